This design comes from an exercise in tuning for small area on the open sky130 flow, not from production work. In this exercise RTL edits were held to simulation tests only and were not proved equivalent to the original. Order is by start time. A run may have started before the one above it ended, and the first run may already hold edits. Some runs may be left out. An edit can pass the tests and still lose a function that they never use. The flow treats the clock pin as an ideal source, which a real chip does not have. No activity file was given, so power comes from the tool's default toggle rates.

[run.sh]
#!/bin/bash
# synth_recipe.tcl (not shown) runs the flow's synth.tcl, then flattens the netlist and writes it again
# the make line also repeats each setting of config.mk as NAME=value (left out here)
make -C /OpenROAD-flow-scripts/flow DESIGN_CONFIG=/design/flow/config.mk WORK_HOME=/design/flow/orfs CLKGATE_MAP_FILE= SYNTH_SCRIPT=/design/flow/synth_recipe.tcl finish
[config.mk]
export PLATFORM = sky130hd
export DESIGN_NAME = fir_coeff_loader
export DESIGN_NICKNAME = fir_coeff_loader
export VERILOG_FILES = /design/flow/design.v
export SDC_FILE = /design/flow/constraint.sdc
export NUM_CORES = 4
export LEC_CHECK = 0
export CAP_MARGIN = 20
export CORE_AREA = 10 10 630 630
export DIE_AREA = 0 0 640 640
export SLEW_MARGIN = 20
[constraint.sdc]
create_clock -name core_clock -period 5.0 [get_ports {clk}]
set_input_delay 1.0000 -clock core_clock [delete_from_list [all_inputs] [get_ports {clk}]]
set_output_delay 1.0000 -clock core_clock [all_outputs]
set_load 0.01 [all_outputs]
[design.v]
package fir_pkg;
    localparam int FIR_FILTER_SIZE = 172;
    localparam int FIR_COEFF_W     = 16;
    localparam int FIR_HALF_TAPS   = FIR_FILTER_SIZE / 2;
    localparam int FIR_PTR_W       = $clog2(FIR_HALF_TAPS);
    typedef enum logic [1:0] {
        IDLE  = 2'd0,
        LOAD  = 2'd1,
        FULL  = 2'd2,
        CHECK = 2'd3
    } fir_state_t;
endpackage
module fir_coeff_bank #(
    parameter  int N  = fir_pkg::FIR_HALF_TAPS,
    parameter  int W  = fir_pkg::FIR_COEFF_W,
    localparam int AW = $clog2(N)
) (
    input  logic            clk,
    input  logic            reset,
    input  logic            wr_en,
    input  logic [AW-1:0]   wr_addr,
    input  logic [W-1:0]    wr_data,
    input  logic            copy_en,
    output logic [N*W-1:0]  bank
);
    logic [W-1:0] shadow [N];
    logic [W-1:0] active [N];
    always_ff @(posedge clk or posedge reset) begin
        if (reset) begin
            for (int unsigned i = 0; i < N; i++) begin
                shadow[i] <= '0;
            end
        end else if (wr_en) begin
            shadow[wr_addr] <= wr_data;
        end
    end
    always_ff @(posedge clk or posedge reset) begin
        if (reset) begin
            for (int unsigned i = 0; i < N; i++) begin
                active[i] <= '0;
            end
        end else if (copy_en) begin
            for (int unsigned i = 0; i < N; i++) begin
                active[i] <= shadow[i];
            end
        end
    end
    always_comb begin
        bank = '0;
        for (int unsigned i = 0; i < N; i++) begin
            bank[i*W +: W] = active[i];
        end
    end
endmodule
module fir_coeff_loader #(
    parameter  int FILTER_SIZE = fir_pkg::FIR_FILTER_SIZE,
    parameter  int COEFF_W     = fir_pkg::FIR_COEFF_W,
    localparam int HALF_TAPS   = FILTER_SIZE / 2,
    localparam int PTR_W       = $clog2(HALF_TAPS)
) (
    input  logic                      clk,
    input  logic                      reset,
    input  logic                      load_start,
    input  logic [COEFF_W-1:0]        coeff_in,
    input  logic                      coeff_valid,
    output logic                      coeff_ready,
    input  logic                      commit,
    output logic [HALF_TAPS*COEFF_W-1:0] coeff_bank,
    output logic                      coeff_update,
    output logic                      bank_full,
    output logic                      load_err
);
    fir_pkg::fir_state_t state, state_nxt;
    logic [PTR_W-1:0]   ptr;
    logic               accept;
    logic               last_word;
    logic               wr_en;
    logic               copy_en;
    logic               ptr_clr;
    logic               err_set;
    logic               upd_set;
    assign coeff_ready = (state == fir_pkg::LOAD);
    assign bank_full = (state == fir_pkg::FULL);
    assign accept    = coeff_valid & coeff_ready;
    assign last_word = (ptr == PTR_W'(HALF_TAPS - 1));
    always_ff @(posedge clk or posedge reset) begin
        if (reset) begin
            state <= fir_pkg::IDLE;
        end else begin
            state <= state_nxt;
        end
    end
    always_comb begin
        state_nxt = state;
        wr_en     = 1'b0;
        copy_en   = 1'b0;
        ptr_clr   = 1'b0;
        err_set   = 1'b0;
        upd_set   = 1'b0;
        case (state)
            fir_pkg::IDLE: begin
                if (load_start) begin
                    state_nxt = fir_pkg::LOAD;
                    ptr_clr   = 1'b1;
                end
            end
            fir_pkg::LOAD: begin
                if (load_start) begin
                    ptr_clr = 1'b1;
                    err_set = 1'b1;
                end else if (accept) begin
                    wr_en = 1'b1;
                    if (last_word) begin
                        ptr_clr   = 1'b1;
                        state_nxt = fir_pkg::FULL;
                    end
                end
            end
            fir_pkg::FULL: begin
                if (commit) begin
                    state_nxt = fir_pkg::IDLE;
                    copy_en   = 1'b1;
                    upd_set   = 1'b1;
                end else if (load_start) begin
                    state_nxt = fir_pkg::LOAD;
                    ptr_clr   = 1'b1;
                end
            end
            default: begin
                state_nxt = fir_pkg::IDLE;
            end
        endcase
    end
    always_ff @(posedge clk or posedge reset) begin
        if (reset) begin
            ptr <= '0;
        end else if (ptr_clr) begin
            ptr <= '0;
        end else if (wr_en) begin
            ptr <= ptr + 1'b1;
        end
    end
    always_ff @(posedge clk or posedge reset) begin
        if (reset) begin
            coeff_update <= 1'b0;
            load_err     <= 1'b0;
        end else begin
            coeff_update <= upd_set;
            load_err     <= err_set;
        end
    end
    fir_coeff_bank #(
        .N (HALF_TAPS),
        .W (COEFF_W)
    ) u_bank (
        .clk     (clk),
        .reset   (reset),
        .wr_en   (wr_en),
        .wr_addr (ptr),
        .wr_data (coeff_in),
        .copy_en (copy_en),
        .bank    (coeff_bank)
    );
endmodule
==> flow_summary_export.csv, run 1 <==
group,metric,value,unit
status,outcome,"finished clean",
sta,fin_crit,3.69,ns
sta,setup_viol,0,
global_routing,grt_overflow_total,0,
route,wl_per_cell,24.1,um
setup_path,slowest_stage,"clkdlybuf4s50_1",
route,drtAntennaViolNets,0,
global_routing,antenna_found_initial,27,
clocking,htreeDepth,5,
min_path,min_path_type,"reg -> reg",
sta,drv_slew,0,
setup_path,reg2reg_slack,1.46,ns
global_routing,grt_pass1_vias,70800,
layout,drive_gt1_share,20.5,%
clocking,cts_sinks,2763,
synth,ys_warn_count,4,
clocking,cts_tree,"built",
pwr,seqPwrFrac,48.0,%
global_routing,grtUsageTotal,17.7,%
sta,hold_viol,0,
floorplan,ios,1401,
clocking,hold_buffers,0,
placement,place_congestion,0.782,
pwr,clkPwrFrac,49.5,%
placement,portBuffers,1400,
clocking,cts_max_path_buffers,4,
synth,syn_area,104000,um^2
sta,worstMarginPinSlew,1.32,ns
synth,synth_nets,9021,
sta,rsz0062_at_grt,"false",
synth,synth_seq_cells,2763,
setup_path,worst-path-buf-inv,1,
synth,syn_avg_cell_area,11.6,um^2
setup_path,worstRegToRegCells,5,
layout,fin_util,35.3,%
synth,synth-edff-count,0,
floorplan,core-area,383000,um^2
layout,area_delta_synth_final,29.4,%
synth,async_flop_share,100,%
pwr,power.switching,0.0107,W
setup_path,worst_r2r_startpoint,"ptr[0]$_DFFE_PP0P_",
route,vias_per_cell,4.51,
setup_path,cp_max_fo,5,
pwr,pwr-share-comb,2.4,%
layout,finish.instance_area,135000,um^2
placement,postPlaceCellArea,125000,um^2
pwr,leakagePower,69.7,nW
sta,fin_skew,0.0641,ns
synth,synth_commonest_cells,"nand2_1, dfrtp_1, mux2_2",
synth,ys_types,44,
clocking,root_buffer,"clkbuf_16",
pwr,max-vdd-ir-drop,283,uV
clocking,clkTransAtPathRegs,0.06,ns
pwr,p_int,0.0361,W
route,wirelength,377000,um
min_path,holdPathEnd,"u_bank.active[71][14]$_DFFE_PP0P_",
pwr,power_density,347,nW/um^2
floorplan,die_y,640,um
layout,nets,10400,
synth,synth.area.top_cells,"dfrtp_1, nand2_1, mux2_2",
global_routing,grt_max_degree,206,
sta,holdWs,0.425,ns
setup_path,arrival,2.69,ns
clocking,clock_latency,0.92,ns
route,first_pass_iters,5,
sta,timing.fmax,271,MHz
placement,hpwl,250000,um
clocking,numCtsBuffers,308,
floorplan,die_area,410000,um^2
layout,fin_cells,15700,
synth,synth_most_common_cell,"nand2_1",
floorplan,rows,227,
setup_path,cp.required,4.00,ns
setup_path,cp_cell_sequence,"nor2b_1 > clkdlybuf4s50_1",
clocking,postCtsSetupRepairBufs,0,
synth,syn_inst,8996,
setup_path,crit_family,"buffers and inverters",
setup_path,max_stage_delay,0.92,ns
placement,dp.cells,15100,
synth,yosysTopAreaCell,"dfrtp_1",
sta,tns,0,ns
setup_path,rr_endpoint,"u_bank.shadow[40][2]$_DFFE_PP0P_",
synth,synth_top_area_share,66.3,%
route,drc,0,
setup_path,end_kind,"output pin",
synth,synth-seq-area-share,66.3,%
min_path,min_from,"u_bank.shadow[71][14]$_DFFE_PP0P_",
setup_path,crit_type,"reg -> out",
synth,synthFlopType,"dfrtp_1",
run,maxCapViolCount,0,
floorplan,initial_utilization,27.3,%
clocking,cts-resized-gates,0,
floorplan,die_w,640,um
setup_path,start_kind,"register",
sta,fin_crit_sh,73.9,%
route,first_iter_violations,5746,
sta,slew_headroom,12.1,%
route,vias,70500,
pwr,p_sw_share,22.9,%
min_path,whs_path_depth,2,
global_routing,grt_pass1_wl,535000,um
-- flip-flops by register name, summed over array words and instances (netlist names) --
signal / flops
u_bank.active: 1376
u_bank.shadow: 1376
ptr: 7
state: 2
coeff_update: 1
load_err: 1
-- cell families (layout without fill, tap and decap cells) --
| kind of cell | count (synthesis) | count (layout) | share of synthesized area [%] |
|---|---|---|---|
| simple gates | 4274 | 4274 | 16.0 |
| flops | 2763 | 2763 | 66.3 |
| mux | 1376 | 1376 | 15.1 |
| buf+inv | 569 | 2171 | 2.49 |
| compound gates | 5 | 5 | 0.0300 |
| xor+xnor | 5 | 5 | 0.0420 |
| fa+ha+maj | 4 | 4 | 0.0480 |
| other cells | 0 | 15 | 0 |
-- stage by stage --
step	power [W]	setup slack, ns
2_1_floorplan	0.0236	-34.44
3_3_place_gp	0.0241	0.823
3_5_place_dp	0.0241	0.793
4_1_cts	0.0474	1.05
5_1_grt	0.0484	1.17
6_report	0.0468	1.31
-- cell type report --
type / instances / area (um^2)
Inverter: 4 / 26.3
Clock inverter: 102 / 1270
Multi-Input combinational cell: 5664 / 32700
Clock buffer: 457 / 9070
Timing Repair Buffer: 1608 / 16500
Fill cell: 37800 / 248000
Tap cell: 5038 / 6300
Antenna cell: 15 / 37.5
Sequential cell: 2763 / 69100
-- power groups by stage --
stage / combinational (W) / clock (W) / sequential, W
6_report: 0.00114 / 0.0232 / 0.0225
5_1_grt: 0.00125 / 0.0247 / 0.0225
4_1_cts: 0.00120 / 0.0237 / 0.0225
3_5_place_dp: 0.00120 / 0 / 0.0229
3_3_place_gp: 0.00119 / 0 / 0.0229
2_1_floorplan: 0.000562 / 0 / 0.0231
-- layout by cell type, fill, tap and decap left out, types with 18 or more instances in the layout --
cell / instances
clkbuf_16: 314
clkdlybuf4s50_1: 1384
buf_4: 138
mux2_2: 1293
nor2_4: 18
dfrtp_1: 2763
clkbuf_1: 75
buf_12: 73
clkbuf_8: 68
mux2_4: 80
nand2_1: 4154
nor2_2: 20
clkinv_2: 43
-- worst register-to-register path, delay by kind of cell (launching register included) --
kind | cells | cell delay, ns
fa+ha+maj | 1 | 0.79
buf+inv | 1 | 0.13
mux | 1 | 0.42
flops | 1 | 0.43
simple gates | 2 | 1.61
-- how the worst max path moves through the flow --
stage / start / to / cells past startpoint
2_1_floorplan: reset / coeff_update$_DFF_PP0_ / 1
3_3_place_gp: load_start / u_bank.shadow[62][11]$_DFFE_PP0P_ / 6
3_5_place_dp: load_start / u_bank.shadow[62][8]$_DFFE_PP0P_ / 6
4_1_cts: state[0]$_DFFE_PP0P_ / coeff_ready / 2
5_1_grt: state[0]$_DFFE_PP0P_ / bank_full / 2
6_report: state[0]$_DFFE_PP0P_ / bank_full / 2
-- metal layers --
layer / wire length (um) / vias to the layer above / global-route usage, %
li1: - / 31300 / -
met1: 156000 / 36500 / 22.7
met2: 179000 / 2155 / 29.0
met4: 19000 / 0 / 7.80
met5: 0 / - / 0
met3: 24000 / 585 / 3.75
==> run 2, diff against run 1 <==
==> design.v (replaced) <==
package fir_pkg;
    localparam int FIR_FILTER_SIZE = 172;
    localparam int FIR_COEFF_W     = 16;
    localparam int FIR_HALF_TAPS   = FIR_FILTER_SIZE / 2;
    localparam int FIR_PTR_W       = $clog2(FIR_HALF_TAPS);
    typedef enum logic [1:0] {
        IDLE  = 2'd0,
        LOAD  = 2'd1,
        FULL  = 2'd2,
        CHECK = 2'd3
    } fir_state_t;
endpackage
module fir_coeff_bank #(
    parameter  int N  = fir_pkg::FIR_HALF_TAPS,
    parameter  int W  = fir_pkg::FIR_COEFF_W
) (
    input  logic            clk,
    input  logic            reset,
    input  logic            sh_en,
    input  logic            sh_hold,
    input  logic [W-1:0]    din,
    input  logic            cp_en,
    input  logic            cp_hold,
    output logic [N*W-1:0]  bank
);
    logic [N*W-1:0] shadow;
    logic [N*W-1:0] shadow_in;
    assign shadow_in = {din, shadow[N*W-1:W]};
    always_ff @(posedge clk) begin
        shadow <= (shadow_in & {(N*W){sh_en}}) | (shadow & {(N*W){sh_hold}});
    end
    always_ff @(posedge clk or posedge reset) begin
        if (reset) begin
            bank <= '0;
        end else begin
            bank <= (shadow & {(N*W){cp_en}}) | (bank & {(N*W){cp_hold}});
        end
    end
endmodule
module fir_coeff_loader #(
    parameter  int FILTER_SIZE = fir_pkg::FIR_FILTER_SIZE,
    parameter  int COEFF_W     = fir_pkg::FIR_COEFF_W,
    localparam int HALF_TAPS   = FILTER_SIZE / 2
) (
    input  logic                      clk,
    input  logic                      reset,
    input  logic                      load_start,
    input  logic [COEFF_W-1:0]        coeff_in,
    input  logic                      coeff_valid,
    output logic                      coeff_ready,
    input  logic                      commit,
    output logic [HALF_TAPS*COEFF_W-1:0] coeff_bank,
    output logic                      coeff_update,
    output logic                      bank_full,
    output logic                      load_err
);
    logic       st_load;
    logic       st_full;
    logic [6:0] ptr;
    localparam logic [6:0] PTR_FIRST = 7'd1;
    localparam logic [6:0] PTR_LAST  = 7'b1101100;
    logic last_word;
    logic do_commit;
    logic go_load;
    logic sh_en;
    assign coeff_ready = st_load;
    assign bank_full   = st_full;
    assign last_word   = (ptr == PTR_LAST);
    assign do_commit   = st_full & commit;
    assign go_load     = load_start & ~do_commit;
    always_ff @(posedge clk or posedge reset) begin
        if (reset) begin
            st_load      <= 1'b0;
            st_full      <= 1'b0;
            coeff_update <= 1'b0;
            load_err     <= 1'b0;
        end else begin
            st_load      <= go_load | (st_load & ~(coeff_valid & last_word));
            st_full      <= (st_load & ~load_start & coeff_valid & last_word) |
                            (st_full & ~commit & ~load_start);
            coeff_update <= do_commit;
            load_err     <= st_load & load_start;
        end
    end
    always_ff @(posedge clk) begin
        if (load_start) begin
            ptr <= PTR_FIRST;
        end else if (coeff_valid) begin
            ptr <= {ptr[5:0], ptr[6] ^ ptr[5]};
        end
    end
    assign sh_en = coeff_valid & ~st_full;
    fir_coeff_bank #(
        .N (HALF_TAPS),
        .W (COEFF_W)
    ) u_bank (
        .clk     (clk),
        .reset   (reset),
        .sh_en   (sh_en),
        .sh_hold (~sh_en),
        .din     (coeff_in),
        .cp_en   (do_commit),
        .cp_hold (~do_commit),
        .bank    (coeff_bank)
    );
endmodule
--- a/config.mk
+++ b/config.mk
@@ -11 +11,2 @@
 export SLEW_MARGIN = 20
+export SYNTH_HIERARCHICAL = 1
==> flow_summary_export.csv, run 2 <==
group,metric,value,unit
synth,syn_avg_cell_area,14.7,um^2
pwr,p_sw_share,23.1,%
layout,fillers,37500,
sta,hold_viol,0,
global_routing,grtUsageTotal,16.0,%
layout,final_cell_mix,"a22o_1, clkdlybuf4s50_1, dfxtp_1, dfrtp_1, clkbuf_16",
clocking,htreeDepth,5,
route,first_iter_violations,5905,
placement,postPlaceCellArea,109000,um^2
setup_path,cp.required,4.00,ns
pwr,power_density,401,nW/um^2
synth,synth-seq-area-share,68.8,%
synth,syn_inst,6159,
floorplan,ios,1401,
setup_path,worst-path-buf-inv,1,
sta,setup_viol,0,
route,drtAntennaViolNets,0,
sta,tns,0,ns
sta,slew_headroom,16.2,%
setup_path,slowest_stage,"clkdlybuf4s50_1",
floorplan,initial_utilization,23.6,%
sta,rsz0062_at_grt,"false",
status,outcome,"finished clean",
setup_path,max_stage_delay,0.98,ns
setup_path,cp_max_fo,2,
global_routing,antenna_found_initial,6,
route,wirelength,349000,um
setup_path,start_kind,"register",
pwr,pwr-share-comb,2.8,%
floorplan,core-area,383000,um^2
pwr,seqPwrFrac,49.4,%
route,vias_per_cell,4.88,
placement,hpwl,250000,um
synth,synth_top_area_share,38.2,%
sta,timing.fmax,310,MHz
pwr,p_int,0.0367,W
floorplan,rows,227,
synth,ys_types,20,
layout,nets,7418,
synth,syn_area,90400,um^2
synth,synth_seq_cells,2763,
route,drc,0,
layout,area_delta_synth_final,31.5,%
clocking,root_buffer,"clkbuf_16",
global_routing,grt_pass1_wl,489000,um
synth,synthSimpleGateAreaFrac,0.0858,%
floorplan,die_y,640,um
setup_path,crit_family,"buffers and inverters",
route,vias,61900,
placement,place_congestion,0.884,
setup_path,arrival,2.23,ns
sta,fin_crit,3.23,ns
route,wl_per_cell,27.5,um
synth,synth_most_common_cell,"a22o_1",
setup_path,end_kind,"output pin",
layout,finish.instance_area,119000,um^2
synth,synth-xor-area-share,0.00969,%
pwr,max-vdd-ir-drop,243,uV
pwr,clkPwrFrac,47.8,%
clocking,cts_sinks,2763,
synth,synthFlopType,"dfxtp_1",
global_routing,grt_max_degree,200,
floorplan,die_area,410000,um^2
setup_path,cp_cell_sequence,"clkdlybuf4s50_1",
placement,portBuffers,1400,
synth,yosysTopAreaCell,"dfrtp_1",
setup_path,crit_type,"reg -> out",
layout,layout_commonest_cell,"a22o_1",
route,first_pass_iters,5,
min_path,min_path_type,"in -> async",
clocking,cts_tree,"built",
layout,drive_gt1_share,8.36,%
sta,fin_skew,0.0552,ns
synth,synth_nets,6180,
pwr,power.switching,0.0110,W
global_routing,grt_pass1_vias,61100,
sta,fin_crit_sh,64.6,%
sta,worstMarginPinSlew,1.26,ns
layout,reg_top3,"u_bank.bank: 1376 flops, u_bank.shadow: 1376 flops, ptr: 7 flops",
global_routing,grt_overflow_total,0,
clocking,numCtsBuffers,293,
synth,async_flop_share,49.9,%
clocking,cts-resized-gates,0,
pwr,leakagePower,50.3,nW
clocking,clkTransAtPathRegs,0.06,ns
synth,synth_commonest_cells,"a22o_1, dfxtp_1, dfrtp_1",
synth,ys_warn_count,8,
run,maxCapViolCount,0,
synth,synth_fa_ha_area_share,0,%
synth,synth.area.top_cells,"dfrtp_1, dfxtp_1, a22o_1",
synth,synth_compound_area_share,26.7,%
synth,synth-edff-count,0,
clocking,postCtsSetupRepairBufs,0,
synth,synth_mux_area_share,0.0664,%
sta,drv_slew,0,
clocking,cts_max_path_buffers,4,
synth,synth_comb_area_leader,"compound AO/OA/AOI/OAI gates",
floorplan,die_w,640,um
clocking,clock_latency,0.90,ns
clocking,hold_buffers,0,
## run 2: final timing paths
| path | cells after the start | slack (ns) | from | to |
|---|---|---|---|---|
| worst max-delay path | 1 | 1.77 | u_bank.bank[9]$_DFF_PP0_ | coeff_bank[9] |
| worst min-delay path | 2 | 0.38 | reset | load_err$_DFF_PP0_ |
| worst max register to register | 4 | 2.50 | st_full$_DFF_PP0_ | u_bank.bank[954]$_DFF_PP0_ |
| worst min register to register | 1 | 0.47 | u_bank.shadow[2]$_DFF_P_ | u_bank.bank[2]$_DFF_PP0_ |
| max in group asynchronous | 5 | 3.03 | reset | u_bank.bank[788]$_DFF_PP0_ |
| min in group core_clock | 1 | 0.47 | u_bank.shadow[2]$_DFF_P_ | u_bank.bank[2]$_DFF_PP0_ |
## run 2: through the flow
step | instances | total power [W] | hold WS (ns) | setup WS [ns] | util [%]
global placement | 12100 | 0.0253 | 0.459 | 1.46 | 28.4
CTS | 12700 | 0.0482 | 0.289 | 1.49 | 31.1
floorplan | 6159 | 0.0247 | 0.443 | -15.04 | -
global route | 12700 | 0.0493 | 0.350 | 1.55 | 31.1
finish | 12700 | 0.0477 | 0.383 | 1.77 | 31.1
detailed placement | 12100 | 0.0254 | 0.463 | 1.41 | 28.4
## run 2: cell type report
class                      count  area [um^2]  area share (%)
antenna                        3         7.51         0.00631
multi-input combinational   2777        24300            20.4
timing repair buffer        1557        15900            13.4
clock buffer                 414         8430            7.09
inverter                       5         37.5          0.0316
tap                         5038         6300            5.30
sequential                  2763        62200            52.3
clock inverter               125         1740            1.46
## run 2: power groups by stage
stage / sequential, W / clock, W / combinational, W
final: 0.0236 / 0.0228 / 0.00134
after CTS: 0.0236 / 0.0233 / 0.00137
after global placement: 0.0240 / 0 / 0.00133
after floorplan: 0.0236 / 0 / 0.00107
after detailed placement: 0.0240 / 0 / 0.00136
after global routing: 0.0236 / 0.0242 / 0.00148
## run 2: routing by layer
metal	part of all wire (%)	vias up	track usage [%]
met2	48	2458	26.3
met5	0.0077	-	0
met3	7.6	490	4.17
met4	4.6	4	6.50
met1	40	32400	19.9
li1	-	26600	-
## run 2: cells by family after synthesis
family / Yosys count
muxes: 6
AOI/OAI and AO/OA: 2755
xor gates and xnor gates: 1
buffers and inverters: 619
and+or+nand+nor: 15
DFF: 2763
==> run 3, diff against run 2 <==
==> flow/run.sh (new file) <==
#!/bin/bash
# Own layout flow: the standard ORFS flow (standard.sh) with
#  - the port buffers taken from the smallest buffer, sky130_fd_sc_hd__buf_1
#    (repair may still resize them), instead of the one buffer_ports picks;
#  - clock tree synthesis settings from flow/cts_args.txt (no dummy loads).
# Each tool's output goes to a log file of its own in this folder; ORFS keeps its
# per-step logs under orfs/logs/.
set -euo pipefail
cd "$(dirname "$0")/.."
{
  echo "export BUFFER_PORTS_ARGS = -buffer_cell sky130_fd_sc_hd__buf_1"
  echo "export CTS_ARGS = $(cat flow/cts_args.txt)"
} >> config.mk
bash standard.sh finish > standard_flow.log 2>&1
==> flow/cts_args.txt (new file) <==
-sink_clustering_enable -repair_clock_nets -dont_use_dummy_load
==> standard.sh (new file) <==
#!/bin/bash
# synth_recipe.tcl (not shown) runs the flow's synth.tcl, then flattens the netlist and writes it again
# the make line also repeats each setting of config.mk as NAME=value (left out here)
make -C /OpenROAD-flow-scripts/flow DESIGN_CONFIG=/design/flow/config.mk WORK_HOME=/design/flow/orfs CLKGATE_MAP_FILE= SYNTH_SCRIPT=/design/flow/synth_recipe.tcl "${@:-finish}"
--- a/config.mk
+++ b/config.mk
@@ -8,5 +8,8 @@
 export CAP_MARGIN = 20
-export CORE_AREA = 10 10 630 630
-export DIE_AREA = 0 0 640 640
+export CORE_AREA = 5 5 405 405
+export DIE_AREA = 0 0 410 410
+export PLACE_DENSITY = 0.72
 export SLEW_MARGIN = 20
 export SYNTH_HIERARCHICAL = 1
+export BUFFER_PORTS_ARGS = -buffer_cell sky130_fd_sc_hd__buf_1
+export CTS_ARGS = -sink_clustering_enable -repair_clock_nets -dont_use_dummy_load
removed: run.sh
==> flow_summary_export.csv, run 3 <==
group,metric,value,unit
global_routing,grt_overflow_total,0,
floorplan,die_area,168000,um^2
global_routing,grt_use_met1,46.3,%
clocking,cts_tree,"built",
setup_path,crit_end,"coeff_bank[993]",
setup_path,slowest_stage,"buf_1",
sta,worstMarginPinSlew,1.19,ns
synth,synth_fa_ha_area_share,0,%
global_routing,grt_max_degree,238,
synth,synth_top_area_share,38.2,%
synth,synth_seq_cells,2763,
route,drc,0,
setup_path,cp_cell_sequence,"buf_1",
setup_path,crit_cells,1,
pwr,max-vdd-ir-drop,348,uV
synth,synthSimpleGateAreaFrac,0.0858,%
sta,fin_crit,2.83,ns
sta,hold_viol,0,
clocking,postCtsSetupRepairBufs,0,
route,first_iter_violations,7826,
synth,synth_compound_area_share,26.7,%
clocking,root_buffer,"clkbuf_16",
floorplan,core-area,159000,um^2
route,vias,62600,
placement,place_congestion,0.942,
status,outcome,"finished clean",
setup_path,end_kind,"output pin",
synth,yosysTopAreaCell,"dfrtp_1",
layout,finish.instance_area,103000,um^2
global_routing,antenna_found_initial,5,
sta,slew_headroom,20.6,%
synth,synth_comb_area_leader,"compound AO/OA/AOI/OAI gates",
setup_path,cp-startpoint,"u_bank.bank[993]$_DFF_PP0_",
synth,syn_area,90400,um^2
floorplan,initial_utilization,57.0,%
layout,fin_cells,9394,
synth,synth_most_common_cell,"a22o_1",
layout,reg_top3,"u_bank.bank: 1376 flops, u_bank.shadow: 1376 flops, ptr: 7 flops",
floorplan,die_w,410,um
setup_path,max_stage_delay,0.56,ns
clocking,numCtsBuffers,285,
layout,nets,7341,
min_path,min_path_type,"in -> async",
synth,syn_avg_cell_area,14.7,um^2
layout,fillers,11700,
sta,worst_slack,2.17,ns
placement,portBuffers,1400,
setup_path,worst-path-buf-inv,1,
setup_path,reg2reg_slack,2.21,ns
clocking,cts_max_path_buffers,4,
synth,syn_inst,6159,
setup_path,arrival,1.83,ns
synth,synth_commonest_cells,"a22o_1, dfxtp_1, dfrtp_1",
sta,drv_slew,0,
placement,postPlaceCellArea,95600,um^2
pwr,power_density,415,nW/um^2
route,vias_per_cell,6.67,
global_routing,met3_usage,11.2,%
synth,ys_types,20,
sta,fin_crit_sh,56.6,%
run,maxCapViolCount,0,
synth,ys_warn_count,8,
clocking,cts_sinks,2763,
sta,setup_viol,0,
layout,final_cell_mix,"a22o_1, buf_1, dfxtp_1, dfrtp_1, clkbuf_16",
placement,hpwl,214000,um
clocking,cts-resized-gates,0,
global_routing,met2_usage,51.3,%
route,first_pass_iters,6,
floorplan,ios,1401,
synth,async_flop_share,49.9,%
global_routing,grtUsageTotal,35.4,%
sta,fin_skew,0.0680,ns
route,wirelength,308000,um
setup_path,rr_endpoint,"u_bank.bank[196]$_DFF_PP0_",
layout,area_delta_synth_final,13.7,%
global_routing,grt_busiest_layer,"met2",
setup_path,crit_type,"reg -> out",
clocking,clock_latency,0.90,ns
route,drtAntennaViolNets,0,
clocking,clkTransAtPathRegs,0.07,ns
setup_path,worstRegToRegCells,4,
clocking,hold_buffers,0,
setup_path,worst_r2r_startpoint,"st_full$_DFF_PP0_",
layout,drive_gt1_share,5.18,%
setup_path,cp.required,4.00,ns
synth,synthFlopType,"dfxtp_1",
sta,tns,0,ns
layout,layout_commonest_cell,"a22o_1",
synth,synth.area.top_cells,"dfrtp_1, dfxtp_1, a22o_1",
global_routing,grt_pass1_vias,59500,
sta,timing.fmax,353,MHz
sta,rsz0062_at_grt,"false",
clocking,htreeDepth,5,
synth,synth_nets,6180,
pwr,finalPower,0.0427,W
synth,synth_mux_area_share,0.0664,%
setup_path,cp_max_fo,2,
floorplan,rows,146,
synth,synth-edff-count,0,
setup_path,crit_family,"buffers and inverters",
floorplan,die_y,410,um
setup_path,start_kind,"register",
global_routing,grt_pass1_wl,442000,um
route,wl_per_cell,32.8,um
pwr,leakagePower,45.3,nW
placement,pre_cts_slack,1.40,ns
placement,dp.cells,9104,
synth,synth-xor-area-share,0.00969,%
synth,synth-seq-area-share,68.8,%
## run 3: cell counts after synthesis
No cell type changed its count.
## run 3: cell families (layout without fill, tap and decap cells)
logic type | count (synthesis) | count (layout)
AO/OA/AOI/OAI | 2755 | 2755
other | 0 | 4
XOR/XNOR | 1 | 1
AND/OR/NAND/NOR | 15 | 15
multiplexers | 6 | 6
buffers and inverters | 619 | 1778
flip-flops | 2763 | 2763
## run 3: routing by layer
layer | up-vias | share of wire, %
met5 | - | 0.0042
met4 | 2 | 8.0
met3 | 725 | 10
met2 | 3263 | 44
met1 | 32500 | 38
li1 | 26100 | -
## run 3: per-stage QoR
| step | hold WS, ns | util [%] |
|---|---|---|
| final | 0.0682 | 64.8 |
| after global routing | 0.0413 | 64.8 |
| after CTS | 0.0250 | 64.7 |
| after detailed placement | 0.456 | 60.2 |
| after global placement | 0.458 | 60.2 |
| after floorplan | 0.443 | - |
## run 3: how the worst min path moves through the flow
stage                             start                  endpoint  slack [ns]
4_1_cts                           reset        load_err$_DFF_PP0_        0.03
5_1_grt                           reset    coeff_update$_DFF_PP0_        0.04
6_report                          reset        load_err$_DFF_PP0_        0.07
3_3_place_gp   u_bank.shadow[9]$_DFF_P_  u_bank.shadow[9]$_DFF_P_        0.46
3_5_place_dp   u_bank.shadow[6]$_DFF_P_  u_bank.shadow[6]$_DFF_P_        0.46
2_1_floorplan  u_bank.shadow[0]$_DFF_P_  u_bank.shadow[0]$_DFF_P_        0.44
## run 3: power breakdown
| part | switching (W) | total, W | internal (W) |
|---|---|---|---|
| combinational | 0.000743 | 0.00126 | 0.000516 |
| clock | 0.00788 | 0.0179 | 0.0100 |
| sequential | 0.000687 | 0.0235 | 0.0228 |
| total | 0.00931 | 0.0427 | 0.0333 |
## run 3: layout make-up
type                    count  area, um^2  area share [%]
flip-flops and latches   2763       62200            60.5
multi-input cells        2777       24300            23.6
clock buffers             285        7130            6.94
repair buffers           1488        6520            6.35
well taps                2072        2590            2.52
inverters                   5        37.5          0.0365
diodes                      4        10.0         0.00974
## run 3: worst register-to-register path: cells and delay by family (launching register included)
kind / cells / cell delay, ns
DFF: 1 / 0.42
buffers and inverters: 2 / 1.58
AOI/OAI and AO/OA: 1 / 0.33
and+or+nand+nor: 1 / 0.39
==> run 4, diff against run 3 <==
==> flow/cts_args.txt (replaced) <==
-sink_clustering_enable -repair_clock_nets -dont_use_dummy_load -buf_list {sky130_fd_sc_hd__clkbuf_8} -sink_clustering_size 18 -sink_clustering_max_diameter 40
--- a/config.mk
+++ b/config.mk
@@ -14,2 +14,2 @@
 export BUFFER_PORTS_ARGS = -buffer_cell sky130_fd_sc_hd__buf_1
-export CTS_ARGS = -sink_clustering_enable -repair_clock_nets -dont_use_dummy_load
+export CTS_ARGS = -sink_clustering_enable -repair_clock_nets -dont_use_dummy_load -buf_list {sky130_fd_sc_hd__clkbuf_8} -sink_clustering_size 18 -sink_clustering_max_diameter 40
==> flow_summary_export.csv, run 4 <==
group,metric,value,unit
floorplan,die_y,410,um
sta,slew_headroom,18.9,%
synth,syn_avg_cell_area,14.7,um^2
clocking,hold_buffers,1,
route,first_pass_iters,6,
setup_path,max_stage_delay,0.46,ns
clocking,clock_latency,1.04,ns
setup_path,slowest_stage,"dfrtp_1",
clocking,cts_sinks,2763,
synth,synth_nets,6180,
global_routing,grt_pass1_wl,439000,um
synth,synth_seq_cells,2763,
setup_path,arrival,1.98,ns
sta,hold_viol,0,
pwr,power_density,376,nW/um^2
floorplan,initial_utilization,57.0,%
layout,nets,7369,
setup_path,cp_cell_sequence,"buf_1",
setup_path,end_kind,"output pin",
synth,ys_types,20,
synth,synth_fa_ha_area_share,0,%
synth,synth_mux_area_share,0.0664,%
placement,place_congestion,0.942,
pwr,max-vdd-ir-drop,269,uV
setup_path,start_kind,"register",
synth,synth_comb_area_leader,"compound AO/OA/AOI/OAI gates",
sta,worstMarginPinSlew,1.22,ns
synth,async_flop_share,49.9,%
floorplan,ios,1401,
synth,synthSimpleGateAreaFrac,0.0858,%
pwr,leakagePower,44.1,nW
synth,synth_most_common_cell,"a22o_1",
layout,layout_commonest_cell,"a22o_1",
sta,fin_crit,2.98,ns
run,maxCapViolCount,0,
floorplan,rows,146,
sta,fin_crit_sh,59.5,%
route,vias_per_cell,6.61,
clocking,postCtsSetupRepairBufs,0,
clocking,cts_tree,"built",
status,outcome,"finished clean",
floorplan,die_area,168000,um^2
synth,synth-seq-area-share,68.8,%
sta,setup_viol,0,
sta,tns,0,ns
layout,final_cell_mix,"a22o_1, buf_1, dfxtp_1, dfrtp_1, clkbuf_8",
clocking,htreeDepth,5,
sta,fin_skew,0.111,ns
clocking,numCtsBuffers,313,
sta,worst_slack,2.02,ns
placement,portBuffers,1400,
floorplan,core-area,159000,um^2
synth,ys_warn_count,8,
synth,synth_compound_area_share,26.7,%
route,first_iter_violations,7632,
setup_path,worst-path-buf-inv,1,
placement,hpwl,214000,um
sta,drv_slew,0,
clocking,root_buffer,"clkbuf_8",
setup_path,cp_max_fo,2,
synth,synth.area.top_cells,"dfrtp_1, dfxtp_1, a22o_1",
synth,synthFlopType,"dfxtp_1",
route,wl_per_cell,32.6,um
clocking,clkTransAtPathRegs,0.10,ns
route,drtAntennaViolNets,0,
min_path,min_path_type,"in -> reg",
route,vias,62300,
layout,reg_top3,"u_bank.bank: 1376 flops, u_bank.shadow: 1376 flops, ptr: 7 flops",
placement,pre_cts_slack,1.40,ns
synth,syn_area,90400,um^2
global_routing,grt_overflow_total,0,
synth,synth-xor-area-share,0.00969,%
setup_path,crit_family,"flip-flops",
synth,synth-edff-count,0,
route,wirelength,307000,um
global_routing,grt_max_degree,238,
route,drc,0,
floorplan,die_w,410,um
global_routing,grtUsageTotal,35.2,%
setup_path,crit_type,"reg -> out",
layout,area_delta_synth_final,10.5,%
setup_path,cp.required,4.00,ns
sta,rsz0062_at_grt,"false",
sta,timing.fmax,336,MHz
synth,synth_commonest_cells,"a22o_1, dfxtp_1, dfrtp_1",
clocking,cts_max_path_buffers,4,
global_routing,antenna_found_initial,6,
synth,syn_inst,6159,
synth,synth_top_area_share,38.2,%
clocking,cts-resized-gates,0,
layout,drive_gt1_share,5.53,%
synth,yosysTopAreaCell,"dfrtp_1",
global_routing,grt_pass1_vias,58900,
-- run 4: kinds of logic (layout without fill, tap and decap cells) --
kind of cell	Yosys count	in the layout
DFF	2763	2763
AOI/OAI and AO/OA	2755	2755
buffers and inverters	619	1806
and+or+nand+nor	15	15
muxes	6	6
xor gates and xnor gates	1	1
other	0	3
-- run 4: layer usage --
layer / track usage, % / routed length [um]
met1: 46.3 / 118000
met2: 51.2 / 134000
met3: 11.4 / 31300
met4: 21.4 / 23100
met5: 0 / 46
-- run 4: path summary, 6_finish.rpt --
kind / start / endpoint / slack (ns) / depth (start not counted)
hold reg to reg: u_bank.shadow[563]$_DFF_P_ / u_bank.bank[563]$_DFF_PP0_ / 0.44 / 1
setup reg to reg: st_full$_DFF_PP0_ / u_bank.bank[196]$_DFF_PP0_ / 2.21 / 4
min in group asynchronous: reset / st_load$_DFF_PP0_ / 0.51 / 3
setup / recovery: u_bank.bank[710]$_DFF_PP0_ / coeff_bank[710] / 2.02 / 1
max in group asynchronous: reset / u_bank.bank[669]$_DFF_PP0_ / 3.04 / 4
hold / removal: coeff_in[1] / u_bank.shadow[1361]$_DFF_P_ / 0.16 / 2
-- run 4: report_power, final --
part	leakage, nW	total (W)	internal [W]	switching (W)
registers	30.5	0.0235	0.0228	0.000683
clock network	2.25	0.0128	0.00557	0.00728
logic	11.3	0.00126	0.000514	0.000742
total	44.1	0.0376	0.0289	0.00870
-- run 4: stage by stage --
step,instance area [um^2],hold WS [ns],power (W),utilization (%),instances
6_report,100000,0.160,0.0376,63.0,9421
5_1_grt,100000,0.0720,0.0389,63.0,9420
3_3_place_gp,95600,0.458,0.0251,60.2,9104
2_1_floorplan,90400,0.443,0.0247,-,6159
3_5_place_dp,95600,0.456,0.0252,60.2,9104
4_1_cts,100000,0.0435,0.0377,63.0,9418
-- run 4: layout make-up --
class | count | area (um^2)
Antenna cell | 3 | 7.51
Clock buffer | 313 | 4310
Fill cell | 12100 | 58800
Inverter | 5 | 37.5
Multi-Input combinational cell | 2777 | 24300
Sequential cell | 2763 | 62200
Tap cell | 2072 | 2590
Timing Repair Buffer | 1488 | 6510
==> run 5, diff against run 4 <==
==> flow/cts_args.txt (replaced) <==
-sink_clustering_enable -repair_clock_nets -dont_use_dummy_load -buf_list {sky130_fd_sc_hd__clkbuf_16} -sink_clustering_size 28 -sink_clustering_max_diameter 50
--- a/config.mk
+++ b/config.mk
@@ -14,2 +14,2 @@
 export BUFFER_PORTS_ARGS = -buffer_cell sky130_fd_sc_hd__buf_1
-export CTS_ARGS = -sink_clustering_enable -repair_clock_nets -dont_use_dummy_load -buf_list {sky130_fd_sc_hd__clkbuf_8} -sink_clustering_size 18 -sink_clustering_max_diameter 40
+export CTS_ARGS = -sink_clustering_enable -repair_clock_nets -dont_use_dummy_load -buf_list {sky130_fd_sc_hd__clkbuf_16} -sink_clustering_size 28 -sink_clustering_max_diameter 50
==> flow_summary_export.csv, run 5 <==
group,metric,value,unit
status,outcome,"finished clean",
floorplan,rows,146,
synth,async_flop_share,49.9,%
layout,fin_util,63.0,%
clocking,cts-resized-gates,0,
synth,synth-edff-count,0,
synth,synth_seq_cells,2763,
route,wl_per_cell,32.7,um
synth,synth_nets,6180,
layout,final_cell_mix,"a22o_1, buf_1, dfxtp_1, dfrtp_1, clkbuf_16",
setup_path,reg2reg_slack,2.19,ns
synth,ys_warn_count,8,
min_path,min_path_type,"in -> async",
floorplan,ios,1401,
setup_path,arrival,3.52,ns
clocking,clkTransAtPathRegs,0.08,ns
sta,slew_headroom,12.5,%
layout,drive_gt1_share,3.75,%
synth,yosysTopAreaCell,"dfrtp_1",
setup_path,cp_max_fo,98,
layout,nets,7232,
route,dr_wl_met2,134000,um
global_routing,grt_pass1_vias,58000,
sta,drv_slew,0,
synth,ys_types,20,
sta,worst_slack,2.15,ns
layout,reg_top3,"u_bank.bank: 1376 flops, u_bank.shadow: 1376 flops, ptr: 7 flops",
layout,layout_commonest_cell,"a22o_1",
pwr,max-vdd-ir-drop,340,uV
sta,fin_skew,0.0812,ns
synth,synth_commonest_cells,"a22o_1, dfxtp_1, dfrtp_1",
synth,synth_most_common_cell,"a22o_1",
setup_path,end_kind,"register",
pwr,leakagePower,44.0,nW
route,first_iter_violations,8211,
global_routing,grt_pass1_wl,435000,um
route,vias,61800,
synth,synthFlopType,"dfxtp_1",
placement,pre_cts_slack,1.40,ns
floorplan,core-area,159000,um^2
clocking,cts_max_path_buffers,3,
global_routing,grt_max_degree,238,
synth,syn_avg_cell_area,14.7,um^2
sta,fin_crit_sh,56.9,%
pwr,finalPower,0.0380,W
sta,timing.fmax,351,MHz
placement,place_congestion,0.942,
synth,syn_area,90400,um^2
floorplan,initial_utilization,57.0,%
setup_path,cp.required,5.68,ns
route,wl_met1,117000,um
floorplan,die_y,410,um
clocking,root_buffer,"clkbuf_16",
sta,hold_viol,0,
sta,setup_viol,0,
synth,synth-seq-area-share,68.8,%
global_routing,grtUsageTotal,34.9,%
clocking,hold_buffers,0,
global_routing,grt_overflow_total,0,
route,drc,0,
layout,area_delta_synth_final,10.7,%
clocking,numCtsBuffers,177,
route,vias_per_cell,6.65,
sta,tns,0,ns
sta,rsz0062_at_grt,"false",
clocking,clock_latency,0.81,ns
clocking,htreeDepth,4,
floorplan,die_w,410,um
placement,hpwl,214000,um
clocking,postCtsSetupRepairBufs,0,
setup_path,start_kind,"input pin",
clocking,cts_sinks,2763,
pwr,power_density,379,nW/um^2
route,topRoutingLayerUsed,"met5",
clocking,cts_tree,"built",
floorplan,die_area,168000,um^2
placement,portBuffers,1400,
run,maxCapViolCount,0,
sta,worstMarginPinSlew,1.31,ns
route,met3WireLength,30200,um
synth,syn_inst,6159,
sta,fin_crit,2.85,ns
route,drtAntennaViolNets,0,
setup_path,crit_type,"in -> reg",
synth,synth_top_area_share,38.2,%
global_routing,antenna_found_initial,5,
sta,holdWs,0.165,ns
route,wirelength,304000,um
synth,synth.area.top_cells,"dfrtp_1, dfxtp_1, a22o_1",
route,first_pass_iters,6,
-- run 5: layer usage --
layer / track usage (%) / vias to the layer above
met1: 46.1 / 32100
met2: 51.2 / 3051
li1: - / 25900
met5: 0 / -
met4: 20.5 / 2
met3: 10.7 / 624
-- run 5: logic make-up after synthesis --
group | count (synthesis) | synth area share, %
AOI/OAI and AO/OA | 2755 | 26.7
xor gates and xnor gates | 1 | 0.00969
buffers and inverters | 619 | 4.36
DFF | 2763 | 68.8
muxes | 6 | 0.0664
and+or+nand+nor | 15 | 0.0858
-- run 5: cell type report --
class                      count  area (um^2)
tap                         2072         2590
timing repair buffer        1487         6500
sequential                  2763        62200
multi-input combinational   2777        24300
clock buffer                 177         4430
antenna                        4         10.0
inverter                       5         37.5
fill                       12000        58700
-- run 5: worst max-delay path, cell delays in order --
cell,delay (ns)
buf_1,0.45
nand2_4,0.43
inv_8,0.72
buf_4,0.56
a22o_1,0.23
-- run 5: where the power goes --
part           switching (W)  leakage (nW)  internal, W
registers           0.000683          30.5       0.0228
logic               0.000742          11.3     0.000513
clock network        0.00699          2.18      0.00625
total                0.00842          44.0       0.0296
-- run 5: final timing paths --
path,start,end,cells past startpoint
worst max-delay path,coeff_valid,u_bank.shadow[586]$_DFF_P_,5
worst min-delay path,reset,st_full$_DFF_PP0_,2
worst max register to register,st_full$_DFF_PP0_,u_bank.bank[41]$_DFF_PP0_,4
worst min register to register,u_bank.shadow[6]$_DFF_P_,u_bank.bank[6]$_DFF_PP0_,1
max in group asynchronous,reset,u_bank.bank[963]$_DFF_PP0_,3
min in group core_clock,coeff_in[3],u_bank.shadow[1363]$_DFF_P_,2
-- run 5: through the flow --
stage,area [um^2],cells
after floorplan,90400,6159
after global placement,95600,9104
after detailed placement,95600,9104
after CTS,100000,9281
after global routing,100000,9282
final,100000,9285
==> run 6, diff against run 5 <==
--- a/design.v
+++ b/design.v
@@ -23,17 +23,18 @@
     input  logic            cp_hold,
+    input  logic            bank_valid,
     output logic [N*W-1:0]  bank
 );
-    logic [N*W-1:0] shadow;
+    logic [N*W-1:0] shadow_n;
     logic [N*W-1:0] shadow_in;
-    assign shadow_in = {din, shadow[N*W-1:W]};
+    logic [N*W-1:0] active_n;
+    logic           show;
+    assign shadow_in = {~din, shadow_n[N*W-1:W]};
     always_ff @(posedge clk) begin
-        shadow <= (shadow_in & {(N*W){sh_en}}) | (shadow & {(N*W){sh_hold}});
+        shadow_n <= (shadow_in & {(N*W){sh_en}}) | (shadow_n & {(N*W){sh_hold}});
     end
-    always_ff @(posedge clk or posedge reset) begin
-        if (reset) begin
-            bank <= '0;
-        end else begin
-            bank <= (shadow & {(N*W){cp_en}}) | (bank & {(N*W){cp_hold}});
-        end
+    always_ff @(posedge clk) begin
+        active_n <= (shadow_n & {(N*W){cp_en}}) | (active_n & {(N*W){cp_hold}});
     end
+    assign show = bank_valid & ~reset;
+    assign bank = ~active_n & {(N*W){show}};
 endmodule
@@ -65,2 +66,3 @@
     logic sh_en;
+    logic bank_valid;
     assign coeff_ready = st_load;
@@ -76,2 +78,3 @@
             load_err     <= 1'b0;
+            bank_valid   <= 1'b0;
         end else begin
@@ -82,2 +85,3 @@
             load_err     <= st_load & load_start;
+            bank_valid   <= bank_valid | do_commit;
         end
@@ -103,2 +107,3 @@
         .cp_hold (~do_commit),
+        .bank_valid (bank_valid),
         .bank    (coeff_bank)
==> flow/cts_args.txt (replaced) <==
-sink_clustering_enable -repair_clock_nets -dont_use_dummy_load -buf_list {sky130_fd_sc_hd__clkbuf_8} -sink_clustering_size 18 -sink_clustering_max_diameter 40
--- a/config.mk
+++ b/config.mk
@@ -14,2 +14,2 @@
 export BUFFER_PORTS_ARGS = -buffer_cell sky130_fd_sc_hd__buf_1
-export CTS_ARGS = -sink_clustering_enable -repair_clock_nets -dont_use_dummy_load -buf_list {sky130_fd_sc_hd__clkbuf_16} -sink_clustering_size 28 -sink_clustering_max_diameter 50
+export CTS_ARGS = -sink_clustering_enable -repair_clock_nets -dont_use_dummy_load -buf_list {sky130_fd_sc_hd__clkbuf_8} -sink_clustering_size 18 -sink_clustering_max_diameter 40
==> flow_summary_export.csv, run 6 <==
group,metric,value,unit
sta,slew_headroom,27.9,%
setup_path,worst_r2r_startpoint,"st_full$_DFF_PP0_",
sta,tns,0,ns
min_path,min_path_type,"in -> reg",
setup_path,worstRegToRegCells,4,
sta,fin_crit_sh,88.5,%
global_routing,grtUsageTotal,34.3,%
pwr,power_density,374,nW/um^2
sta,hold_viol,0,
setup_path,cp.required,4.00,ns
setup_path,reg2reg_slack,2.31,ns
sta,fin_crit,4.43,ns
floorplan,ios,1401,
route,first_pass_iters,6,
global_routing,antenna_found_initial,6,
clocking,htreeDepth,5,
setup_path,crit_end,"coeff_bank[62]",
route,first_iter_violations,8455,
setup_path,slowest_stage,"dlygate4sd3_1",
placement,place_congestion,0.998,
layout,register_area,55400,um^2
placement,portBuffers,1400,
layout,final_cell_mix,"dfxtp_1, a22o_1, buf_1, nor2_1, clkbuf_8",
synth,synthFlopType,"dfxtp_1",
layout,fillers,12900,
synth,synth_commonest_cells,"dfxtp_1, a22o_1, nor2_1",
clocking,clkTransAtPathRegs,0.08,ns
clocking,cts_max_path_buffers,4,
placement,postPlaceCellArea,94200,um^2
sta,drv_slew,0,
synth,syn_avg_cell_area,11.6,um^2
setup_path,cp-startpoint,"reset",
synth,synth_most_common_cell,"dfxtp_1",
synth,syn_area,89100,um^2
sta,worst_slack,0.574,ns
setup_path,end_kind,"output pin",
clocking,cts-resized-gates,0,
pwr,max-vdd-ir-drop,225,uV
setup_path,max_stage_delay,0.54,ns
floorplan,rows,146,
synth,synth.area.top_cells,"dfxtp_1, a22o_1, nor2_1",
layout,layout_commonest_cell,"dfxtp_1",
clocking,cts_tree,"built",
floorplan,core-area,159000,um^2
layout,nets,8774,
setup_path,crit_family,"buffers and inverters",
synth,synth_nets,7729,
synth,syn_inst,7708,
clocking,clock_latency,1.00,ns
synth,async_flop_share,0.181,%
synth,synth-edff-count,0,
sta,fin_skew,0.108,ns
pwr,leakagePower,41.9,nW
setup_path,rr_endpoint,"u_bank.shadow_n[1361]$_DFF_P_",
route,wirelength,308000,um
synth,ys_types,23,
global_routing,grt_pass1_wl,438000,um
sta,worstMarginPinSlew,1.08,ns
route,drc,0,
floorplan,die_w,410,um
clocking,postCtsSetupRepairBufs,0,
layout,reg_top3,"u_bank.active_n: 1376 flops, u_bank.shadow_n: 1376 flops, ptr: 7 flops",
status,outcome,"finished clean",
layout,multiInputGateArea,29500,um^2
placement,pre_cts_slack,1.20,ns
sta,setup_viol,0,
floorplan,die_area,168000,um^2
route,wl_per_cell,28.5,um
route,vias,68900,
global_routing,grt_max_degree,204,
run,maxCapViolCount,0,
setup_path,crit_cells,7,
synth,synth_seq_cells,2764,
setup_path,crit_type,"in -> out",
global_routing,grt_overflow_total,0,
sta,timing.fmax,226,MHz
sta,rsz0062_at_grt,"false",
synth,ys_warn_count,8,
route,drtAntennaViolNets,0,
layout,area_delta_synth_final,10.3,%
global_routing,grt_pass1_vias,63200,
setup_path,crit_top_cell,"buf_1",
clocking,root_buffer,"clkbuf_8",
sta,holdWs,0.192,ns
setup_path,cp_max_fo,21,
synth,yosysTopAreaCell,"dfxtp_1",
clocking,hold_buffers,1,
floorplan,initial_utilization,56.2,%
setup_path,arrival,3.43,ns
layout,finish.instance_area,98300,um^2
synth,synth-seq-area-share,62.1,%
layout,drive_gt1_share,4.74,%
synth,synth_top_area_share,62.0,%
clocking,cts_sinks,2764,
setup_path,start_kind,"input pin",
setup_path,cp_cell_sequence,"dlygate4sd3_1 > buf_1 > nand2b_4 > buf_12 > buf_4 > nor2_1 > buf_1",
route,vias_per_cell,6.37,
floorplan,die_y,410,um
placement,hpwl,217000,um
clocking,numCtsBuffers,299,
setup_path,worst-path-buf-inv,5,
run 6: cell count changes in the layout (fill, tap and decap cells not counted), moves of 2 or more:
cell / change
clkbuf_8: +299
clkbuf_16: -177
dfrtp_1: -1375
a21oi_1: +2
buf_4: +15
dfxtp_1: +1376
nand2_1: +16
nor2_1: +1376
buf_12: +7
o21ai_0: +16
a22o_1: -16
run 6: cell families after synthesis:
group	share of synthesized area (%)
simple gates	5.98
buf+inv	4.85
compound gates	27.0
mux	0.0561
xor+xnor	0.00983
flops	62.1
run 6: how the worst min path moves through the flow:
stage | depth (start not counted) | startpoint | slack [ns] | to
finish | 2 | coeff_in[11] | 0.19 | u_bank.shadow_n[1371]$_DFF_P_
global route | 2 | coeff_in[11] | 0.14 | u_bank.shadow_n[1371]$_DFF_P_
CTS | 2 | coeff_in[11] | 0.1 | u_bank.shadow_n[1371]$_DFF_P_
detailed placement | 1 | u_bank.shadow_n[3]$_DFF_P_ | 0.46 | u_bank.active_n[3]$_DFF_P_
global placement | 1 | u_bank.shadow_n[5]$_DFF_P_ | 0.45 | u_bank.active_n[5]$_DFF_P_
floorplan | 1 | bank_valid$_DFF_PP0_ | 0.44 | bank_valid$_DFF_PP0_
run 6: final cells by class:
type | count | area share (%)
Inverter | 5 | 0.0343
Timing Repair Buffer | 1510 | 6.87
Multi-Input combinational cell | 4173 | 30.0
Clock buffer | 299 | 4.18
Tap cell | 2072 | 2.64
Sequential cell | 2764 | 56.3
Antenna cell | 5 | 0.0127
run 6: metrics by stage:
step | instances | total power, W | utilization (%)
finish | 10800 | 0.0368 | 62.0
global route | 10800 | 0.0379 | 61.9
detailed placement | 10500 | 0.0248 | 59.3
floorplan | 7708 | 0.0244 | -
global placement | 10500 | 0.0248 | 59.3
CTS | 10800 | 0.0369 | 61.9
run 6: metal layers:
layer	GRT usage, %	part of all wire (%)
met4	20.6	7.0
met2	52.0	44
met5	0	0.016
met3	6.95	8.1
met1	45.6	41
run 6: power by group:
group | switching (W) | internal (W) | total [W] | leakage [nW]
Sequential | 0.000702 | 0.0226 | 0.0233 | 22.3
Combinational | 0.000523 | 0.000505 | 0.00103 | 17.4
Clock | 0.00708 | 0.00533 | 0.0124 | 2.15
==> run 7, diff against run 6 <==
--- a/flow/run.sh
+++ b/flow/run.sh
@@ -4,3 +4,5 @@
 #    (repair may still resize them), instead of the one buffer_ports picks;
-#  - clock tree synthesis settings from flow/cts_args.txt (no dummy loads).
+#  - clock tree synthesis settings from flow/cts_args.txt (no dummy loads);
+#  - flow/fix_clk.tcl after CTS: upsizes the clock buffers whose flip-flop
+#    clock pins have too slow a slew.
 # Each tool's output goes to a log file of its own in this folder; ORFS keeps its
@@ -12,2 +14,3 @@
   echo "export CTS_ARGS = $(cat flow/cts_args.txt)"
+  echo "export POST_CTS_TCL = $PWD/flow/fix_clk.tcl"
 } >> config.mk
==> flow/cts_args.txt (replaced) <==
-sink_clustering_enable -repair_clock_nets -dont_use_dummy_load -buf_list {sky130_fd_sc_hd__clkbuf_8} -sink_clustering_size 22 -sink_clustering_max_diameter 50
==> flow/fix_clk.tcl (new file) <==
# Upsize clock-tree buffers that drive flip-flop clock pins with a slew over
# the target, then legalize again. Runs as ORFS's POST_CTS_TCL hook.
set fix_thr 0.105
set fix_up [dict create \
  sky130_fd_sc_hd__clkbuf_2 sky130_fd_sc_hd__clkbuf_4 \
  sky130_fd_sc_hd__clkbuf_4 sky130_fd_sc_hd__clkbuf_8 \
  sky130_fd_sc_hd__clkbuf_8 sky130_fd_sc_hd__clkbuf_16]
estimate_parasitics -placement
for {set it 0} {$it < 5} {incr it} {
  set drivers [dict create]
  set worst 0
  foreach pin [all_registers -clock_pins] {
    set s [get_property $pin slew_max]
    if {$s > $worst} { set worst $s }
    if {$s > $fix_thr} {
      set net [get_nets -of_objects $pin]
      foreach dp [get_pins -of_objects $net -filter "direction==output"] {
        dict set drivers [get_full_name [get_cells -of_objects $dp]] 1
      }
    }
  }
  puts "fix_clk: pass $it worst clock-pin slew $worst, [dict size $drivers] drivers over $fix_thr"
  if {[dict size $drivers] == 0} { break }
  set changed 0
  foreach name [dict keys $drivers] {
    set inst [get_cells $name]
    set master [get_property $inst ref_name]
    if {[dict exists $fix_up $master]} {
      replace_cell $inst [dict get $fix_up $master]
      incr changed
    }
  }
  puts "fix_clk: upsized $changed buffers"
  if {$changed == 0} { break }
  detailed_placement
  estimate_parasitics -placement
}
--- a/config.mk
+++ b/config.mk
@@ -14,2 +14,3 @@
 export BUFFER_PORTS_ARGS = -buffer_cell sky130_fd_sc_hd__buf_1
-export CTS_ARGS = -sink_clustering_enable -repair_clock_nets -dont_use_dummy_load -buf_list {sky130_fd_sc_hd__clkbuf_8} -sink_clustering_size 18 -sink_clustering_max_diameter 40
+export CTS_ARGS = -sink_clustering_enable -repair_clock_nets -dont_use_dummy_load -buf_list {sky130_fd_sc_hd__clkbuf_8} -sink_clustering_size 22 -sink_clustering_max_diameter 50
+export POST_CTS_TCL = /design/flow/flow/fix_clk.tcl
==> flow_summary_export.csv, run 7 <==
group,metric,value,unit
sta,drv_slew,0,
synth,synth-seq-area-share,62.1,%
synth,synth_seq_cells,2764,
layout,multiInputGateArea,29500,um^2
sta,worst_slack,0.582,ns
synth,synth_nets,7729,
status,outcome,"finished clean",
placement,postPlaceCellArea,94200,um^2
synth,ys_types,23,
placement,pre_cts_slack,1.20,ns
route,drc,0,
placement,hpwl,217000,um
route,vias,68200,
route,wirelength,307000,um
synth,synth.area.top_cells,"dfxtp_1, a22o_1, nor2_1",
synth,synth_top_area_share,62.0,%
layout,finish.instance_area,97500,um^2
floorplan,die_area,168000,um^2
global_routing,grt_use_met1,45.9,%
placement,dp.cells,10500,
setup_path,max_stage_delay,0.53,ns
clocking,clock_latency,0.94,ns
synth,async_flop_share,0.181,%
sta,timing.fmax,226,MHz
global_routing,grt_overflow_total,0,
synth,syn_area,89100,um^2
route,drtAntennaViolNets,0,
global_routing,grt_pass1_vias,62400,
global_routing,antenna_found_initial,11,
clocking,clkTransAtPathRegs,0.09,ns
route,wl_per_cell,28.7,um
setup_path,cp_max_fo,51,
min_path,min_path_type,"in -> reg",
pwr,seqPwrFrac,65.8,%
pwr,p_sw_share,22.5,%
pwr,pwr-share-comb,2.9,%
pwr,leakagePower,41.4,nW
synth,syn_avg_cell_area,11.6,um^2
floorplan,initial_utilization,56.2,%
setup_path,crit_type,"in -> out",
sta,fin_skew,0.125,ns
global_routing,grtUsageTotal,34.2,%
setup_path,start_kind,"input pin",
placement,place_congestion,0.998,
run,maxCapViolCount,0,
sta,tns,0,ns
route,first_iter_violations,8605,
sta,worstMarginPinSlew,1.09,ns
setup_path,cp.required,4.00,ns
global_routing,grt_busiest_layer,"met2",
pwr,power_density,364,nW/um^2
pwr,p_int,0.0275,W
sta,setup_viol,0,
synth,synth_commonest_cells,"dfxtp_1, a22o_1, nor2_1",
synth,yosysTopAreaCell,"dfxtp_1",
route,first_pass_iters,6,
layout,reg_top3,"u_bank.active_n: 1376 flops, u_bank.shadow_n: 1376 flops, ptr: 7 flops",
global_routing,met3_usage,6.71,%
setup_path,arrival,3.42,ns
floorplan,core-area,159000,um^2
global_routing,grt_max_degree,204,
sta,fin_crit,4.42,ns
floorplan,die_w,410,um
synth,synthFlopType,"dfxtp_1",
pwr,max-vdd-ir-drop,230,uV
global_routing,grt_pass1_wl,436000,um
synth,synth_most_common_cell,"dfxtp_1",
synth,ys_warn_count,8,
sta,rsz0062_at_grt,"false",
sta,hold_viol,0,
pwr,power.switching,0.00798,W
floorplan,rows,146,
layout,drive_gt1_share,3.51,%
layout,area_delta_synth_final,9.33,%
floorplan,ios,1401,
synth,syn_inst,7708,
setup_path,crit_top_cell,"buf_1",
route,vias_per_cell,6.37,
synth,synth-edff-count,0,
placement,portBuffers,1400,
setup_path,cp_cell_sequence,"dlygate4sd3_1 > buf_1 > nand2b_4 > buf_12 > buf_4 > nor2_1 > buf_1",
layout,fin_cells,10700,
clocking,cts_tree,"built",
sta,slew_headroom,27.5,%
floorplan,die_y,410,um
global_routing,met2_usage,52.0,%
layout,final_cell_mix,"dfxtp_1, a22o_1, buf_1, nor2_1, clkbuf_8",
clocking,cts_sinks,2764,
layout,fillers,13000,
layout,register_area,55400,um^2
layout,nets,8662,
sta,fin_crit_sh,88.4,%
pwr,clkPwrFrac,31.3,%
setup_path,end_kind,"output pin",
layout,layout_commonest_cell,"dfxtp_1",
setup_path,slowest_stage,"dlygate4sd3_1",
-- run 7: through the flow --
| step | power, W | utilization, % | hold slack (ns) |
|---|---|---|---|
| detailed placement | 0.0248 | 59.3 | 0.457 |
| global route | 0.0365 | 61.4 | 0.157 |
| finish | 0.0355 | 61.4 | 0.213 |
| global placement | 0.0248 | 59.3 | 0.451 |
| floorplan | 0.0244 | - | 0.436 |
-- run 7: power by group through the flow --
stage	Combinational, W	Sequential, W	Clock (W)
2_1_floorplan	0.000898	0.0235	0
3_3_place_gp	0.000988	0.0238	0
3_5_place_dp	0.00102	0.0238	0
5_1_grt	0.00112	0.0234	0.0120
6_report	0.00103	0.0233	0.0111
-- run 7: routing by layer --
layer / wire (um) / vias up / part of all wire, %
li1: - / 30100 / -
met4: 20300 / 14 / 6.6
met2: 137000 / 3388 / 44
met5: 76 / - / 0.025
met3: 24900 / 612 / 8.1
met1: 125000 / 34100 / 41
-- run 7: area by class of cell --
type	instances	area share [%]
antenna	6	0.0154
timing repair buffer	1510	6.93
sequential	2764	56.8
tap	2072	2.66
multi-input combinational	4173	30.2
inverter	5	0.0347
clock buffer	187	3.31
-- run 7: worst max-delay path: cells and delay by family --
kind	cells	cell delay (ns)
simple gates	2	0.81
buf+inv	5	1.48
-- run 7: path summary, 6_finish.rpt --
path | from | to | slack, ns | cells past startpoint
worst min register to register | u_bank.shadow_n[636]$_DFF_P_ | u_bank.active_n[636]$_DFF_P_ | 0.41 | 1
worst max-delay path | reset | coeff_bank[633] | 0.58 | 7
worst max register to register | st_full$_DFF_PP0_ | u_bank.shadow_n[1367]$_DFF_P_ | 2.30 | 4
worst min-delay path | coeff_in[15] | u_bank.shadow_n[1375]$_DFF_P_ | 0.21 | 2
max in group asynchronous | reset | st_load$_DFF_PP0_ | 4.29 | 3
min in group asynchronous | reset | coeff_update$_DFF_PP0_ | 0.49 | 3
-- run 7: kinds of logic after synthesis --
family | after synthesis | synth area share, %
xor+xnor | 1 | 0.00983
compound gates | 2756 | 27.0
simple gates | 1411 | 5.98
mux | 5 | 0.0561
buf+inv | 771 | 4.85
flops | 2764 | 62.1
==> run 8, diff against run 7 <==
==> flow/cts_args.txt (replaced) <==
-sink_clustering_enable -repair_clock_nets -dont_use_dummy_load -buf_list {sky130_fd_sc_hd__clkbuf_8} -sink_clustering_size 30 -sink_clustering_max_diameter 60
==> config.mk (replaced) <==
export PLATFORM = sky130hd
export DESIGN_NAME = fir_coeff_loader
export DESIGN_NICKNAME = fir_coeff_loader
export VERILOG_FILES = /design/flow/design.v
export SDC_FILE = /design/flow/constraint.sdc
export NUM_CORES = 4
export LEC_CHECK = 0
export CAP_MARGIN = 20
export CORE_AREA = 5 5 385 385
export DIE_AREA = 0 0 390 390
export PLACE_DENSITY = 0.78
export SLEW_MARGIN = 20
export SYNTH_HIERARCHICAL = 1
export BUFFER_PORTS_ARGS = -buffer_cell sky130_fd_sc_hd__buf_1
export CTS_ARGS = -sink_clustering_enable -repair_clock_nets -dont_use_dummy_load -buf_list {sky130_fd_sc_hd__clkbuf_8} -sink_clustering_size 30 -sink_clustering_max_diameter 60
export POST_CTS_TCL = /design/flow/flow/fix_clk.tcl
==> flow_summary_export.csv, run 8 <==
group,metric,value,unit
route,vias,68700,
sta,setup_viol,0,
global_routing,met3_usage,8.26,%
sta,slew_headroom,25.2,%
pwr,max-vdd-ir-drop,268,uV
global_routing,grt_busiest_layer,"met2",
global_routing,grt_pass1_wl,436000,um
route,wirelength,306000,um
layout,area_delta_synth_final,8.71,%
setup_path,crit_type,"in -> out",
sta,tns,0,ns
clocking,cts_tree,"built",
global_routing,antenna_found_initial,17,
synth,syn_area,89100,um^2
route,vias_per_cell,6.55,
floorplan,die_w,390,um
setup_path,max_stage_delay,0.53,ns
synth,synth.area.top_cells,"dfxtp_1, a22o_1, nor2_1",
floorplan,initial_utilization,62.1,%
placement,hpwl,219000,um
sta,drv_slew,0,
setup_path,cp_cell_sequence,"buf_1 > nand2b_4 > buf_12 > buf_4 > nor2_1 > buf_1",
floorplan,rows,139,
floorplan,die_area,152000,um^2
setup_path,crit_top_cell,"buf_1",
synth,synthFlopType,"dfxtp_1",
route,wl_per_cell,29.2,um
floorplan,die_y,390,um
clocking,cts_sinks,2764,
synth,synth_commonest_cells,"dfxtp_1, a22o_1, nor2_1",
synth,synth_top_area_share,62.0,%
global_routing,grt_overflow_total,0,
layout,drive_gt1_share,2.86,%
synth,yosysTopAreaCell,"dfxtp_1",
sta,fin_crit,4.01,ns
layout,nets,8603,
setup_path,arrival,3.01,ns
route,first_pass_iters,6,
clocking,clock_latency,0.94,ns
setup_path,cp.required,4.00,ns
global_routing,grt_use_met1,50.2,%
pwr,leakagePower,41.2,nW
min_path,min_path_type,"in -> async",
run,maxCapViolCount,0,
floorplan,ios,1401,
global_routing,grtUsageTotal,37.9,%
synth,syn_inst,7708,
clocking,clkTransAtPathRegs,0.08,ns
synth,ys_types,23,
sta,timing.fmax,249,MHz
setup_path,start_kind,"input pin",
synth,syn_avg_cell_area,11.6,um^2
setup_path,end_kind,"output pin",
sta,hold_viol,0,
route,drtAntennaViolNets,0,
layout,reg_top3,"u_bank.active_n: 1376 flops, u_bank.shadow_n: 1376 flops, ptr: 7 flops",
pwr,power_density,364,nW/um^2
placement,pre_cts_slack,1.02,ns
global_routing,grt_max_degree,215,
synth,synth-edff-count,0,
floorplan,core-area,143000,um^2
synth,synth_seq_cells,2764,
setup_path,cp_max_fo,47,
synth,synth_most_common_cell,"dfxtp_1",
route,drc,0,
sta,worstMarginPinSlew,1.12,ns
placement,portBuffers,1400,
sta,fin_crit_sh,80.3,%
placement,place_congestion,0.976,
sta,fin_skew,0.107,ns
sta,worst_slack,0.985,ns
setup_path,worstRegToRegCells,4,
global_routing,met2_usage,56.7,%
global_routing,grt_pass1_vias,62300,
status,outcome,"finished clean",
synth,async_flop_share,0.181,%
synth,ys_warn_count,8,
setup_path,slowest_stage,"nand2b_4",
sta,rsz0062_at_grt,"false",
layout,final_cell_mix,"dfxtp_1, a22o_1, buf_1, nor2_1, clkbuf_16",
synth,synth-seq-area-share,62.1,%
layout,layout_commonest_cell,"dfxtp_1",
synth,synth_nets,7729,
route,first_iter_violations,9295,
==> run 8: kinds of logic (layout without fill, tap and decap cells) <==
logic type	after synthesis	after routing	synth area share [%]
XOR/XNOR	1	1	0.00983
other	0	1	0
multiplexers	5	5	0.0561
AND/OR/NAND/NOR	1411	1411	5.98
AO/OA/AOI/OAI	2756	2756	27.0
flip-flops	2764	2764	62.1
buffers and inverters	771	1643	4.85
==> run 8: routing by layer <==
layer  share of wire [%]  vias up
met5               0.046        -
met4                 7.7       22
met3                 9.4      730
met2                  44     3720
met1                  39    34200
li1                    -    30000
==> run 8: final cells by class <==
type / instances / area, um^2
antenna: 1 / 2.50
inverter: 5 / 33.8
sequential: 2764 / 55400
clock buffer: 142 / 3090
multi-input combinational: 4173 / 29500
fill: 10900 / 46600
tap: 1903 / 2380
timing repair buffer: 1496 / 6560
==> run 8: final timing paths <==
check | start | to | slack, ns
worst max-delay path | reset | coeff_bank[1222] | 0.99
worst min-delay path | reset | bank_valid$_DFF_PP0_ | 0.11
worst max register to register | st_full$_DFF_PP0_ | u_bank.active_n[828]$_DFF_P_ | 2.13
worst min register to register | u_bank.shadow_n[6]$_DFF_P_ | u_bank.active_n[6]$_DFF_P_ | 0.44
max in group asynchronous | reset | coeff_update$_DFF_PP0_ | 4.71
min in group core_clock | coeff_in[4] | u_bank.shadow_n[1364]$_DFF_P_ | 0.28
==> run 8: metrics by stage <==
stage          util, %  total power (W)  hold slack [ns]  area (um^2)  instances
6_report          67.5           0.0353            0.111        96900      10500
2_1_floorplan        -           0.0244            0.436        89100       7708
3_5_place_dp      65.4           0.0248            0.460        93800      10300
5_1_grt           67.5           0.0363           0.0669        96900      10500
3_3_place_gp      65.4           0.0248            0.451        93800      10300
==> run 8: worst max-delay path, delay by kind of cell <==
kind	cells	cell delay, ns
and+or+nand+nor	2	0.64
buffers and inverters	4	1.21
==> run 8: power by group <==
group	internal, W	switching [W]
clock network	0.00433	0.00656
registers	0.0226	0.000705
logic	0.000505	0.000528
total	0.0275	0.00780
==> run 9, diff against run 8 <==
--- a/config.mk
+++ b/config.mk
@@ -7,3 +7,3 @@
 export LEC_CHECK = 0
-export CAP_MARGIN = 20
+export CAP_MARGIN = 10
 export CORE_AREA = 5 5 385 385
@@ -11,3 +11,3 @@
 export PLACE_DENSITY = 0.78
-export SLEW_MARGIN = 20
+export SLEW_MARGIN = 10
 export SYNTH_HIERARCHICAL = 1
==> flow_summary_export.csv, run 9 <==
group,metric,value,unit
sta,fin_skew,0.107,ns
setup_path,arrival,3.01,ns
pwr,power_density,364,nW/um^2
synth,synth_commonest_cells,"dfxtp_1, a22o_1, nor2_1",
floorplan,rows,139,
synth,synth_mux_area_share,0.0561,%
route,drc,0,
synth,synth-edff-count,0,
floorplan,die_y,390,um
synth,ys_warn_count,8,
sta,hold_viol,0,
setup_path,reg2reg_slack,2.13,ns
global_routing,grt_pass1_vias,62300,
synth,synthFlopType,"dfxtp_1",
sta,worstMarginPinSlew,1.12,ns
synth,synth_top_area_share,62.0,%
min_path,min_path_type,"in -> async",
sta,tns,0,ns
floorplan,die_area,152000,um^2
pwr,p_int,0.0275,W
synth,synth_fa_ha_area_share,0,%
setup_path,cp_max_fo,47,
layout,nets,8603,
synth,synth_comb_area_leader,"compound AO/OA/AOI/OAI gates",
global_routing,antenna_found_initial,17,
synth,syn_area,89100,um^2
sta,fin_crit_sh,80.3,%
layout,reg_top3,"u_bank.active_n: 1376 flops, u_bank.shadow_n: 1376 flops, ptr: 7 flops",
synth,syn_avg_cell_area,11.6,um^2
global_routing,grt_overflow_total,0,
setup_path,cp.required,4.00,ns
synth,synth_seq_cells,2764,
sta,worst_slack,0.985,ns
setup_path,end_kind,"output pin",
setup_path,crit_type,"in -> out",
global_routing,grt_pass1_wl,436000,um
run,maxCapViolCount,0,
placement,portBuffers,1400,
sta,setup_viol,0,
route,drtAntennaViolNets,0,
synth,synth_nets,7729,
sta,slew_headroom,25.2,%
placement,place_congestion,0.976,
sta,timing.fmax,249,MHz
synth,synth_most_common_cell,"dfxtp_1",
layout,layout_commonest_cell,"dfxtp_1",
clocking,clkTransAtPathRegs,0.08,ns
route,first_iter_violations,9295,
floorplan,initial_utilization,62.1,%
synth,async_flop_share,0.181,%
layout,final_cell_mix,"dfxtp_1, a22o_1, buf_1, nor2_1, clkbuf_16",
synth,synth-xor-area-share,0.00983,%
placement,dp.cells,10300,
floorplan,ios,1401,
sta,rsz0062_at_grt,"false",
synth,syn_inst,7708,
route,wl_per_cell,29.2,um
placement,hpwl,219000,um
layout,area_delta_synth_final,8.71,%
route,wirelength,306000,um
sta,fin_crit,4.01,ns
route,first_pass_iters,6,
synth,ys_types,23,
pwr,leakagePower,41.2,nW
placement,pre_cts_slack,1.02,ns
global_routing,grt_max_degree,215,
clocking,clock_latency,0.94,ns
global_routing,grtUsageTotal,37.9,%
pwr,seqPwrFrac,66.2,%
sta,drv_slew,0,
synth,synth-seq-area-share,62.1,%
pwr,max-vdd-ir-drop,268,uV
layout,drive_gt1_share,2.86,%
pwr,p_sw_share,22.1,%
synth,synth_compound_area_share,27.0,%
pwr,pwr-share-comb,2.9,%
layout,fin_cells,10500,
clocking,cts_sinks,2764,
route,vias_per_cell,6.55,
route,vias,68700,
pwr,clkPwrFrac,30.9,%
floorplan,die_w,390,um
clocking,cts_tree,"built",
synth,yosysTopAreaCell,"dfxtp_1",
floorplan,core-area,143000,um^2
status,outcome,"finished clean",
setup_path,start_kind,"input pin",
synth,synth.area.top_cells,"dfxtp_1, a22o_1, nor2_1",
pwr,power.switching,0.00780,W
synth,synthSimpleGateAreaFrac,5.98,%
[run 9: cell families (layout without fill, tap and decap cells)]
kind of cell | after synthesis | in the layout
other | 0 | 1
AOI/OAI and AO/OA | 2756 | 2756
and+or+nand+nor | 1411 | 1411
muxes | 5 | 5
DFF | 2764 | 2764
buffers and inverters | 771 | 1643
xor gates and xnor gates | 1 | 1
[run 9: metal layers]
layer | share of wire [%] | GRT usage (%) | up-vias | wire [um]
li1 | - | - | 30000 | -
met1 | 39 | 50.2 | 34200 | 119000
met2 | 44 | 56.7 | 3720 | 135000
met3 | 9.4 | 8.26 | 730 | 28700
met4 | 7.7 | 23.8 | 22 | 23500
met5 | 0.046 | 0 | - | 142
[run 9: worst max-delay path, stage by stage]
cell      delay (ns)
buf_1           0.24
nand2b_4        0.53
buf_12          0.37
buf_4           0.45
nor2_1          0.11
buf_1           0.15
[run 9: path summary, 6_finish.rpt]
check                                      startpoint                       endpoint  cells past startpoint
max                                             reset               coeff_bank[1222]                      6
min reg2reg                u_bank.shadow_n[6]$_DFF_P_     u_bank.active_n[6]$_DFF_P_                      1
min in group core_clock                   coeff_in[4]  u_bank.shadow_n[1364]$_DFF_P_                      2
max in group asynchronous                       reset         coeff_update$_DFF_PP0_                      2
max reg2reg                         st_full$_DFF_PP0_   u_bank.active_n[828]$_DFF_P_                      4
min                                             reset           bank_valid$_DFF_PP0_                      2
[run 9: final cells by class]
cell class / instances / area [um^2]
antenna: 1 / 2.50
clock buffer: 142 / 3090
fill: 10900 / 46600
inverter: 5 / 33.8
multi-input combinational: 4173 / 29500
sequential: 2764 / 55400
tap: 1903 / 2380
timing repair buffer: 1496 / 6560
[run 9: metrics by stage]
step / util [%] / power, W / instance area [um^2] / hold WS (ns)
2_1_floorplan: - / 0.0244 / 89100 / 0.436
3_3_place_gp: 65.4 / 0.0248 / 93800 / 0.451
3_5_place_dp: 65.4 / 0.0248 / 93800 / 0.460
5_1_grt: 67.5 / 0.0363 / 96900 / 0.0669
6_report: 67.5 / 0.0353 / 96900 / 0.111
[run 9: power by group through the flow]
stage / combinational (W) / sequential [W] / clock [W]
global placement: 0.000986 / 0.0238 / 0
finish: 0.00103 / 0.0233 / 0.0109
detailed placement: 0.00102 / 0.0238 / 0
global route: 0.00111 / 0.0234 / 0.0118
floorplan: 0.000898 / 0.0235 / 0
==> run 10, diff against run 9 <==
--- a/flow/run.sh
+++ b/flow/run.sh
@@ -5,4 +5,5 @@
 #  - clock tree synthesis settings from flow/cts_args.txt (no dummy loads);
-#  - flow/fix_clk.tcl after CTS: upsizes the clock buffers whose flip-flop
-#    clock pins have too slow a slew.
+#  - flow/size_clk.tcl after CTS: gives each clock buffer that drives
+#    flip-flop clock pins the smallest clock buffer type that keeps their slew
+#    under a target (and splits a leaf that is too slow even at the largest).
 # Each tool's output goes to a log file of its own in this folder; ORFS keeps its
@@ -14,3 +15,3 @@
   echo "export CTS_ARGS = $(cat flow/cts_args.txt)"
-  echo "export POST_CTS_TCL = $PWD/flow/fix_clk.tcl"
+  echo "export POST_CTS_TCL = $PWD/flow/size_clk.tcl"
 } >> config.mk
==> flow/cts_args.txt (replaced) <==
-sink_clustering_enable -repair_clock_nets -dont_use_dummy_load -buf_list {sky130_fd_sc_hd__clkbuf_8} -sink_clustering_size 16 -sink_clustering_max_diameter 60
==> flow/size_clk.tcl (new file) <==
# After CTS: give every clock buffer that drives flip-flop clock pins the
# smallest clock buffer type that keeps those pins' slew under clk_thr; a leaf
# that is too slow even as the largest type is split in two (a twin on the same
# input net takes the half of its sinks on one side), then sized again.
set clk_thr 0.105
set clk_sizes {sky130_fd_sc_hd__clkbuf_2 sky130_fd_sc_hd__clkbuf_4 sky130_fd_sc_hd__clkbuf_8 sky130_fd_sc_hd__clkbuf_16}
set block [ord::get_db_block]
set split_n 0

proc leaf_worst {inst} {
  set w 0
  foreach p [get_pins -of_objects [get_nets -of_objects [get_pins -of_objects $inst -filter "direction==output"]] -filter "direction==input"] {
    set s [get_property $p slew_max]
    if {$s > $w} { set w $s }
  }
  return $w
}

proc leaves {} {
  set d [dict create]
  foreach pin [all_registers -clock_pins] {
    foreach dp [get_pins -of_objects [get_nets -of_objects $pin] -filter "direction==output"] {
      dict set d [get_full_name [get_cells -of_objects $dp]] 1
    }
  }
  return [dict keys $d]
}

proc split_leaf {name} {
  global block split_n
  set dbi [$block findInst $name]
  set in_net [[$dbi findITerm A] getNet]
  set out_net [[$dbi findITerm X] getNet]
  set sinks {}
  foreach it2 [$out_net getITerms] {
    if {[$it2 getIoType] == "INPUT"} {
      set bb [[$it2 getInst] getBBox]
      lappend sinks [list $it2 [$bb xMin] [$bb yMin]]
    }
  }
  set n [llength $sinks]
  if {$n < 4} { return 0 }
  set xs [lsort -integer [lmap s $sinks {lindex $s 1}]]
  set ys [lsort -integer [lmap s $sinks {lindex $s 2}]]
  set ax [expr {([lindex $xs end] - [lindex $xs 0]) >= ([lindex $ys end] - [lindex $ys 0]) ? 1 : 2}]
  set sorted [lsort -integer -index $ax $sinks]
  set half [lrange $sorted [expr {$n / 2}] end]
  set keep [lrange $sorted 0 [expr {$n / 2 - 1}]]
  incr split_n
  set nname "${name}_split$split_n"
  set newnet [odb::dbNet_create $block "${nname}_net"]
  $newnet setSigType CLOCK
  set newi [odb::dbInst_create $block [$dbi getMaster] $nname]
  [$newi findITerm A] connect $in_net
  [$newi findITerm X] connect $newnet
  set sx 0; set sy 0
  foreach s $half { [lindex $s 0] disconnect; [lindex $s 0] connect $newnet; set sx [expr {$sx + [lindex $s 1]}]; set sy [expr {$sy + [lindex $s 2]}] }
  set kx 0; set ky 0
  foreach s $keep { set kx [expr {$kx + [lindex $s 1]}]; set ky [expr {$ky + [lindex $s 2]}] }
  $newi setLocation [expr {$sx / [llength $half]}] [expr {$sy / [llength $half]}]
  $newi setPlacementStatus PLACED
  $dbi setLocation [expr {$kx / [llength $keep]}] [expr {$ky / [llength $keep]}]
  return 1
}

estimate_parasitics -placement
for {set pass 0} {$pass < 4} {incr pass} {
  set nsplit 0
  set ndown 0
  foreach name [leaves] {
    set inst [get_cells $name]
    set orig [get_property $inst ref_name]
    if {[lsearch $clk_sizes $orig] < 0} { continue }
    set chosen ""
    foreach m $clk_sizes {
      if {$m ne [get_property $inst ref_name]} { replace_cell $inst $m }
      if {[leaf_worst $inst] <= $clk_thr} { set chosen $m; break }
    }
    if {$chosen eq ""} {
      # too slow even as the largest: split, size both halves on the next pass
      incr nsplit [split_leaf $name]
    } elseif {$chosen ne $orig} {
      incr ndown
    }
  }
  detailed_placement
  estimate_parasitics -placement
  set worst 0
  foreach pin [all_registers -clock_pins] {
    set s [get_property $pin slew_max]
    if {$s > $worst} { set worst $s }
  }
  puts "size_clk: pass $pass resized $ndown split $nsplit worst clock-pin slew $worst"
  if {$nsplit == 0 && $worst <= $clk_thr} { break }
}
==> config.mk (replaced) <==
export PLATFORM = sky130hd
export DESIGN_NAME = fir_coeff_loader
export DESIGN_NICKNAME = fir_coeff_loader
export VERILOG_FILES = /design/flow/design.v
export SDC_FILE = /design/flow/constraint.sdc
export NUM_CORES = 4
export LEC_CHECK = 0
export CAP_MARGIN = 20
export CORE_AREA = 5 5 385 385
export DIE_AREA = 0 0 390 390
export PLACE_DENSITY = 0.78
export SLEW_MARGIN = 20
export SYNTH_HIERARCHICAL = 1
export BUFFER_PORTS_ARGS = -buffer_cell sky130_fd_sc_hd__buf_1
export CTS_ARGS = -sink_clustering_enable -repair_clock_nets -dont_use_dummy_load -buf_list {sky130_fd_sc_hd__clkbuf_8} -sink_clustering_size 16 -sink_clustering_max_diameter 60
export POST_CTS_TCL = /design/flow/flow/size_clk.tcl
removed: flow/fix_clk.tcl
==> flow_summary_export.csv, run 10 <==
group,metric,value,unit
pwr,pwr-share-comb,3.0,%
setup_path,cp.required,4.00,ns
sta,timing.fmax,220,MHz
setup_path,worstRegToRegCells,4,
synth,synth_commonest_cells,"dfxtp_1, a22o_1, nor2_1",
synth,synth_most_common_cell,"dfxtp_1",
global_routing,grt_pass1_vias,63000,
pwr,clkPwrFrac,29.2,%
layout,nets,8656,
synth,synth-edff-count,0,
placement,portBuffers,1400,
layout,layout_commonest_cell,"dfxtp_1",
min_path,whs_path_depth,2,
sta,worst_slack,0.446,ns
setup_path,cp-startpoint,"reset",
clocking,clock_latency,0.95,ns
placement,postPlaceCellArea,93800,um^2
clocking,clkTransAtPathRegs,0.09,ns
route,drtAntennaViolNets,0,
setup_path,crit_cells,7,
layout,area_delta_synth_final,8.25,%
min_path,min_path_type,"in -> reg",
global_routing,grt_overflow_total,0,
global_routing,grtUsageTotal,38.0,%
sta,worstMarginPinSlew,1.12,ns
synth,synthSimpleGateAreaFrac,5.98,%
setup_path,cp_max_fo,47,
setup_path,end_kind,"output pin",
pwr,seqPwrFrac,67.8,%
min_path,min_from,"coeff_in[1]",
setup_path,worst-path-buf-inv,5,
pwr,power_density,357,nW/um^2
layout,reg_top3,"u_bank.active_n: 1376 flops, u_bank.shadow_n: 1376 flops, ptr: 7 flops",
pwr,leakagePower,41.0,nW
layout,fin_cells,10500,
setup_path,crit_top_cell,"buf_1",
clocking,cts_sinks,2764,
sta,drv_slew,0,
floorplan,die_w,390,um
synth,synth.area.top_cells,"dfxtp_1, a22o_1, nor2_1",
sta,fin_skew,0.118,ns
synth,synth_fa_ha_area_share,0,%
global_routing,grt_max_degree,215,
layout,finish.instance_area,96500,um^2
sta,setup_viol,0,
pwr,power.switching,0.00783,W
route,drc,0,
synth,ys_types,23,
synth,syn_area,89100,um^2
route,vias,69000,
layout,drive_gt1_share,3.44,%
run,maxCapViolCount,0,
floorplan,core-area,143000,um^2
sta,hold_viol,0,
synth,synth-seq-area-share,62.1,%
placement,hpwl,219000,um
synth,synth_top_area_share,62.0,%
layout,final_cell_mix,"dfxtp_1, a22o_1, buf_1, nor2_1, clkbuf_8",
setup_path,start_kind,"input pin",
route,wirelength,307000,um
placement,place_congestion,0.976,
setup_path,arrival,3.55,ns
global_routing,antenna_found_initial,15,
synth,synthFlopType,"dfxtp_1",
sta,fin_crit,4.55,ns
synth,syn_avg_cell_area,11.6,um^2
setup_path,crit_family,"buffers and inverters",
setup_path,cp_cell_sequence,"dlygate4sd3_1 > buf_1 > nand2b_4 > buf_12 > buf_4 > nor2_1 > buf_1",
sta,tns,0,ns
route,vias_per_cell,6.55,
floorplan,die_area,152000,um^2
synth,synth_mux_area_share,0.0561,%
route,first_iter_violations,9367,
floorplan,die_y,390,um
pwr,max-vdd-ir-drop,239,uV
route,wl_per_cell,29.1,um
synth,synth_nets,7729,
synth,synth_comb_area_leader,"compound AO/OA/AOI/OAI gates",
global_routing,grt_pass1_wl,437000,um
synth,ys_warn_count,8,
pwr,p_sw_share,22.8,%
synth,syn_inst,7708,
synth,synth_compound_area_share,27.0,%
synth,async_flop_share,0.181,%
setup_path,crit_type,"in -> out",
synth,yosysTopAreaCell,"dfxtp_1",
placement,pre_cts_slack,1.02,ns
synth,synth-xor-area-share,0.00983,%
route,first_pass_iters,6,
placement,dp.cells,10300,
floorplan,initial_utilization,62.1,%
setup_path,max_stage_delay,0.53,ns
sta,rsz0062_at_grt,"false",
status,outcome,"finished clean",
pwr,p_int,0.0266,W
setup_path,worst_r2r_startpoint,"st_full$_DFF_PP0_",
sta,slew_headroom,25.6,%
floorplan,ios,1401,
synth,synth_seq_cells,2764,
clocking,cts_tree,"built",
floorplan,rows,139,
setup_path,slowest_stage,"nand2b_4",
sta,fin_crit_sh,91.1,%
run 10: cell types whose count changed in the layout (fill, tap and decap cells not counted), sizes merged:
cell	before	now
dlygate4sd3	0	1
clkbuf	142	194
diode	1	9
run 10: metrics by stage:
stage | utilization [%] | hold slack (ns) | power, W
after detailed placement | 65.4 | 0.460 | 0.0248
after floorplan | - | 0.436 | 0.0244
after global placement | 65.4 | 0.451 | 0.0248
after global routing | 67.2 | 0.247 | 0.0354
final | 67.3 | 0.299 | 0.0344
run 10: final timing paths:
kind	end	slack (ns)
setup / recovery	coeff_bank[1222]	0.45
hold / removal	u_bank.shadow_n[1361]$_DFF_P_	0.30
max in group asynchronous	load_err$_DFF_PP0_	4.21
min in group asynchronous	st_full$_DFF_PP0_	0.60
setup reg to reg	u_bank.active_n[828]$_DFF_P_	2.04
hold reg to reg	u_bank.active_n[824]$_DFF_P_	0.45
run 10: power by group through the flow:
stage / combinational (W) / sequential (W) / clock, W
2_1_floorplan: 0.000898 / 0.0235 / 0
3_3_place_gp: 0.000986 / 0.0238 / 0
3_5_place_dp: 0.00102 / 0.0238 / 0
5_1_grt: 0.00112 / 0.0234 / 0.0109
6_report: 0.00103 / 0.0233 / 0.0100
run 10: kinds of logic (layout without fill, tap and decap cells):
kind of cell              after synthesis  count (layout)
buffers and inverters                 771            1696
DFF                                  2764            2764
muxes                                   5               5
other                                   0               9
and+or+nand+nor                      1411            1411
xor gates and xnor gates                1               1
AOI/OAI and AO/OA                    2756            2756
run 10: layer usage:
| layer | GRT usage (%) | vias to the layer above | share of wire [%] |
|---|---|---|---|
| met1 | 49.9 | 34300 | 39 |
| met5 | 0 | - | 0.038 |
| li1 | - | 30100 | - |
| met2 | 56.5 | 3791 | 44 |
| met4 | 24.8 | 18 | 7.7 |
| met3 | 8.81 | 779 | 9.7 |
run 10: cell type report, without the clock buffers:
class                   instances  area, um^2
flip-flops and latches       2764       55400
fillers                     11000       47000
multi-input cells            4173       29500
repair buffers               1497        6570
well taps                    1903        2380
inverters                       5        33.8
diodes                          9        22.5
==> run 11, diff against run 10 <==
--- a/design.v
+++ b/design.v
@@ -23,18 +23,17 @@
     input  logic            cp_hold,
-    input  logic            bank_valid,
     output logic [N*W-1:0]  bank
 );
-    logic [N*W-1:0] shadow_n;
+    logic [N*W-1:0] shadow;
     logic [N*W-1:0] shadow_in;
-    logic [N*W-1:0] active_n;
-    logic           show;
-    assign shadow_in = {~din, shadow_n[N*W-1:W]};
+    assign shadow_in = {din, shadow[N*W-1:W]};
     always_ff @(posedge clk) begin
-        shadow_n <= (shadow_in & {(N*W){sh_en}}) | (shadow_n & {(N*W){sh_hold}});
+        shadow <= (shadow_in & {(N*W){sh_en}}) | (shadow & {(N*W){sh_hold}});
     end
-    always_ff @(posedge clk) begin
-        active_n <= (shadow_n & {(N*W){cp_en}}) | (active_n & {(N*W){cp_hold}});
+    always_ff @(posedge clk or posedge reset) begin
+        if (reset) begin
+            bank <= '0;
+        end else begin
+            bank <= (shadow & {(N*W){cp_en}}) | (bank & {(N*W){cp_hold}});
+        end
     end
-    assign show = bank_valid & ~reset;
-    assign bank = ~active_n & {(N*W){show}};
 endmodule
@@ -66,3 +65,2 @@
     logic sh_en;
-    logic bank_valid;
     assign coeff_ready = st_load;
@@ -78,3 +76,2 @@
             load_err     <= 1'b0;
-            bank_valid   <= 1'b0;
         end else begin
@@ -85,3 +82,2 @@
             load_err     <= st_load & load_start;
-            bank_valid   <= bank_valid | do_commit;
         end
@@ -107,3 +103,2 @@
         .cp_hold (~do_commit),
-        .bank_valid (bank_valid),
         .bank    (coeff_bank)
==> flow_summary_export.csv, run 11 <==
group,metric,value,unit
route,first_iter_violations,7559,
synth,async_flop_share,49.9,%
clocking,cts_sinks,2763,
layout,reg_top3,"u_bank.bank: 1376 flops, u_bank.shadow: 1376 flops, ptr: 7 flops",
global_routing,grt_max_degree,236,
layout,layout_commonest_cell,"a22o_1",
min_path,min_from,"coeff_in[10]",
min_path,min_path_type,"in -> reg",
layout,register_area,62200,um^2
synth,yosysTopAreaCell,"dfrtp_1",
layout,multiInputGateArea,24300,um^2
setup_path,cp_max_fo,2,
route,vias_per_cell,6.83,
floorplan,ios,1401,
sta,hold_viol,0,
setup_path,start_kind,"register",
floorplan,rows,139,
setup_path,rr_endpoint,"u_bank.shadow[642]$_DFF_P_",
setup_path,cp_cell_sequence,"buf_1",
global_routing,grtUsageTotal,38.6,%
clocking,cts_tree,"built",
pwr,power_density,354,nW/um^2
pwr,finalPower,0.0348,W
floorplan,die_y,390,um
synth,syn_inst,6159,
route,vias,62500,
sta,fin_crit,2.95,ns
synth,synth_top_area_share,38.2,%
sta,drv_slew,0,
synth,synth_seq_cells,2763,
setup_path,crit_family,"buffers and inverters",
synth,synth-seq-area-share,68.8,%
route,drc,0,
sta,fin_skew,0.0916,ns
synth,synth_most_common_cell,"a22o_1",
setup_path,worst_r2r_startpoint,"st_full$_DFF_PP0_",
sta,worstMarginPinSlew,1.37,ns
sta,setup_viol,0,
setup_path,arrival,1.95,ns
setup_path,reg2reg_slack,2.30,ns
synth,syn_area,90400,um^2
sta,timing.fmax,339,MHz
synth,ys_warn_count,8,
sta,rsz0062_at_grt,"false",
setup_path,end_kind,"output pin",
status,outcome,"finished clean",
layout,area_delta_synth_final,8.71,%
synth,synth_nets,6180,
clocking,clock_latency,0.95,ns
sta,fin_crit_sh,59.1,%
floorplan,initial_utilization,63.0,%
global_routing,antenna_found_initial,20,
floorplan,die_w,390,um
synth,syn_avg_cell_area,14.7,um^2
global_routing,grt_overflow_total,0,
pwr,leakagePower,43.3,nW
placement,portBuffers,1400,
setup_path,worst-path-buf-inv,1,
sta,tns,0,ns
placement,hpwl,217000,um
synth,synth-edff-count,0,
layout,fillers,10300,
layout,drive_gt1_share,4.13,%
setup_path,crit_type,"reg -> out",
route,first_pass_iters,6,
route,wirelength,304000,um
route,drtAntennaViolNets,0,
synth,ys_types,20,
setup_path,max_stage_delay,0.64,ns
floorplan,die_area,152000,um^2
layout,nets,7262,
synth,synth_commonest_cells,"a22o_1, dfxtp_1, dfrtp_1",
global_routing,grt_pass1_wl,433000,um
setup_path,slowest_stage,"buf_1",
pwr,max-vdd-ir-drop,362,uV
run,maxCapViolCount,0,
min_path,whs_path_depth,2,
sta,slew_headroom,8.45,%
global_routing,grt_pass1_vias,58400,
synth,synth.area.top_cells,"dfrtp_1, dfxtp_1, a22o_1",
setup_path,cp.required,4.00,ns
clocking,clkTransAtPathRegs,0.10,ns
setup_path,worstRegToRegCells,5,
layout,final_cell_mix,"a22o_1, buf_1, dfxtp_1, dfrtp_1, clkbuf_8",
synth,synthFlopType,"dfxtp_1",
min_path,holdPathEnd,"u_bank.shadow[1370]$_DFF_P_",
placement,place_congestion,0.958,
route,wl_per_cell,33.2,um
floorplan,core-area,143000,um^2
[run 11: kinds of logic after synthesis]
family                 Yosys count  synth area share, %
AND/OR/NAND/NOR                 15               0.0858
XOR/XNOR                         1              0.00969
AO/OA/AOI/OAI                 2755                 26.7
multiplexers                     6               0.0664
flip-flops                    2763                 68.8
buffers and inverters          619                 4.36
[run 11: worst max-delay path by stage]
stage | startpoint | end | cells after the start | slack (ns)
3_3_place_gp | coeff_valid | u_bank.shadow[970]$_DFF_P_ | 5 | 1.61
5_1_grt | u_bank.bank[990]$_DFF_PP0_ | coeff_bank[990] | 1 | 1.98
3_5_place_dp | coeff_valid | u_bank.shadow[1050]$_DFF_P_ | 5 | 1.56
2_1_floorplan | reset | u_bank.bank[0]$_DFF_PP0_ | 1 | -15.04
6_report | u_bank.bank[990]$_DFF_PP0_ | coeff_bank[990] | 1 | 2.05
[run 11: cell type report, without the clock buffers]
class / count / area share (%)
diodes: 12 / 0.0305
inverters: 5 / 0.0382
well taps: 1903 / 2.42
repair buffers: 1498 / 6.82
multi-input cells: 2777 / 24.7
flip-flops and latches: 2763 / 63.3
[run 11: metal layers]
layer	share of wire (%)	wire length [um]	track usage [%]
met1	38	114000	51.6
met2	44	133000	55.0
met5	0.0092	28	0
met4	8.4	25500	26.8
met3	10	31200	10.6
[run 11: stage by stage]
step / cell area [um^2] / setup slack [ns] / instances / hold slack [ns] / util [%]
global route: 98300 / 1.98 / 9152 / 0.204 / 68.5
floorplan: 90400 / -15.04 / 6159 / 0.443 / -
global placement: 95600 / 1.61 / 8945 / 0.458 / 66.6
detailed placement: 95600 / 1.56 / 8945 / 0.463 / 66.6
finish: 98300 / 2.05 / 9154 / 0.252 / 68.5
[run 11: report_power, final]
| part | internal [W] | leakage, nW | switching (W) |
|---|---|---|---|
| Combinational | 0.000521 | 11.4 | 0.000746 |
| Clock | 0.00344 | 1.39 | 0.00665 |
| Sequential | 0.0228 | 30.5 | 0.000677 |
==> run 12, diff against run 11 <==
--- a/design.v
+++ b/design.v
@@ -23,17 +23,18 @@
     input  logic            cp_hold,
+    input  logic            bank_valid,
     output logic [N*W-1:0]  bank
 );
-    logic [N*W-1:0] shadow;
+    logic [N*W-1:0] shadow_n;
     logic [N*W-1:0] shadow_in;
-    assign shadow_in = {din, shadow[N*W-1:W]};
+    logic [N*W-1:0] active_n;
+    logic           show;
+    assign shadow_in = {~din, shadow_n[N*W-1:W]};
     always_ff @(posedge clk) begin
-        shadow <= (shadow_in & {(N*W){sh_en}}) | (shadow & {(N*W){sh_hold}});
+        shadow_n <= (shadow_in & {(N*W){sh_en}}) | (shadow_n & {(N*W){sh_hold}});
     end
-    always_ff @(posedge clk or posedge reset) begin
-        if (reset) begin
-            bank <= '0;
-        end else begin
-            bank <= (shadow & {(N*W){cp_en}}) | (bank & {(N*W){cp_hold}});
-        end
+    always_ff @(posedge clk) begin
+        active_n <= (shadow_n & {(N*W){cp_en}}) | (active_n & {(N*W){cp_hold}});
     end
+    assign show = bank_valid & ~reset;
+    assign bank = ~active_n & {(N*W){show}};
 endmodule
@@ -65,2 +66,3 @@
     logic sh_en;
+    logic bank_valid;
     assign coeff_ready = st_load;
@@ -76,2 +78,3 @@
             load_err     <= 1'b0;
+            bank_valid   <= 1'b0;
         end else begin
@@ -82,2 +85,3 @@
             load_err     <= st_load & load_start;
+            bank_valid   <= bank_valid | do_commit;
         end
@@ -103,2 +107,3 @@
         .cp_hold (~do_commit),
+        .bank_valid (bank_valid),
         .bank    (coeff_bank)
==> flow/cts_args.txt (replaced) <==
-sink_clustering_enable -repair_clock_nets -dont_use_dummy_load -buf_list {sky130_fd_sc_hd__clkbuf_8} -sink_clustering_size 18 -sink_clustering_max_diameter 60
--- a/flow/size_clk.tcl
+++ b/flow/size_clk.tcl
@@ -4,3 +4,3 @@
 # input net takes the half of its sinks on one side), then sized again.
-set clk_thr 0.105
+set clk_thr 0.112
 set clk_sizes {sky130_fd_sc_hd__clkbuf_2 sky130_fd_sc_hd__clkbuf_4 sky130_fd_sc_hd__clkbuf_8 sky130_fd_sc_hd__clkbuf_16}
--- a/config.mk
+++ b/config.mk
@@ -14,3 +14,3 @@
 export BUFFER_PORTS_ARGS = -buffer_cell sky130_fd_sc_hd__buf_1
-export CTS_ARGS = -sink_clustering_enable -repair_clock_nets -dont_use_dummy_load -buf_list {sky130_fd_sc_hd__clkbuf_8} -sink_clustering_size 16 -sink_clustering_max_diameter 60
+export CTS_ARGS = -sink_clustering_enable -repair_clock_nets -dont_use_dummy_load -buf_list {sky130_fd_sc_hd__clkbuf_8} -sink_clustering_size 18 -sink_clustering_max_diameter 60
 export POST_CTS_TCL = /design/flow/flow/size_clk.tcl
==> flow_summary_export.csv, run 12 <==
group,metric,value,unit
synth,synth-edff-count,0,
synth,synth-xor-area-share,0.00983,%
setup_path,start_kind,"input pin",
placement,hpwl,219000,um
clocking,cts_tree,"built",
setup_path,reg2reg_slack,2.03,ns
floorplan,die_y,390,um
route,first_pass_iters,8,
pwr,leakagePower,40.9,nW
route,dr_wl_met2,136000,um
setup_path,end_kind,"output pin",
floorplan,rows,139,
layout,nets,8639,
sta,drv_slew,0,
route,first_iter_violations,9286,
floorplan,initial_utilization,62.1,%
synth,syn_avg_cell_area,11.6,um^2
layout,finish.instance_area,96200,um^2
route,drc,0,
setup_path,crit_type,"in -> out",
global_routing,antenna_found_initial,18,
synth,synthSimpleGateAreaFrac,5.98,%
sta,fin_skew,0.114,ns
route,drtAntennaViolNets,0,
synth,syn_area,89100,um^2
sta,setup_viol,0,
global_routing,grt_max_degree,215,
layout,layout_commonest_cell,"dfxtp_1",
floorplan,core-area,143000,um^2
route,wirelength,307000,um
pwr,pwr-share-comb,3.0,%
sta,fin_crit,4.52,ns
synth,synth_nets,7729,
run,maxCapViolCount,0,
layout,fillers,11000,
route,met3WireLength,30800,um
min_path,min_from,"coeff_in[1]",
global_routing,grtUsageTotal,38.0,%
synth,synthFlopType,"dfxtp_1",
synth,synth_comb_area_leader,"compound AO/OA/AOI/OAI gates",
pwr,finalPower,0.0341,W
synth,synth_fa_ha_area_share,0,%
setup_path,rr_endpoint,"u_bank.active_n[767]$_DFF_P_",
synth,yosysTopAreaCell,"dfxtp_1",
synth,synth_most_common_cell,"dfxtp_1",
synth,ys_warn_count,8,
sta,slew_headroom,21.1,%
placement,portBuffers,1400,
sta,tns,0,ns
sta,hold_viol,0,
setup_path,cp_cell_sequence,"dlygate4sd3_1 > buf_1 > nand2b_4 > buf_12 > buf_12 > nor2_1 > buf_1",
setup_path,max_stage_delay,0.53,ns
synth,synth_commonest_cells,"dfxtp_1, a22o_1, nor2_1",
floorplan,die_area,152000,um^2
pwr,seqPwrFrac,68.6,%
min_path,holdPathEnd,"u_bank.shadow_n[1361]$_DFF_P_",
setup_path,worst_r2r_startpoint,"st_full$_DFF_PP0_",
synth,synth_seq_cells,2764,
route,wl_met1,118000,um
sta,holdWs,0.285,ns
synth,synth_top_area_share,62.0,%
setup_path,worst-path-buf-inv,5,
setup_path,arrival,3.52,ns
synth,syn_inst,7708,
floorplan,ios,1401,
pwr,clkPwrFrac,28.4,%
min_path,min_path_type,"in -> reg",
sta,rsz0062_at_grt,"false",
setup_path,slowest_stage,"dlygate4sd3_1",
synth,synth_mux_area_share,0.0561,%
status,outcome,"finished clean",
synth,synth_compound_area_share,27.0,%
global_routing,grt_pass1_wl,436000,um
synth,synth.area.top_cells,"dfxtp_1, a22o_1, nor2_1",
clocking,clkTransAtPathRegs,0.11,ns
pwr,max-vdd-ir-drop,212,uV
route,vias_per_cell,6.54,
layout,area_delta_synth_final,7.97,%
placement,place_congestion,0.976,
route,wl_per_cell,29.2,um
setup_path,cp.required,4.00,ns
pwr,power_density,354,nW/um^2
pwr,power.switching,0.00776,W
placement,postPlaceCellArea,93800,um^2
clocking,cts_sinks,2764,
sta,worstMarginPinSlew,1.18,ns
sta,fin_crit_sh,90.4,%
pwr,p_int,0.0263,W
min_path,whs_path_depth,2,
route,topRoutingLayerUsed,"met5",
route,vias,68900,
synth,synth-seq-area-share,62.1,%
sta,timing.fmax,221,MHz
setup_path,crit_family,"buffers and inverters",
pwr,p_sw_share,22.8,%
synth,ys_types,23,
setup_path,cp_max_fo,47,
layout,final_cell_mix,"dfxtp_1, a22o_1, buf_1, nor2_1, clkbuf_8",
synth,async_flop_share,0.181,%
clocking,clock_latency,0.95,ns
global_routing,grt_overflow_total,0,
setup_path,worstRegToRegCells,4,
layout,reg_top3,"u_bank.active_n: 1376 flops, u_bank.shadow_n: 1376 flops, ptr: 7 flops",
floorplan,die_w,390,um
layout,drive_gt1_share,3.25,%
global_routing,grt_pass1_vias,62500,
run 12: worst max-delay path by stage:
stage / from / endpoint / cells past startpoint
3_5_place_dp: reset / coeff_bank[1222] / 6
5_1_grt: reset / coeff_bank[1222] / 7
6_report: reset / coeff_bank[536] / 7
2_1_floorplan: reset / coeff_bank[1000] / 6
3_3_place_gp: reset / coeff_bank[536] / 6
run 12: cell type report, without the clock buffers:
class                   count  area [um^2]  area share [%]
flip-flops and latches   2764        55400            57.5
multi-input cells        4173        29500            30.6
repair buffers           1497         6570            6.83
well taps                1903         2380            2.47
inverters                   5         33.8          0.0351
diodes                      5         12.5          0.0130
run 12: cell families after synthesis:
kind of cell / count (synthesis)
compound gates: 2756
xor+xnor: 1
buf+inv: 771
flops: 2764
mux: 5
simple gates: 1411
run 12: metrics by stage:
step                cells  utilization, %  worst slack (ns)
floorplan            7708               -              2.15
global placement    10300            65.4              1.08
detailed placement  10300            65.4              1.02
global route        10500            67.1             0.400
finish              10500            67.1             0.478
run 12: power groups by stage:
stage	combinational (W)	sequential (W)	clock, W
5_1_grt	0.00111	0.0234	0.0105
3_5_place_dp	0.00102	0.0238	0
2_1_floorplan	0.000898	0.0235	0
3_3_place_gp	0.000986	0.0238	0
6_report	0.00103	0.0233	0.00968
run 12: layer usage:
layer / up-vias / global-route usage, %
li1: 30000 / -
met1: 34200 / 50.0
met2: 3911 / 57.3
met3: 726 / 8.80
met4: 22 / 22.7
met5: - / 0
==> run 13, diff against run 12 <==
--- a/config.mk
+++ b/config.mk
@@ -10,3 +10,3 @@
 export DIE_AREA = 0 0 390 390
-export PLACE_DENSITY = 0.78
+export PLACE_DENSITY = 0.9
 export SLEW_MARGIN = 20
==> flow_summary_export.csv, run 13 <==
group,metric,value,unit
route,drc,0,
pwr,p_sw_share,22.9,%
route,vias,70200,
placement,portBuffers,1400,
setup_path,slowest_stage,"dlygate4sd3_1",
layout,fin_cells,10500,
setup_path,worst_r2r_startpoint,"st_full$_DFF_PP0_",
synth,synth-seq-area-share,62.1,%
status,outcome,"finished clean",
route,wirelength,311000,um
floorplan,initial_utilization,62.1,%
synth,ys_warn_count,8,
synth,synthFlopType,"dfxtp_1",
setup_path,worst-path-buf-inv,6,
synth,synth_seq_cells,2764,
sta,worstMarginPinSlew,1.30,ns
synth,synth-edff-count,0,
layout,reg_top3,"u_bank.active_n: 1376 flops, u_bank.shadow_n: 1376 flops, ptr: 7 flops",
sta,setup_viol,0,
sta,tns,0,ns
clocking,clkTransAtPathRegs,0.11,ns
sta,slew_headroom,13.2,%
pwr,max-vdd-ir-drop,260,uV
global_routing,met2_usage,55.2,%
synth,syn_avg_cell_area,11.6,um^2
setup_path,cp-startpoint,"reset",
floorplan,die_area,152000,um^2
placement,dp.cells,10400,
run,maxCapViolCount,0,
floorplan,rows,139,
layout,area_delta_synth_final,8.35,%
global_routing,grt_pass1_wl,443000,um
clocking,cts_tree,"built",
route,first_pass_iters,6,
synth,yosysTopAreaCell,"dfxtp_1",
synth,synth_commonest_cells,"dfxtp_1, a22o_1, nor2_1",
setup_path,end_kind,"output pin",
global_routing,grt_overflow_total,0,
pwr,power.switching,0.00781,W
clocking,cts_sinks,2764,
synth,async_flop_share,0.181,%
pwr,leakagePower,41.1,nW
global_routing,grt_busiest_layer,"met2",
route,drtAntennaViolNets,0,
setup_path,cp.required,4.00,ns
setup_path,arrival,3.40,ns
route,wl_per_cell,29.5,um
sta,fin_crit,4.40,ns
min_path,min_path_type,"in -> reg",
floorplan,core-area,143000,um^2
floorplan,ios,1401,
global_routing,grt_max_degree,212,
synth,ys_types,23,
sta,timing.fmax,227,MHz
global_routing,grtUsageTotal,38.5,%
synth,synth_top_area_share,62.0,%
synth,synth_nets,7729,
global_routing,antenna_found_initial,24,
setup_path,start_kind,"input pin",
pwr,seqPwrFrac,68.5,%
sta,fin_crit_sh,88.1,%
floorplan,die_w,390,um
sta,fin_skew,0.150,ns
route,first_iter_violations,9315,
setup_path,cp_max_fo,62,
setup_path,max_stage_delay,0.51,ns
global_routing,grt_use_met1,50.3,%
layout,layout_commonest_cell,"dfxtp_1",
setup_path,cp_cell_sequence,"dlygate4sd3_1 > buf_1 > nand2b_4 > buf_12 > buf_4 > buf_12 > nor2_1 > buf_1",
synth,synth_most_common_cell,"dfxtp_1",
layout,final_cell_mix,"dfxtp_1, a22o_1, buf_1, nor2_1, clkbuf_8",
sta,rsz0062_at_grt,"false",
placement,place_congestion,1.03,
route,vias_per_cell,6.66,
sta,hold_viol,0,
placement,hpwl,225000,um
pwr,power_density,353,nW/um^2
sta,drv_slew,0,
layout,nets,8655,
pwr,p_int,0.0263,W
setup_path,reg2reg_slack,2.33,ns
global_routing,grt_pass1_vias,64100,
pwr,pwr-share-comb,3.1,%
layout,drive_gt1_share,3.57,%
synth,synth.area.top_cells,"dfxtp_1, a22o_1, nor2_1",
synth,syn_inst,7708,
min_path,min_from,"coeff_in[0]",
setup_path,crit_type,"in -> out",
pwr,finalPower,0.0341,W
setup_path,crit_family,"buffers and inverters",
pwr,clkPwrFrac,28.4,%
synth,syn_area,89100,um^2
clocking,clock_latency,0.95,ns
floorplan,die_y,390,um
global_routing,met3_usage,10.4,%
==> run 13: cell counts after synthesis <==
Identical to the previous run, type by type.
==> run 13: cell families after synthesis <==
group                     synth area share (%)
xor gates and xnor gates               0.00983
AOI/OAI and AO/OA                         27.0
DFF                                       62.1
and+or+nand+nor                           5.98
muxes                                   0.0561
buffers and inverters                     4.85
==> run 13: power by group through the flow <==
stage / sequential, W / combinational [W] / clock [W]
after global placement: 0.0238 / 0.000983 / 0
after global routing: 0.0234 / 0.00113 / 0.0105
final: 0.0234 / 0.00104 / 0.00969
after floorplan: 0.0235 / 0.000898 / 0
after detailed placement: 0.0238 / 0.00102 / 0
==> run 13: metrics by stage <==
stage	hold WS [ns]	util, %	area, um^2	setup WS [ns]
5_1_grt	0.160	67.3	96600	0.566
3_3_place_gp	0.454	65.6	94100	1.23
3_5_place_dp	0.456	65.6	94100	1.22
6_report	0.226	67.3	96600	0.597
2_1_floorplan	0.436	-	89100	2.15
==> run 13: worst reg2reg max path, delay by kind of cell, from the launching register on <==
family / cells / cell delay, ns
AO/OA/AOI/OAI: 1 / 0.30
AND/OR/NAND/NOR: 1 / 0.47
buffers and inverters: 2 / 1.24
flip-flops: 1 / 0.52
==> run 13: cell type report, without the clock buffers <==
type                            instances  area (um^2)
Antenna cell                            9         22.5
Fill cell                           10500        46900
Inverter                                5         33.8
Multi-Input combinational cell       4173        29500
Sequential cell                      2764        55400
Tap cell                             1903         2380
Timing Repair Buffer                 1511         6890
==> run 13: layer usage <==
metal	wire length, um	vias to the layer above
met4	26800	20
met3	35500	860
met1	118000	34700
met2	131000	4507
met5	125	-
li1	-	30100
==> run 13: path summary, 6_finish.rpt <==
check / to / cells after the start
max in group asynchronous: coeff_update$_DFF_PP0_ / 3
min reg2reg: u_bank.active_n[4]$_DFF_P_ / 1
max reg2reg: u_bank.shadow_n[1373]$_DFF_P_ / 4
min in group asynchronous: bank_valid$_DFF_PP0_ / 3
min: u_bank.shadow_n[1360]$_DFF_P_ / 2
max: coeff_bank[202] / 8
==> run 14, diff against run 13 <==
--- a/config.mk
+++ b/config.mk
@@ -10,3 +10,4 @@
 export DIE_AREA = 0 0 390 390
-export PLACE_DENSITY = 0.9
+export GPL_TIMING_DRIVEN = 0
+export PLACE_DENSITY = 0.78
 export SLEW_MARGIN = 20
==> flow_summary_export.csv, run 14 <==
group,metric,value,unit
synth,synth_comb_area_leader,"compound AO/OA/AOI/OAI gates",
pwr,finalPower,0.0343,W
layout,fin_util,69.2,%
sta,slew_headroom,36.6,%
floorplan,die_y,390,um
global_routing,grtUsageTotal,41.7,%
sta,timing.fmax,209,MHz
pwr,power_density,345,nW/um^2
placement,hpwl,266000,um
synth,ys_warn_count,8,
synth,synthFlopType,"dfxtp_1",
layout,finish.instance_area,99200,um^2
setup_path,crit_type,"in -> out",
synth,async_flop_share,0.181,%
sta,tns,0,ns
global_routing,grt_pass1_vias,66600,
setup_path,start_kind,"input pin",
setup_path,cp_max_fo,10,
setup_path,end_kind,"output pin",
layout,multiInputGateArea,29500,um^2
sta,hold_viol,0,
setup_path,cp.required,4.00,ns
route,drtAntennaViolNets,0,
placement,postPlaceCellArea,96800,um^2
pwr,max-vdd-ir-drop,223,uV
layout,register_area,55400,um^2
layout,area_delta_synth_final,11.3,%
global_routing,grt_overflow_total,0,
floorplan,core-area,143000,um^2
clocking,cts_sinks,2764,
route,drc,0,
layout,fillers,11000,
synth,synth_fa_ha_area_share,0,%
pwr,leakagePower,43.1,nW
synth,synth.area.top_cells,"dfxtp_1, a22o_1, nor2_1",
floorplan,die_area,152000,um^2
synth,syn_inst,7708,
global_routing,antenna_found_initial,31,
synth,synth-xor-area-share,0.00983,%
sta,holdWs,0.259,ns
global_routing,grt_max_degree,19,
synth,synth_most_common_cell,"dfxtp_1",
floorplan,ios,1401,
route,wirelength,334000,um
route,wl_per_cell,29.8,um
sta,drv_slew,0,
synth,synthSimpleGateAreaFrac,5.98,%
sta,fin_skew,0.0587,ns
synth,synth_nets,7729,
synth,synth_seq_cells,2764,
synth,yosysTopAreaCell,"dfxtp_1",
layout,drive_gt1_share,9.92,%
sta,setup_viol,0,
floorplan,die_w,390,um
global_routing,grt_pass1_wl,469000,um
synth,synth_compound_area_share,27.0,%
layout,reg_top3,"u_bank.active_n: 1376 flops, u_bank.shadow_n: 1376 flops, ptr: 7 flops",
setup_path,arrival,3.79,ns
synth,synth_commonest_cells,"dfxtp_1, a22o_1, nor2_1",
synth,syn_avg_cell_area,11.6,um^2
sta,fin_crit,4.79,ns
layout,nets,9307,
status,outcome,"finished clean",
route,vias,71300,
min_path,min_path_type,"in -> reg",
synth,synth_top_area_share,62.0,%
route,first_iter_violations,7675,
floorplan,rows,139,
route,vias_per_cell,6.37,
route,first_pass_iters,6,
clocking,clock_latency,0.94,ns
sta,fin_crit_sh,95.8,%
synth,syn_area,89100,um^2
synth,synth_mux_area_share,0.0561,%
synth,ys_types,23,
sta,worstMarginPinSlew,0.947,ns
floorplan,initial_utilization,62.1,%
run,maxCapViolCount,0,
layout,final_cell_mix,"dfxtp_1, a22o_1, buf_1, nor2_1, buf_2",
synth,synth-edff-count,0,
synth,synth-seq-area-share,62.1,%
clocking,cts_tree,"built",
placement,portBuffers,1398,
sta,rsz0062_at_grt,"false",
placement,place_congestion,1.02,
clocking,clkTransAtPathRegs,0.11,ns
layout,layout_commonest_cell,"dfxtp_1",
[run 14: area by class of cell, without the clock buffers]
type	count	area share, %
sequential	2764	55.8
multi-input combinational	4173	29.7
timing repair buffer	1399	5.30
antenna	15	0.0378
inverter	5	0.0189
buffer	766	4.34
tap	1903	2.40
[run 14: report_power, final]
part	internal [W]	leakage (nW)	switching [W]
registers	0.0226	22.3	0.000797
logic	0.000571	19.5	0.000545
clock network	0.00316	1.26	0.00657
[run 14: logic make-up after synthesis]
family          Yosys count
mux                       5
buf+inv                 771
simple gates           1411
compound gates         2756
flops                  2764
xor+xnor                  1
[run 14: layer usage]
metal	vias to the layer above	wire length, um	global-route usage (%)
met1	35000	123000	50.5
met5	-	321	0
met2	3907	142000	61.6
met3	940	37200	13.3
met4	44	31300	32.1
li1	31400	-	-
[run 14: critical path, cell delays in order]
cell and delay (ns):
dlygate4sd3_1 0.58, buf_1 0.13, nand2b_1 0.14, buf_2 0.33, clkbuf_1 0.35, buf_2 0.27
nor2_1 0.73, buf_1 0.24
[run 14: final timing paths]
path | start | to | slack, ns | depth (start not counted)
worst max-delay path | reset | coeff_bank[595] | 0.21 | 8
worst min-delay path | coeff_in[15] | u_bank.shadow_n[1375]$_DFF_P_ | 0.26 | 2
worst max register to register | st_full$_DFF_PP0_ | u_bank.active_n[996]$_DFF_P_ | 2.45 | 7
worst min register to register | u_bank.shadow_n[8]$_DFF_P_ | u_bank.active_n[8]$_DFF_P_ | 0.48 | 1
max in group asynchronous | reset | st_full$_DFF_PP0_ | 4.25 | 3
min in group asynchronous | reset | load_err$_DFF_PP0_ | 0.58 | 3
[run 14: per-stage QoR]
step / setup WS (ns) / instances
final: 0.210 / 11200
after global routing: 0.150 / 11200
after detailed placement: 0.901 / 11000
after global placement: 0.899 / 11000
after floorplan: 2.15 / 7708

[static timing again, ports no longer ideal]
Ports are ideal in the flow. The routed layouts listed here were re-timed in OpenROAD.
Step 1 assumes that a clkbuf_16 drives the clock port and a buf_2 every other input.
Step 2 adds t to the input delays and takes it off the output delays; t is the mean of the earliest and latest rising clock arrival at the registers after step 1. Input paths then give back, and output paths get back, about the clock's delay inside the block.
Three values: no drivers, after step 1, after step 2; two values: the first two.
| run | t, ns | setup WS [ns] | latest minus earliest clock arrival (ns) | worst register clock-pin slew, ns | worst data-port slew with drivers (ns) |
|---|---|---|---|---|---|
| run 1 | 0.998 | 1.306 / 1.192 / 0.840 | 0.064 / 0.064 | 0.08 / 0.08 | 0.20 |
| run 2 | 0.981 | 1.769 / 1.656 / 1.295 | 0.072 / 0.071 | 0.07 / 0.07 | 0.27 |
| run 3 | 0.960 | 2.170 / 2.082 / 1.270 | 0.082 / 0.083 | 0.07 / 0.07 | 0.15 |
| run 4 | 1.086 | 2.023 / 1.938 / 1.270 | 0.148 / 0.147 | 0.11 / 0.11 | 0.15 |
| run 5 | 0.872 | 2.153 / 2.115 / 1.268 | 0.102 / 0.102 | 0.11 / 0.11 | 0.15 |
| run 6 | 1.036 | 0.574 / 0.553 / 0.553 | 0.133 / 0.134 | 0.11 / 0.11 | 0.05 |
| run 7 | 0.976 | 0.582 / 0.561 / 0.561 | 0.149 / 0.149 | 0.11 / 0.11 | 0.05 |
| run 8 | 0.984 | 0.985 / 0.939 / 0.960 | 0.130 / 0.129 | 0.11 / 0.11 | 0.10 |
| run 9 | 0.984 | 0.985 / 0.939 / 0.960 | 0.130 / 0.129 | 0.11 / 0.11 | 0.10 |
| run 10 | 0.984 | 0.446 / 0.423 / 0.423 | 0.130 / 0.129 | 0.11 / 0.11 | 0.11 |
| run 11 | 0.994 | 2.047 / 1.962 / 1.449 | 0.102 / 0.101 | 0.11 / 0.11 | 0.22 |
| run 12 | 0.993 | 0.478 / 0.456 / 0.456 | 0.131 / 0.131 | 0.12 / 0.12 | 0.10 |
| run 13 | 0.961 | 0.597 / 0.572 / 0.572 | 0.154 / 0.154 | 0.11 / 0.11 | 0.16 |
| run 14 | 1.000 | 0.210 / 0.164 / 0.164 | 0.066 / 0.065 | 0.11 / 0.11 | 0.10 |
After both steps setup and hold are still met in every run listed. For run 3, which loses most, drivers alone change the setup slack by -0.088 ns; drivers and shift together by -0.900 ns.
